What follows belongs to an exercise in optimizing a design on an open flow for small area, a short achievable clock period and few clock cycles per item; a production flow would make more cautious choices.
Where RTL was checked, it was by simulation tests only, not by an equivalence proof against the original.
Order is by start time. A run may have started before the one above it ended, and the first run may already hold edits.
Some runs may be left out. An edit can pass the tests and still lose a function that they never use.
The RTL of runs 1 and 4 to 7 was laid out without a check of its function.
No activity file was given, so power comes from the tool's default toggle rates.

[flow/config.mk]
export PLATFORM = sky130hd
export DESIGN_NAME = dmem_responder
export DESIGN_NICKNAME = dmem_responder
export VERILOG_FILES = /design/flow/design.v
export SDC_FILE = /design/flow/constraint.sdc
export NUM_CORES = 4
export LEC_CHECK = 0
export CAP_MARGIN = 20
export CORE_MARGIN = 2
export CORE_UTILIZATION = 40
export SETUP_SLACK_MARGIN = 5
export SLEW_MARGIN = 20
[flow/constraint.sdc]
create_clock -name core_clock -period 8.0 [get_ports {clk}]
set_input_delay 1.6000 -clock core_clock [delete_from_list [all_inputs] [get_ports {clk}]]
set_output_delay 1.6000 -clock core_clock [all_outputs]
set_load 0.01 [all_outputs]
[flow/design.v]
module dmem_responder #(
  parameter int DATA_W     = 32,
  parameter int DM_ADDRESS = 9,
  parameter int MEM_LAT    = 2
) (
  input  logic                  clk,
  input  logic                  reset,
  input  logic                  req_valid,
  output logic                  req_ready,
  input  logic                  req_we,
  input  logic [2:0]            req_funct3,
  input  logic [DM_ADDRESS-1:0] req_addr,
  input  logic [DATA_W-1:0]     req_wdata,
  output logic                  rsp_valid,
  input  logic                  rsp_ready,
  output logic [DATA_W-1:0]     rsp_rdata,
  output logic                  rsp_err
);
  localparam int NW  = 2**(DM_ADDRESS-2);
  localparam int WAW = DM_ADDRESS - 2;
  logic                  a_v;
  logic                  a_we;
  logic [2:0]            a_f3;
  logic [DM_ADDRESS-1:0] a_addr;
  logic [DATA_W-1:0]     a_wdata;
  logic b_v, h_v, s_v;
  logic b_en;
  assign b_en = !(b_v && s_v);
  always_ff @(posedge clk)
    if (req_ready) begin
      a_we    <= req_we;
      a_f3    <= req_funct3;
      a_addr  <= req_addr;
      a_wdata <= req_wdata;
    end
  logic         is_byte, is_half, is_word, illegal;
  logic [1:0]   boff;
  logic [3:0]   lane_en, lane_we;
  logic [3:0][7:0] lane_wd;
  logic [WAW-1:0] widx;
  logic [NW-1:0]  wl;
  always_comb begin
    is_byte = (a_f3[1:0] == 2'b00);
    is_half = (a_f3[1:0] == 2'b01);
    is_word = (a_f3 == 3'b010);
    illegal = !(is_byte || is_half || is_word);
    boff    = is_word ? 2'b00 : is_half ? {a_addr[1], 1'b0} : a_addr[1:0];
  end
  assign widx = a_addr[DM_ADDRESS-1:2];
  genvar i, l;
  generate
    for (l = 0; l < 4; l++) begin : g_lane
      assign lane_en[l] = is_word ||
                          (is_half && (boff[1] == 1'(l >> 1))) ||
                          (is_byte && (boff == 2'(l)));
      assign lane_we[l] = a_v && a_we && !illegal && lane_en[l];
      assign lane_wd[l] = is_word ? a_wdata[8*l +: 8] :
                          is_half ? a_wdata[8*(l%2) +: 8] :
                                    a_wdata[7:0];
    end
    for (i = 0; i < NW; i++) begin : g_wl
      assign wl[i] = (widx == WAW'(i));
    end
  endgenerate
  logic [NW-1:0][DATA_W-1:0] mem;
  logic [DATA_W-1:0]         rword;
  generate
    for (i = 0; i < NW; i++) begin : g_word
      for (l = 0; l < 4; l++) begin : g_byte
        always_ff @(posedge clk)
          if (wl[i] && lane_we[l]) mem[i][8*l +: 8] <= lane_wd[l];
      end
    end
  endgenerate
  always_comb begin
    rword = '0;
    for (int k = 0; k < NW; k++)
      rword = rword | ({DATA_W{wl[k]}} & mem[k]);
  end
  logic [DATA_W-1:0] b_word;
  logic              b_ld, b_err, b_byte, b_half, b_sgn;
  logic [1:0]        b_off;
  always_ff @(posedge clk)
    if (b_en) begin
      b_word <= rword;
      b_ld   <= !a_we && !illegal;
      b_err  <= illegal;
      b_byte <= is_byte;
      b_half <= is_half;
      b_sgn  <= !a_f3[2];
      b_off  <= boff;
    end
  logic [7:0]        bsel;
  logic [15:0]       hsel;
  logic [DATA_W-1:0] res;
  always_comb begin
    bsel = b_word[{b_off, 3'b000} +: 8];
    hsel = b_word[{b_off[1], 4'b0000} +: 16];
    res  = '0;
    if (b_ld) begin
      if (b_byte)
        res = {{(DATA_W-8){b_sgn && bsel[7]}}, bsel};
      else if (b_half)
        res = {{(DATA_W-16){b_sgn && hsel[15]}}, hsel};
      else
        res = b_word;
    end
  end
  logic [DATA_W-1:0] s_rdata;
  logic              s_err;
  logic              push, pop;
  assign push = b_v && !s_v;
  assign pop  = h_v && rsp_ready;
  always_ff @(posedge clk)
    if (!s_v) begin
      s_rdata <= res;
      s_err   <= b_err;
    end
  always_ff @(posedge clk)
    if (pop || !h_v) begin
      rsp_rdata <= s_v ? s_rdata : res;
      rsp_err   <= s_v ? s_err   : b_err;
    end
  logic a_v_n, b_v_n, h_v_n, s_v_n;
  always_comb begin
    a_v_n = req_ready ? req_valid : a_v;
    b_v_n = b_en ? a_v : b_v;
    h_v_n = s_v || push || (h_v && !pop);
    s_v_n = s_v ? !pop : (push && h_v && !pop);
    if (reset) begin
      a_v_n = 1'b0;
      b_v_n = 1'b0;
      h_v_n = 1'b0;
      s_v_n = 1'b0;
    end
  end
  always_ff @(posedge clk) begin
    a_v       <= a_v_n;
    b_v       <= b_v_n;
    h_v       <= h_v_n;
    s_v       <= s_v_n;
    req_ready <= !(a_v_n && b_v_n && s_v_n);
  end
  assign rsp_valid = h_v;
endmodule
[flow/run.sh]
#!/bin/bash
# synth_recipe.tcl (not shown) runs the flow's synth.tcl, then flattens the netlist and writes it again
# the make line also repeats each setting of config.mk as NAME=value (left out here)
make -C /OpenROAD-flow-scripts/flow DESIGN_CONFIG=/design/flow/config.mk WORK_HOME=/design/flow/orfs CLKGATE_MAP_FILE= SYNTH_SCRIPT=/design/flow/synth_recipe.tcl finish
==> results of run 1 <==
Yosys cell counts (12+ instances only):
cell,count,area (sq um)
o22ai_1,146,913
buf_4,24,180
nor2_1,676,2540
nor4_1,98,613
a21oi_1,99,495
a22o_1,190,1660
nor3_1,30,150
and4_1,17,149
a221oi_1,51,447
a32oi_1,13,114
clkbuf_1,328,1230
o21ai_0,71,355
dfxtp_1,38,761
o22a_1,28,245
a222oi_1,65,651
buf_2,198,991
a211oi_1,18,135
buf_1,59,221
o2111ai_1,25,219
nand3_1,366,1830
o2bb2ai_1,25,219
nand3b_1,21,158
o211ai_1,32,240
or4_1,46,345
edfxtp_1,4213,127000
mux2i_1,216,2160
and3_1,175,1090
nor2b_1,12,75.1
buf_6,29,327
a2111oi_0,60,526
a21o_1,17,128
nand2_1,263,987
mux2_2,142,1600
a22oi_1,1103,8280
nand4_1,265,1660
a2bb2oi_1,51,447
per-layer routing:
layer	global-route usage [%]	overflow
met1	63.8	0
met2	72.9	0
met4	50.3	0
met3	39.5	2
met5	20.5	0
cells by family after synthesis:
| group | count (synthesis) | synth area share (%) |
|---|---|---|
| buffers and inverters | 647 | 1.86 |
| muxes | 374 | 2.52 |
| AOI/OAI and AO/OA | 2038 | 9.68 |
| DFF | 4251 | 79.4 |
| and+or+nand+nor | 2068 | 6.53 |
what timing repair did:
item / 4_1_cts
cloned: 98
setup buffers: 765
resized for setup: 2064
pin swaps: 517
hold buffers: 0
setup endpoints to repair: 6168
power by group through the flow:
stage | sequential [mW] | combinational (mW) | clock (mW)
after floorplan | 25.3 | 0.855 | 0
after detailed placement | 25.5 | 2.48 | 0
after CTS | 25.0 | 3.10 | 21.7
after global placement | 25.5 | 2.43 | 0
through the flow:
stage / power (mW) / hold slack, ns / worst slack (ns) / instance area (sq um)
floorplan: 26.2 / 0.418 / 4.12 / 161000
global placement: 27.9 / 0.435 / 1.37 / 172000
detailed placement: 28.0 / 0.446 / 2.34 / 175000
CTS: 49.8 / 0.457 / 4.23 / 210000
how the worst min path moves through the flow:
stage	start	to	slack (ns)	cells after the start
after detailed placement	s_rdata[26]$_DFF_P_	s_rdata[26]$_DFF_P_	0.45	1
after CTS	s_rdata[26]$_DFF_P_	s_rdata[26]$_DFF_P_	0.46	1
after floorplan	s_rdata[7]$_DFF_P_	s_rdata[7]$_DFF_P_	0.42	2
after global placement	s_rdata[26]$_DFF_P_	s_rdata[26]$_DFF_P_	0.44	1
==> impl_metrics.py, run 1 <==
metrics = {
    "synthesis": {
        "netlist_area_sq_mm": 0.160,
        "yosysWarnings": 1,
        "async_flop_share_pct": 0,
        "ys_seq_area_share_pct": 79.4,
        "synth_cell_types": 85,
        "synth_edf_count": 4213,
        "synth-seq-cells": 4251,
        "syn_avg_cell_area_sq_um": 17.1,
        "syn_nets": 9427,
        "synth_cells": 9378,
        "synth_ff_type": "edfxtp_1",
    },
    "floorplanning": {
        "rows": 232,
        "ioPinCount": 84,
        "fp.dieH_um": 637,
        "start_util_pct": 40.2,
        "chipWidth_um": 637,
    },
    "clock_tree": {
        "clockRootBuffer": "clkbuf_16",
        "clkSinkCount": 4251,
        "cts_buffer_depth": 4,
        "htreeDepth": 5,
        "cts_buffers": 457,
    },
    "status": {
        "lastStage": "global routing (5_1_grt)",
        "stop_error": "[ERROR GRT-0232] Routing congestion too high. Check the congestion heatmap in the GUI.",
        "status": "stopped before the end",
    },
    "placement": {
        "place.gp.congestion": 1.10,
        "dp_cells": 14800,
        "place.detailed.hpwl_mm": 726,
        "io_buffers": 83,
    },
    "global_route": {
        "grt-ovfl-total": 2,
        "grt_max_degree": 132,
        "grtUsageTotal_pct": 58.0,
    },
}
==> inputs of run 2 (changes only) <==
==> flow/design.v (replaced) <==
module dmem_responder #(
  parameter int DATA_W     = 32,
  parameter int DM_ADDRESS = 9,
  parameter int MEM_LAT    = 2
) (
  input  logic                  clk,
  input  logic                  reset,
  input  logic                  req_valid,
  output logic                  req_ready,
  input  logic                  req_we,
  input  logic [2:0]            req_funct3,
  input  logic [DM_ADDRESS-1:0] req_addr,
  input  logic [DATA_W-1:0]     req_wdata,
  output logic                  rsp_valid,
  input  logic                  rsp_ready,
  output logic [DATA_W-1:0]     rsp_rdata,
  output logic                  rsp_err
);
  localparam int WAW = DM_ADDRESS - 2;        
  localparam int NW  = 2**WAW;                
  localparam int HW  = WAW / 2;               
  localparam int LW  = WAW - HW;              
  localparam int NH  = 2**HW;
  localparam int NL  = 2**LW;
  logic            r_byte, r_half, r_word, r_illegal, r_wr;
  logic [1:0]      r_off;
  logic [3:0]      r_lwe;
  logic [3:0][7:0] r_wd;
  logic [NH-1:0]   r_hi;
  logic [NL-1:0]   r_lo;
  always_comb begin
    r_byte    = (req_funct3[1:0] == 2'b00);
    r_half    = (req_funct3[1:0] == 2'b01);
    r_word    = (req_funct3 == 3'b010);
    r_illegal = !(r_byte || r_half || r_word);
    r_off     = r_word ? 2'b00 : r_half ? {req_addr[1], 1'b0} : req_addr[1:0];
    r_wr      = req_valid && req_we && !r_illegal;
    for (int l = 0; l < 4; l++) begin
      r_lwe[l] = r_wr && (r_word ||
                          (r_half && (r_off[1] == 1'(l >> 1))) ||
                          (r_byte && (r_off == 2'(l))));
      r_wd[l]  = r_word ? req_wdata[8*l +: 8] :
                 r_half ? req_wdata[8*(l%2) +: 8] :
                          req_wdata[7:0];
    end
    for (int h = 0; h < NH; h++)
      r_hi[h] = (req_addr[DM_ADDRESS-1 -: HW] == HW'(h));
    for (int j = 0; j < NL; j++)
      r_lo[j] = (req_addr[2 +: LW] == LW'(j));
  end
  logic              a_v;
  logic [3:0]        a_lwe;
  logic [3:0][7:0]   a_wd;
  logic [NH-1:0]     a_hi;
  logic [NL-1:0]     a_lo;
  logic              a_ld, a_err, a_byte, a_half, a_sgn;
  logic [1:0]        a_off;
  always_ff @(posedge clk)
    if (req_ready) begin
      a_wd   <= r_wd;
      a_hi   <= r_hi;
      a_lo   <= r_lo;
      a_ld   <= !req_we && !r_illegal;
      a_err  <= r_illegal;
      a_byte <= r_byte;
      a_half <= r_half;
      a_sgn  <= !req_funct3[2];
      a_off  <= r_off;
    end
  logic [NW-1:0]             wl;
  logic [NW-1:0][DATA_W-1:0] mem;
  logic [DATA_W-1:0]         rword;
  genvar i, l;
  generate
    for (i = 0; i < NW; i++) begin : g_word
      assign wl[i] = a_hi[i / NL] && a_lo[i % NL];
      for (l = 0; l < 4; l++) begin : g_byte
        always_ff @(posedge clk)
          if (wl[i] && a_lwe[l]) mem[i][8*l +: 8] <= a_wd[l];
      end
    end
  endgenerate
  always_comb begin
    rword = '0;
    for (int k = 0; k < NW; k++)
      rword = rword | ({DATA_W{wl[k]}} & mem[k]);
  end
  logic              b_v, h_v, s_v;
  logic              b_en;
  logic [DATA_W-1:0] b_word;
  logic              b_ld, b_err, b_byte, b_half, b_sgn;
  logic [1:0]        b_off;
  assign b_en = !(b_v && s_v);
  always_ff @(posedge clk)
    if (b_en) begin
      b_word <= rword;
      b_ld   <= a_ld;
      b_err  <= a_err;
      b_byte <= a_byte;
      b_half <= a_half;
      b_sgn  <= a_sgn;
      b_off  <= a_off;
    end
  logic [7:0]        bsel;
  logic [15:0]       hsel;
  logic [DATA_W-1:0] res;
  always_comb begin
    bsel = b_word[{b_off, 3'b000} +: 8];
    hsel = b_word[{b_off[1], 4'b0000} +: 16];
    res  = '0;
    if (b_ld) begin
      if (b_byte)
        res = {{(DATA_W-8){b_sgn && bsel[7]}}, bsel};
      else if (b_half)
        res = {{(DATA_W-16){b_sgn && hsel[15]}}, hsel};
      else
        res = b_word;
    end
  end
  logic [DATA_W-1:0] s_rdata;
  logic              s_err;
  logic              push, pop;
  assign push = b_v && !s_v;
  assign pop  = h_v && rsp_ready;
  always_ff @(posedge clk)
    if (!s_v) begin
      s_rdata <= res;
      s_err   <= b_err;
    end
  always_ff @(posedge clk)
    if (pop || !h_v) begin
      rsp_rdata <= s_v ? s_rdata : res;
      rsp_err   <= s_v ? s_err   : b_err;
    end
  logic a_v_n, b_v_n, h_v_n, s_v_n;
  always_comb begin
    a_v_n = req_ready ? req_valid : a_v;
    b_v_n = b_en ? a_v : b_v;
    h_v_n = s_v || push || (h_v && !pop);
    s_v_n = s_v ? !pop : (push && h_v && !pop);
    if (reset) begin
      a_v_n = 1'b0;
      b_v_n = 1'b0;
      h_v_n = 1'b0;
      s_v_n = 1'b0;
    end
  end
  always_ff @(posedge clk) begin
    a_v       <= a_v_n;
    b_v       <= b_v_n;
    h_v       <= h_v_n;
    s_v       <= s_v_n;
    req_ready <= !(a_v_n && b_v_n && s_v_n);
    if (reset)          a_lwe <= '0;
    else if (req_ready) a_lwe <= r_lwe;
  end
  assign rsp_valid = h_v;
endmodule
==> run 2 against run 1 <==
Compared with the run above:
- now clean on timing, DRC and antenna
- area after synthesis grew 0.43%
- synthesized cell count up 1.5%
==> impl_metrics.py, run 2 <==
metrics = {
    "synthesis": {
        "syn_avg_cell_area_sq_um": 16.9,
        "synth_top_area_cell": "edfxtp_1",
        "synthMuxAreaShare_pct": 0.300,
        "synth_cells": 9520,
        "synthTopCellsByArea": "edfxtp_1 (79%), a22oi_1 (5.8%), a22o_1 (2.8%), and3_1 (2.3%), nand3_1 (2.1%)",
        "yosys.area_share.simple_pct": 6.87,
        "synth_edf_count": 4231,
        "synth_compound_area_share_pct": 11.2,
        "async_flop_share_pct": 0,
        "ys_seq_area_share_pct": 79.4,
        "synth-seq-cells": 4273,
        "synth_comb_area_leader": "compound AO/OA/AOI/OAI gates",
        "synthTopCellsByCount": "edfxtp_1 (4231), a22oi_1 (1246), nand3_1 (677)",
        "synth-xor-area-share_pct": 0,
        "syn_nets": 9569,
        "yosysMostFrequentCell": "edfxtp_1",
        "yosysWarnings": 1,
        "synth.top_cell.area_share_pct": 78.9,
        "synth_ff_type": "edfxtp_1",
        "synth_cell_types": 51,
        "synth-adder-area-share_pct": 0,
        "netlist_area_sq_mm": 0.161,
    },
    "setup_path": {
        "crit_path_cell_trace": "buf_2",
        "cpPeakStageDelay_ns": 0.39,
        "crit_fanout": 1,
        "worst-setup-path-type": "reg -> out",
        "crit_path_end_kind": "primary output",
        "critPathBufInv": 1,
        "critPathArrivalTime_ns": 1.52,
        "cp_slowest_cell": "edfxtp_1",
        "required_ns": 6.40,
        "crit_family": "flip-flops",
        "start_kind": "flop",
    },
    "timing": {
        "slew_headroom_pct": 21.6,
        "fmax_mhz": 321,
        "final-setup-viol-count": 0,
        "finalHoldViolCount": 0,
        "worst_slew_pin_slew_ns": 1.18,
        "slew_violations": 0,
        "grt_setup_unrepaired": "true",
        "fin_skew_ns": 0.0487,
        "fin_crit_ns": 3.12,
        "fin_crit_sh_pct": 39.0,
        "fin_setup_tns_ns": 0,
    },
    "global_route": {
        "grtUsageTotal_pct": 20.3,
        "grt_pass1_vias": 89100,
        "grt_pass1_wl_mm": 621,
        "antenna_found_initial": 21,
        "grt_max_degree": 155,
        "grt-ovfl-total": 0,
    },
    "pwr": {
        "combPwrFrac_pct": 4.1,
        "power.leakage_nw": 57.6,
        "switching_share_pct": 21.5,
        "p_int_mw": 36.2,
        "ir_drop_v": 0.000184,
        "p_per_area_mw_per_mm2": 255,
        "power.total_mw": 46.1,
        "p_clk_share_pct": 41.4,
        "p_sw_mw": 9.92,
        "pwr-share-seq_pct": 54.5,
    },
    "placement": {
        "io_buffers": 83,
        "place.gp.congestion": 0.845,
        "place.detailed.hpwl_mm": 245,
    },
    "detailed_routing": {
        "drc": 0,
        "ant_nets": 0,
        "drtIter0Drc": 13100,
        "firstDrtPassIters": 8,
        "wl_per_cell_um": 29.1,
        "vias_per_cell": 6.13,
        "wirelength_mm": 437,
        "vias": 92100,
    },
    "finish": {
        "syn2layout_area_growth_pct": 12.3,
        "layout_commonest_cell": "edfxtp_1",
        "fin_nets": 9446,
        "multiInputGateArea_sq_mm": 0.0300,
        "largest_reg_flops": 4096,
        "fillers": 34000,
        "mostFrequentLayoutCells": "edfxtp_1 (4231), a22oi_1 (1239), nand3_1 (676)",
        "drive_gt1_share_pct": 9.52,
        "regMostFlops": "mem",
        "seqCellArea_sq_mm": 0.128,
    },
    "floorplanning": {
        "fp.dieH_um": 638,
        "coreArea_sq_mm": 0.400,
        "ioPinCount": 84,
        "dieArea_sq_mm": 0.408,
        "start_util_pct": 40.2,
        "rows": 232,
        "chipWidth_um": 638,
    },
    "clock_tree": {
        "clockRootBuffer": "clkbuf_16",
        "cts_buffer_depth": 4,
        "cts_buffers": 409,
        "path_clk_slew_ns": 0.07,
        "htreeDepth": 5,
        "clkSinkCount": 4273,
        "cts_tree": "done",
        "clk_latency_ns": 0.98,
    },
    "hold_path": {
        "hold_class": "reg -> reg",
    },
    "status": {
        "status": "complete, no violations",
    },
    "flow_run": {
        "drv_cap": 0,
    },
}
run 2: cell types whose count changed after synthesis, sizes merged, moves of 132 or more:
cell	delta
nand3	+310
and3	+407
nor2	-659
a22o	+320
clkbuf	+243
a22oi	+141
mux2i	-206
mux2	-132
run 2: power groups by stage:
stage | registers [mW] | clock network, mW | logic, mW
CTS | 25.1 | 19.3 | 1.85
global placement | 25.6 | 0 | 1.79
global route | 25.1 | 20.1 | 2.01
detailed placement | 25.6 | 0 | 1.83
floorplan | 25.7 | 0 | 0.722
finish | 25.1 | 19.1 | 1.90
run 2: layout make-up:
| cell class | count | area share, % |
|---|---|---|
| sequential | 4273 | 70.8 |
| multi-input combinational | 4410 | 16.6 |
| clock buffer | 498 | 5.98 |
| tap | 5265 | 3.65 |
| timing repair buffer | 291 | 1.67 |
| clock inverter | 258 | 1.26 |
| inverter | 12 | 0.0318 |
| antenna | 13 | 0.0180 |
run 2: worst register-to-register path, cell delays in order, from the launching register on:
cell and delay, ns:
edfxtp_1 0.44, buf_12 0.24, a22o_1 0.77, a22oi_2 0.27, nand4_1 0.38, nor4_4 0.51
nand4_1 0.18
run 2: cells by family (layout without fill, tap and decap cells):
| kind of cell | after synthesis | count (layout) |
|---|---|---|
| AOI/OAI and AO/OA | 2362 | 2362 |
| muxes | 36 | 36 |
| and+or+nand+nor | 2012 | 2012 |
| buffers and inverters | 837 | 1059 |
| other | 0 | 13 |
| DFF | 4273 | 4273 |
run 2: metrics by stage:
step	util (%)	cells	instance area [sq um]	hold slack (ns)	worst slack (ns)
6_report	45.2	15000	181000	0.422	4.88
5_1_grt	45.2	15000	181000	0.430	4.82
4_1_cts	45.0	15000	180000	0.422	4.80
3_5_place_dp	41.6	14200	167000	0.405	3.82
3_3_place_gp	41.6	14200	167000	0.415	3.86
2_1_floorplan	-	9520	161000	0.400	5.03
run 2: what timing repair did:
action / in CTS / in global routing
cloned: 1 / 12
setup buffers: 12 / 9
setup endpoints to repair: 237 / 63
pin swaps: 6 / 17
resized for setup: 221 / 71
hold buffers: 0 / 0
run 2: worst paths after layout:
| kind | cells past startpoint | slack (ns) | startpoint | to |
|---|---|---|---|---|
| worst min-delay path | 0 | 0.42 | a_sgn$_DFFE_PP_ | b_sgn$_DFFE_PN_ |
| worst max register to register | 6 | 4.94 | a_lo[11]$_DFFE_PP_ | b_word[23]$_DFFE_PN_ |
| worst max-delay path | 1 | 4.88 | rsp_rdata[28]$_DFFE_PN_ | rsp_rdata[28] |
| worst min register to register | 0 | 0.42 | a_sgn$_DFFE_PP_ | b_sgn$_DFFE_PN_ |
run 2: layer usage:
layer  GRT usage (%)  share of wire, %  vias up
li1                -                 -    39200
met1            28.6                41    47800
met2            32.9                48     4425
met3            3.21               9.0      632
met4            5.27               2.6        4
met5               0            0.0053        -
Testbench counts for the RTL of run 2, summed over its fixed seeds: cycles 12,024, items 12,000.
==> inputs of run 3 (changes only) <==
--- a/flow/config.mk
+++ b/flow/config.mk
@@ -8,5 +8,7 @@
 export CAP_MARGIN = 20
 export CORE_MARGIN = 2
 export CORE_UTILIZATION = 40
+export CTS_CLUSTER_DIAMETER = 150
+export CTS_CLUSTER_SIZE = 30
 export SETUP_SLACK_MARGIN = 5
 export SLEW_MARGIN = 20
==> run 3 against run 2 <==
Compared with the run above:
- still clean on timing, DRC and antenna
- sequential power is essentially flat
- die area is the same
- global-route usage shrank 0.26 points
- fmax grew 1.7%
- utilization shrank 2.2 points
- clock power shrank 46%
- hold slack gained 0.039 ns
- first-iteration DRC count shrank 4.0%
- wire length shrank 2.4%
- total power shrank 19%
- via count shrank 2.4%
- critical path depth is the same
- largest cell class unchanged
- largest power group unchanged
==> impl_metrics.py, run 3 <==
metrics = {
    "status": {
        "status": "complete, no violations",
    },
    "detailed_routing": {
        "firstDrtPassIters": 9,
        "ant_nets": 0,
        "drtIter0Drc": 12600,
        "drc": 0,
        "wirelength_mm": 426,
        "vias": 89900,
        "wl_per_cell_um": 29.5,
        "vias_per_cell": 6.22,
    },
    "timing": {
        "fin_crit_ns": 3.07,
        "fin_skew_ns": 0.0553,
        "fin_crit_sh_pct": 38.3,
        "fmax_mhz": 326,
        "worst_slew_pin_slew_ns": 1.13,
        "slew_headroom_pct": 24.6,
        "finalWorstSetupSlack_ns": 4.93,
        "grt_setup_unrepaired": "true",
        "finalHoldViolCount": 0,
        "slew_violations": 0,
        "fin_setup_tns_ns": 0,
        "final-setup-viol-count": 0,
    },
    "floorplanning": {
        "dieArea_sq_mm": 0.408,
        "fp.dieH_um": 638,
        "start_util_pct": 40.2,
        "rows": 232,
        "chipWidth_um": 638,
        "ioPinCount": 84,
        "coreArea_sq_mm": 0.400,
    },
    "synthesis": {
        "yosysWarnings": 1,
        "synth_cell_types": 51,
        "synth_cells": 9520,
        "synthTopCellsByCount": "edfxtp_1 (4231), a22oi_1 (1246), nand3_1 (677)",
        "synth-seq-cells": 4273,
        "syn_nets": 9569,
        "syn_avg_cell_area_sq_um": 16.9,
        "synthTopCellsByArea": "edfxtp_1 (79%), a22oi_1 (5.8%), a22o_1 (2.8%), and3_1 (2.3%), nand3_1 (2.1%)",
        "synth.top_cell.area_share_pct": 78.9,
        "async_flop_share_pct": 0,
        "synth_edf_count": 4231,
        "synth_top_area_cell": "edfxtp_1",
        "ys_seq_area_share_pct": 79.4,
        "netlist_area_sq_mm": 0.161,
        "yosysMostFrequentCell": "edfxtp_1",
        "synth_ff_type": "edfxtp_1",
    },
    "pwr": {
        "combPwrFrac_pct": 5.1,
        "switching_share_pct": 21.7,
        "p_clk_share_pct": 27.8,
        "pwr-share-seq_pct": 67.1,
        "power.total_mw": 37.3,
        "p_int_mw": 29.3,
        "ir_drop_v": 0.000164,
        "p_per_area_mw_per_mm2": 217,
        "p_sw_mw": 8.09,
        "power.leakage_nw": 53.3,
    },
    "global_route": {
        "grt_pass1_vias": 86700,
        "grt_pass1_wl_mm": 612,
        "antenna_found_initial": 17,
        "grt_max_degree": 155,
        "grt-ovfl-total": 0,
        "grtUsageTotal_pct": 20.0,
    },
    "finish": {
        "design_area_sq_mm": 0.172,
        "largest_reg_flops": 4096,
        "regMostFlops": "mem",
        "syn2layout_area_growth_pct": 6.79,
        "mostFrequentLayoutCells": "edfxtp_1 (4231), a22oi_1 (1244), nand3_1 (676)",
        "layout_commonest_cell": "edfxtp_1",
        "drive_gt1_share_pct": 5.59,
        "fin_nets": 9197,
    },
    "placement": {
        "placed_area_sq_mm": 0.167,
        "place.detailed.hpwl_mm": 245,
        "io_buffers": 83,
        "preCtsSetupSlack_ns": 3.82,
        "place.gp.congestion": 0.845,
    },
    "setup_path": {
        "worst-setup-path-type": "reg -> out",
        "crit_family": "flip-flops",
        "critPathArrivalTime_ns": 1.47,
        "cp_slowest_cell": "edfxtp_1",
        "start_kind": "flop",
        "reg2reg_setup_slack_ns": 5.00,
        "cpPeakStageDelay_ns": 0.41,
        "crit_path_cell_trace": "buf_2",
        "crit_path_end_kind": "primary output",
        "critPathBufInv": 1,
        "crit_fanout": 1,
        "required_ns": 6.40,
    },
    "clock_tree": {
        "clk_latency_ns": 0.92,
        "htreeDepth": 4,
        "clkSinkCount": 4273,
        "cts.hold.buffers_added": 0,
        "clockRootBuffer": "clkbuf_16",
        "cts_buffer_depth": 4,
        "cts_buffers": 168,
        "path_clk_slew_ns": 0.12,
        "cts_tree": "done",
    },
    "flow_run": {
        "drv_cap": 0,
    },
    "hold_path": {
        "hold_class": "reg -> reg",
    },
}
run 3: cell counts after synthesis:
No cell type changed its count.
run 3: kinds of logic (layout without fill, tap and decap cells):
logic type             after synthesis  count (layout)  share of synthesized area, %
DFF                               4273            4273                          79.4
AOI/OAI and AO/OA                 2362            2362                          11.2
and+or+nand+nor                   2012            2012                          6.87
buffers and inverters              837             487                          2.17
muxes                               36              36                         0.300
other                                0               7                             0
run 3: through the flow:
step	utilization (%)	hold slack [ns]	cells
floorplan	-	0.400	9520
global placement	41.6	0.415	14200
detailed placement	41.6	0.405	14200
CTS	42.9	0.448	14400
global route	43.0	0.463	14400
finish	43.0	0.461	14400
run 3: layout make-up:
| type | instances | area, sq um |
|---|---|---|
| multi-input combinational | 4410 | 30000 |
| antenna | 7 | 17.5 |
| clock buffer | 189 | 4390 |
| fill | 34700 | 228000 |
| sequential | 4273 | 128000 |
| inverter | 12 | 57.6 |
| clock inverter | 3 | 37.5 |
| tap | 5265 | 6590 |
| timing repair buffer | 283 | 2920 |
run 3: what timing repair did:
item	4_1_cts	5_1_grt
cloned	3	5
pin swaps	10	10
setup buffers	15	3
setup endpoints to repair	245	64
resized for setup	231	58
run 3: power groups by stage:
stage | sequential (mW) | combinational [mW] | clock [mW]
2_1_floorplan | 25.7 | 0.722 | 0
3_3_place_gp | 25.6 | 1.79 | 0
3_5_place_dp | 25.6 | 1.83 | 0
4_1_cts | 25.1 | 1.86 | 10.5
5_1_grt | 25.1 | 2.00 | 11.2
6_report | 25.1 | 1.89 | 10.4
run 3: path summary, 6_finish.rpt:
check | startpoint | to | cells after the start
max reg2reg | a_hi[0]$_DFFE_PP_ | b_word[27]$_DFFE_PN_ | 6
min reg2reg | a_sgn$_DFFE_PP_ | b_sgn$_DFFE_PN_ | 0
max | rsp_rdata[31]$_DFFE_PN_ | rsp_rdata[31] | 1
min | a_sgn$_DFFE_PP_ | b_sgn$_DFFE_PN_ | 0
run 3: metal layers:
metal / global-route usage, % / wire, um / up-vias
li1: - / - / 38300
met1: 28.6 / 176000 / 47100
met2: 32.6 / 204000 / 4009
met3: 2.84 / 35800 / 471
met4: 4.52 / 10800 / 6
met5: 0 / 38 / -
==> inputs of run 4 (changes only) <==
--- a/flow/design.v
+++ b/flow/design.v
@@ -80,10 +80,23 @@
       end
     end
   endgenerate
+  logic [NH-1:0][DATA_W-1:0] grp;
+  genvar h;
+  generate
+    for (h = 0; h < NH; h++) begin : g_grp
+      always_comb begin
+        logic [DATA_W-1:0] acc;
+        acc = '0;
+        for (int j = 0; j < NL; j++)
+          acc = acc | ({DATA_W{a_lo[j]}} & mem[h*NL + j]);
+        grp[h] = acc;
+      end
+    end
+  endgenerate
   always_comb begin
     rword = '0;
-    for (int k = 0; k < NW; k++)
-      rword = rword | ({DATA_W{wl[k]}} & mem[k]);
+    for (int k = 0; k < NH; k++)
+      rword = rword | ({DATA_W{a_hi[k]}} & grp[k]);
   end
   logic              b_v, h_v, s_v;
   logic              b_en;
==> run 4 against run 3 <==
Compared with the run above:
- still clean
- die area decreased by 2.9%
- clock power about the same
- cell count decreased by 8.7%
- flip-flop and latch count unchanged
- sequential power about the same
- sequential share of layout area increased by 2.0 points
==> impl_metrics.py, run 4 <==
metrics = {
    "status": {
        "status": "complete, no violations",
    },
    "timing": {
        "fmax_mhz": 307,
        "final-setup-viol-count": 0,
        "slew_violations": 0,
        "fin_skew_ns": 0.0671,
        "grt_setup_unrepaired": "true",
        "fin_crit_ns": 3.26,
        "fin_crit_sh_pct": 40.7,
        "finalWorstSetupSlack_ns": 4.74,
        "worst_slew_pin_slew_ns": 1.23,
        "fin_setup_tns_ns": 0,
        "hold_ws_ns": 0.432,
        "finalHoldViolCount": 0,
        "slew_headroom_pct": 17.7,
    },
    "synthesis": {
        "synth_edf_count": 4231,
        "yosysMostFrequentCell": "edfxtp_1",
        "synth_ff_type": "edfxtp_1",
        "async_flop_share_pct": 0,
        "ys_seq_area_share_pct": 81.8,
        "synth_cells": 8193,
        "synthTopCellsByCount": "edfxtp_1 (4231), a221oi_1 (1024), a22o_1 (1024)",
        "yosysWarnings": 1,
        "netlist_area_sq_mm": 0.156,
        "synth_top_area_cell": "edfxtp_1",
        "synth-seq-cells": 4273,
        "synth_cell_types": 34,
        "synth.top_cell.area_share_pct": 81.3,
        "syn_nets": 8242,
        "synthTopCellsByArea": "edfxtp_1 (81%), a221oi_1 (5.7%), a22o_1 (5.7%), and3_1 (2.1%), nand4_1 (1.2%)",
        "syn_avg_cell_area_sq_um": 19.1,
    },
    "detailed_routing": {
        "firstDrtPassIters": 5,
        "wl_per_cell_um": 29.3,
        "wirelength_mm": 386,
        "ant_nets": 0,
        "drc": 0,
        "vias": 80600,
        "vias_per_cell": 6.11,
        "drtIter0Drc": 9577,
    },
    "placement": {
        "preCtsSetupSlack_ns": 3.61,
        "io_buffers": 83,
        "place.detailed.hpwl_mm": 226,
        "place.gp.congestion": 0.808,
    },
    "global_route": {
        "grt.met2_usage_pct": 30.8,
        "grtUsageTotal_pct": 18.7,
        "antenna_found_initial": 40,
        "grt-ovfl-total": 0,
        "grt_use_met3_pct": 2.58,
        "grt_pass1_vias": 78300,
        "grt_max_degree": 137,
        "grt_pass1_wl_mm": 552,
        "busiest_layer": "met2",
        "met1_usage_pct": 26.8,
    },
    "setup_path": {
        "crit_family": "flip-flops",
        "cp_slowest_cell": "dfxtp_4",
        "crit_fanout": 2,
        "reg2reg_setup_slack_ns": 4.95,
        "critPathArrivalTime_ns": 1.66,
        "start_kind": "flop",
        "critPathBufInv": 1,
        "critPathLaunch": "req_ready$_DFF_P_",
        "cp_num_cells": 1,
        "timing.rr.end": "b_word[24]$_DFFE_PN_",
        "worst-setup-path-type": "reg -> out",
        "crit_path_cell_trace": "buf_8",
        "reg2regPathDepth": 7,
        "regToRegStartpoint": "a_lo[14]$_DFFE_PP_",
        "required_ns": 6.40,
        "cpPeakStageDelay_ns": 0.52,
        "crit_path_end_kind": "primary output",
        "crit_path_end": "req_ready",
    },
    "clock_tree": {
        "cts.hold.buffers_added": 0,
        "path_clk_slew_ns": 0.11,
        "cts_tree": "done",
        "clk_latency_ns": 0.92,
        "cts_buffers": 164,
        "htreeDepth": 4,
        "clockRootBuffer": "clkbuf_16",
        "cts_buffer_depth": 4,
        "clkSinkCount": 4273,
    },
    "finish": {
        "syn2layout_area_growth_pct": 7.07,
        "post-route-util_pct": 43.0,
        "drive_gt1_share_pct": 6.71,
        "regMostFlops": "mem",
        "largest_reg_flops": 4096,
        "mostFrequentLayoutCells": "edfxtp_1 (4231), a22o_1 (1024), a221oi_1 (983)",
        "layout_commonest_cell": "edfxtp_1",
        "fin_nets": 8001,
    },
    "pwr": {
        "ir_drop_v": 0.000201,
        "p_per_area_mw_per_mm2": 222,
        "power.leakage_nw": 51.8,
    },
    "floorplanning": {
        "fp.dieH_um": 629,
        "rows": 229,
        "ioPinCount": 84,
        "dieArea_sq_mm": 0.396,
        "start_util_pct": 40.2,
        "chipWidth_um": 629,
        "coreArea_sq_mm": 0.389,
    },
    "hold_path": {
        "hold_class": "reg -> reg",
    },
    "flow_run": {
        "drv_cap": 0,
    },
}
-- run 4: repair_timing --
item                       4_1_cts  5_1_grt
pin swaps                        1        8
setup buffers                   15        5
gates resized for setup        198       68
cloned                           1        3
setup endpoints to repair      350      576
-- run 4: worst min-delay path by stage --
stage | from | to | slack (ns) | cells past startpoint
detailed placement | a_ld$_DFFE_PP_ | b_ld$_DFFE_PN_ | 0.40 | 0
finish | a_ld$_DFFE_PP_ | b_ld$_DFFE_PN_ | 0.43 | 0
floorplan | a_byte$_DFFE_PP_ | b_byte$_DFFE_PN_ | 0.40 | 0
global route | a_half$_DFFE_PP_ | b_half$_DFFE_PN_ | 0.44 | 0
global placement | a_half$_DFFE_PP_ | b_half$_DFFE_PN_ | 0.41 | 0
CTS | a_ld$_DFFE_PP_ | b_ld$_DFFE_PN_ | 0.43 | 0
-- run 4: power breakdown --
group | switching [mW] | total (mW) | leakage (nW) | internal [mW]
Clock | 6.32 | 10.2 | 2.13 | 3.87
Combinational | 1.42 | 1.90 | 10.9 | 0.480
Sequential | 0.158 | 25.0 | 38.7 | 24.9
-- run 4: final cells by class --
cell class / instances / area [sq um]
clock inverters: 5 / 61.3
fillers: 33300 / 222000
multi-input cells: 3242 / 26100
well taps: 5197 / 6500
flip-flops and latches: 4273 / 128000
clock buffers: 187 / 4300
inverters: 5 / 18.8
diodes: 10 / 25.0
repair buffers: 266 / 2510
-- run 4: metal layers --
metal  up-vias  wire, um  share of wire [%]
li1      34500         -                  -
met1     42700    165000                 43
met2      3011    187000                 48
met3       341     28300                7.3
met4        40      6410                1.7
met5         -       263              0.068
-- run 4: kinds of logic (layout without fill, tap and decap cells) --
logic type,count (synthesis),in the layout,synth area share (%)
DFF,4273,4273,81.8
AOI/OAI and AO/OA,2265,2265,12.4
and+or+nand+nor,941,941,3.63
buffers and inverters,678,463,1.86
muxes,36,36,0.309
other,0,10,0
-- run 4: stage by stage --
step	instances	area [sq um]	total power [mW]
finish	13200	167000	37.1
global route	13200	167000	38.1
CTS	13200	167000	37.3
detailed placement	13000	162000	27.4
floorplan	8193	156000	26.4
global placement	13000	162000	27.3
==> inputs of run 5 (changes only) <==
--- a/flow/design.v
+++ b/flow/design.v
@@ -22,6 +22,7 @@
   localparam int LW  = WAW - HW;              
   localparam int NH  = 2**HW;
   localparam int NL  = 2**LW;
+  logic a_en;
   logic            r_byte, r_half, r_word, r_illegal, r_wr;
   logic [1:0]      r_off;
   logic [3:0]      r_lwe;
@@ -56,7 +57,7 @@
   logic              a_ld, a_err, a_byte, a_half, a_sgn;
   logic [1:0]        a_off;
   always_ff @(posedge clk)
-    if (req_ready) begin
+    if (a_en) begin
       a_wd   <= r_wd;
       a_hi   <= r_hi;
       a_lo   <= r_lo;
@@ -104,6 +105,7 @@
   logic              b_ld, b_err, b_byte, b_half, b_sgn;
   logic [1:0]        b_off;
   assign b_en = !(b_v && s_v);
+  assign a_en = !(a_v && b_v && s_v);
   always_ff @(posedge clk)
     if (b_en) begin
       b_word <= rword;
@@ -147,7 +149,7 @@
     end
   logic a_v_n, b_v_n, h_v_n, s_v_n;
   always_comb begin
-    a_v_n = req_ready ? req_valid : a_v;
+    a_v_n = a_en ? req_valid : a_v;
     b_v_n = b_en ? a_v : b_v;
     h_v_n = s_v || push || (h_v && !pop);
     s_v_n = s_v ? !pop : (push && h_v && !pop);
@@ -165,7 +167,7 @@
     s_v       <= s_v_n;
     req_ready <= !(a_v_n && b_v_n && s_v_n);
     if (reset)          a_lwe <= '0;
-    else if (req_ready) a_lwe <= r_lwe;
+    else if (a_en)      a_lwe <= r_lwe;
   end
   assign rsp_valid = h_v;
 endmodule
==> run 5 against run 4 <==
Compared with the run above:
- sequential power barely moved
- sequential share of layout area is 0.18 points lower
- total power is 0.22% higher
- fmax up 2.3%
==> impl_metrics.py, run 5 <==
metrics = {
    "status": {
        "status": "complete, no violations",
    },
    "finish": {
        "design_area_sq_mm": 0.168,
        "layout_commonest_cell": "edfxtp_1",
        "fin_nets": 8025,
        "syn2layout_area_growth_pct": 7.30,
        "regMostFlops": "mem",
        "drive_gt1_share_pct": 6.68,
        "mostFrequentLayoutCells": "edfxtp_1 (4231), a22o_1 (1024), a221oi_1 (990)",
        "largest_reg_flops": 4096,
        "post-route-util_pct": 43.1,
    },
    "synthesis": {
        "synth_cell_types": 37,
        "synth_cells": 8208,
        "yosysWarnings": 1,
        "yosysMostFrequentCell": "edfxtp_1",
        "synth-seq-cells": 4273,
        "synth.top_cell.area_share_pct": 81.3,
        "synthTopCellsByCount": "edfxtp_1 (4231), a221oi_1 (1024), a22o_1 (1024)",
        "netlist_area_sq_mm": 0.156,
        "syn_nets": 8257,
        "syn_avg_cell_area_sq_um": 19.1,
        "synthTopCellsByArea": "edfxtp_1 (81%), a221oi_1 (5.7%), a22o_1 (5.7%), and3_1 (2.1%), nand4_1 (1.2%)",
        "synth_top_area_cell": "edfxtp_1",
        "synth_edf_count": 4231,
        "ys_seq_area_share_pct": 81.8,
        "synth_ff_type": "edfxtp_1",
        "async_flop_share_pct": 0,
    },
    "pwr": {
        "ir_drop_v": 0.000157,
        "power.total_mw": 37.2,
        "p_per_area_mw_per_mm2": 222,
        "power.leakage_nw": 51.9,
    },
    "setup_path": {
        "start_kind": "flop",
        "worst-setup-path-type": "reg -> reg",
        "regToRegStartpoint": "a_lo[12]$_DFFE_PN_",
        "crit_fanout": 68,
        "critPathArrivalTime_ns": 3.83,
        "required_ns": 8.64,
        "critPathLaunch": "a_lo[12]$_DFFE_PN_",
        "crit_path_end_kind": "flop",
    },
    "hold_path": {
        "hold_class": "reg -> reg",
        "hold_start": "a_off[1]$_DFFE_PN_",
    },
    "detailed_routing": {
        "ant_nets": 0,
        "wirelength_mm": 394,
        "drc": 0,
        "wl_per_cell_um": 29.8,
        "firstDrtPassIters": 6,
        "drtIter0Drc": 10200,
        "vias": 81500,
        "vias_per_cell": 6.17,
    },
    "clock_tree": {
        "cts_buffers": 165,
        "cts_tree": "done",
        "clkSinkCount": 4273,
        "cts_buffer_depth": 4,
        "clockRootBuffer": "clkbuf_16",
        "path_clk_slew_ns": 0.11,
        "clk_latency_ns": 0.94,
        "htreeDepth": 4,
    },
    "global_route": {
        "grt_max_degree": 149,
        "grt_pass1_vias": 78600,
        "grt_pass1_wl_mm": 554,
        "antenna_found_initial": 27,
        "grt-ovfl-total": 0,
        "grtUsageTotal_pct": 18.7,
    },
    "timing": {
        "slew_headroom_pct": 23.5,
        "fin_skew_ns": 0.0683,
        "final-setup-viol-count": 0,
        "fin_setup_tns_ns": 0,
        "finalHoldViolCount": 0,
        "worst_slew_pin_slew_ns": 1.15,
        "fmax_mhz": 314,
        "fin_crit_ns": 3.18,
        "grt_setup_unrepaired": "true",
        "slew_violations": 0,
        "hold_ws_ns": 0.432,
        "fin_crit_sh_pct": 39.8,
    },
    "placement": {
        "io_buffers": 83,
        "place.detailed.hpwl_mm": 226,
        "place.gp.congestion": 0.805,
        "placed_area_sq_mm": 0.162,
    },
    "floorplanning": {
        "coreArea_sq_mm": 0.389,
        "ioPinCount": 84,
        "start_util_pct": 40.2,
        "dieArea_sq_mm": 0.396,
        "rows": 229,
        "chipWidth_um": 629,
        "fp.dieH_um": 629,
    },
    "flow_run": {
        "drv_cap": 0,
    },
}
==> run 5: cell types whose count changed after synthesis, moves of 4 or more <==
| cell | delta |
|---|---|
| nand2_1 | +27 |
| buf_2 | -9 |
| mux2_2 | -8 |
| clkbuf_1 | +6 |
| buf_1 | -4 |
| buf_4 | +4 |
| nor2b_1 | -4 |
==> run 5: cell type report <==
| type | count | area [sq um] |
|---|---|---|
| Sequential cell | 4273 | 128000 |
| Fill cell | 33200 | 221000 |
| Multi-Input combinational cell | 3257 | 26000 |
| Inverter | 5 | 21.3 |
| Timing Repair Buffer | 274 | 2880 |
| Clock buffer | 185 | 4250 |
| Antenna cell | 5 | 12.5 |
| Tap cell | 5197 | 6500 |
| Clock inverter | 12 | 181 |
==> run 5: cell families (layout without fill, tap and decap cells) <==
| family | Yosys count | count (layout) | synth area share (%) |
|---|---|---|---|
| buffers and inverters | 678 | 476 | 1.87 |
| AO/OA/AOI/OAI | 2269 | 2269 | 12.4 |
| flip-flops | 4273 | 4273 | 81.8 |
| multiplexers | 27 | 27 | 0.245 |
| other | 0 | 5 | 0 |
| AND/OR/NAND/NOR | 961 | 961 | 3.68 |
==> run 5: through the flow <==
step	instances	setup slack, ns
after floorplan	8208	5.15
after global placement	13000	3.64
after detailed placement	13000	3.72
after CTS	13200	4.85
after global routing	13200	4.86
final	13200	4.82
==> run 5: worst paths after layout <==
| path | depth (start not counted) | slack [ns] | endpoint |
|---|---|---|---|
| worst min-delay path | 0 | 0.43 | b_off[1]$_DFFE_PN_ |
| worst min register to register | 0 | 0.43 | b_off[1]$_DFFE_PN_ |
| worst max register to register | 7 | 4.82 | b_word[2]$_DFFE_PN_ |
| worst max-delay path | 7 | 4.82 | b_word[2]$_DFFE_PN_ |
==> run 5: worst max-delay path: stages, from the launching register on <==
cell	delay, ns
edfxtp_1	0.46
buf_12	0.24
buf_16	0.35
a22o_1	0.29
a221oi_1	0.51
nand4_1	0.18
a22oi_2	0.42
nand4_1	0.15
==> run 5: power by group <==
group	switching [mW]	internal, mW
Clock	6.40	3.86
Combinational	1.43	0.479
Sequential	0.151	24.9
==> run 5: layer usage <==
| layer | up-vias | track usage [%] | wire length, um |
|---|---|---|---|
| met5 | - | 0 | 78 |
| met4 | 16 | 3.69 | 8070 |
| met3 | 386 | 2.77 | 31900 |
| met2 | 3353 | 30.4 | 189000 |
| met1 | 43100 | 26.8 | 165000 |
| li1 | 34600 | - | - |
==> run 5: what timing repair did <==
action,4_1_cts,5_1_grt
endpoints found under the setup margin,215,499
setup buffers,6,8
gates cloned,2,13
hold buffers,0,0
resized for setup,208,73
hold endpoints to repair,0,0
pin swaps,7,15
==> inputs of run 6 (changes only) <==
--- a/flow/config.mk
+++ b/flow/config.mk
@@ -7,8 +7,9 @@
 export LEC_CHECK = 0
 export CAP_MARGIN = 20
 export CORE_MARGIN = 2
-export CORE_UTILIZATION = 40
+export CORE_UTILIZATION = 55
 export CTS_CLUSTER_DIAMETER = 150
 export CTS_CLUSTER_SIZE = 30
+export PLACE_DENSITY = 0.65
 export SETUP_SLACK_MARGIN = 5
 export SLEW_MARGIN = 20
==> run 6 against run 5 <==
Compared with the run above:
- synthesized cell count is the same
- sequential share of layout area grew 0.98 points
- wire length shrank 4.8%
- total power shrank 0.35%
- utilization grew 16 points
- via count shrank 0.62%
- cell count shrank 11%
- flip-flop and latch count is the same
- first-iteration DRC count shrank 1.2%
- area after synthesis is the same
- die area shrank 27%
- critical endpoint is now b_word[3]$_DFFE_PN_
==> impl_metrics.py, run 6 <==
metrics = {
    "floorplanning": {
        "ioPinCount": 84,
        "rows": 195,
        "coreArea_sq_mm": 0.283,
        "dieArea_sq_mm": 0.289,
        "fp.dieH_um": 537,
        "start_util_pct": 55.3,
        "chipWidth_um": 537,
    },
    "clock_tree": {
        "clkSinkCount": 4273,
        "path_clk_slew_ns": 0.12,
        "cts_buffer_depth": 4,
        "clk_latency_ns": 0.90,
        "htreeDepth": 4,
        "cts_buffers": 168,
        "clockRootBuffer": "clkbuf_16",
        "cts_tree": "done",
        "cts.hold.buffers_added": 0,
    },
    "placement": {
        "place.detailed.hpwl_mm": 216,
        "place.gp.congestion": 0.826,
        "io_buffers": 83,
        "preCtsSetupSlack_ns": 4.01,
    },
    "finish": {
        "drive_gt1_share_pct": 6.72,
        "fin_nets": 8014,
        "layout_commonest_cell": "edfxtp_1",
        "seqCellArea_sq_mm": 0.128,
        "multiInputGateArea_sq_mm": 0.0261,
        "post-route-util_pct": 58.6,
        "syn2layout_area_growth_pct": 5.94,
        "mostFrequentLayoutCells": "edfxtp_1 (4231), a22o_1 (1024), a221oi_1 (979)",
        "largest_reg_flops": 4096,
        "regMostFlops": "mem",
        "fillers": 20400,
    },
    "synthesis": {
        "synth.top_cell.area_share_pct": 81.3,
        "synth_comb_area_leader": "compound AO/OA/AOI/OAI gates",
        "synth_top_area_cell": "edfxtp_1",
        "synth_ff_type": "edfxtp_1",
        "synthTopCellsByCount": "edfxtp_1 (4231), a221oi_1 (1024), a22o_1 (1024)",
        "synth_cell_types": 37,
        "syn_avg_cell_area_sq_um": 19.1,
        "synth-xor-area-share_pct": 0,
        "synth-adder-area-share_pct": 0,
        "synth_edf_count": 4231,
        "yosysWarnings": 1,
        "synth_cells": 8208,
        "yosys.area_share.simple_pct": 3.68,
        "synth_compound_area_share_pct": 12.4,
        "synthMuxAreaShare_pct": 0.245,
        "synthTopCellsByArea": "edfxtp_1 (81%), a221oi_1 (5.7%), a22o_1 (5.7%), and3_1 (2.1%), nand4_1 (1.2%)",
        "syn_nets": 8257,
        "ys_seq_area_share_pct": 81.8,
        "yosysMostFrequentCell": "edfxtp_1",
        "synth-seq-cells": 4273,
        "netlist_area_sq_mm": 0.156,
        "async_flop_share_pct": 0,
    },
    "hold_path": {
        "hold_class": "reg -> reg",
        "whs_path_depth": 0,
        "worst_hold_path.endpoint": "b_off[0]$_DFFE_PN_",
        "hold_start": "a_off[0]$_DFFE_PN_",
    },
    "detailed_routing": {
        "wl_per_cell_um": 32.0,
        "ant_nets": 0,
        "firstDrtPassIters": 6,
        "drc": 0,
        "wirelength_mm": 375,
        "vias": 81000,
        "drtIter0Drc": 10100,
        "vias_per_cell": 6.90,
    },
    "setup_path": {
        "cpMostUsedCell": "nand4_1",
        "required_ns": 8.62,
        "worst-setup-path-type": "reg -> reg",
        "start_kind": "flop",
        "reg2reg_setup_slack_ns": 4.87,
        "crit_path_end_kind": "flop",
        "regToRegStartpoint": "a_lo[14]$_DFFE_PN_",
        "cpPeakStageDelay_ns": 0.43,
        "cp_slowest_cell": "edfxtp_1",
        "crit_path_cell_trace": "buf_12 > clkbuf_16 > a22o_1 > a221oi_1 > nand4_1 > a22oi_1 > nand4_1",
        "critPathBufInv": 2,
        "reg2regPathDepth": 7,
        "timing.rr.end": "b_word[3]$_DFFE_PN_",
        "critPathArrivalTime_ns": 3.74,
        "crit_family": "compound AO/OA/AOI/OAI gates",
        "crit_fanout": 124,
    },
    "timing": {
        "fin_setup_tns_ns": 0,
        "slew_headroom_pct": 27.4,
        "fin_skew_ns": 0.0537,
        "fin_crit_ns": 3.13,
        "slew_violations": 0,
        "finalWorstSetupSlack_ns": 4.87,
        "grt_setup_unrepaired": "true",
        "fmax_mhz": 320,
        "fin_crit_sh_pct": 39.1,
        "finalHoldViolCount": 0,
        "worst_slew_pin_slew_ns": 1.09,
        "final-setup-viol-count": 0,
    },
    "global_route": {
        "antenna_found_initial": 13,
        "grt_pass1_vias": 77100,
        "grt_max_degree": 143,
        "grt-ovfl-total": 0,
        "grt_pass1_wl_mm": 537,
        "grtUsageTotal_pct": 25.1,
    },
    "pwr": {
        "p_per_area_mw_per_mm2": 224,
        "power.leakage_nw": 51.8,
        "ir_drop_v": 0.000156,
    },
    "status": {
        "status": "complete, no violations",
    },
    "flow_run": {
        "drv_cap": 0,
    },
}
-- run 6: logic make-up (layout without fill, tap and decap cells) --
group / count (synthesis) / after routing
compound gates: 2269 / 2269
buf+inv: 678 / 450
flops: 4273 / 4273
mux: 27 / 27
other cells: 0 / 8
simple gates: 961 / 961
-- run 6: per-layer routing --
| metal | GRT usage, % | wire, um |
|---|---|---|
| met2 | 39.6 | 179000 |
| met4 | 4.63 | 6450 |
| met5 | 0 | 44 |
| met3 | 4.01 | 33700 |
| met1 | 37.7 | 156000 |
-- run 6: final cells by class --
| cell class | count | area share (%) |
|---|---|---|
| Antenna cell | 8 | 0.0121 |
| Clock inverter | 3 | 0.0196 |
| Multi-Input combinational cell | 3257 | 15.8 |
| Clock buffer | 182 | 2.63 |
| Timing Repair Buffer | 260 | 1.51 |
| Inverter | 5 | 0.0128 |
| Tap cell | 3743 | 2.83 |
| Sequential cell | 4273 | 77.2 |
-- run 6: report_power, final --
part	internal (mW)	leakage [nW]	switching (mW)
logic	0.471	10.9	1.39
clock network	3.93	2.15	6.26
registers	24.9	38.7	0.153
total	29.3	51.8	7.80
-- run 6: how the worst max path moves through the flow --
stage	from	endpoint	slack, ns	depth (start not counted)
finish	a_lo[14]$_DFFE_PN_	b_word[3]$_DFFE_PN_	4.87	7
global route	rsp_rdata[25]$_DFFE_PN_	rsp_rdata[25]	4.88	1
CTS	rsp_rdata[25]$_DFFE_PN_	rsp_rdata[25]	4.87	1
detailed placement	req_funct3[0]	a_wd[8]$_DFFE_PN_	4.01	5
global placement	req_funct3[0]	a_wd[9]$_DFFE_PN_	4.03	5
floorplan	rsp_ready	rsp_err$_DFFE_PN_	5.15	1
-- run 6: metrics by stage --
stage               cells  total power [mW]  hold slack [ns]  cell area [sq um]
global route        11700              38.0            0.443             166000
global placement    11500              27.3            0.404             160000
finish              11700              37.1            0.431             166000
floorplan            8208              26.4            0.400             156000
detailed placement  11500              27.3            0.407             160000
CTS                 11700              37.2            0.435             165000
-- run 6: worst reg2reg max path, stage by stage, from the launching register on --
cell and delay, ns:
edfxtp_1 0.43, buf_12 0.29, clkbuf_16 0.60, a22o_1 0.33, a221oi_1 0.40, nand4_1 0.30, a22oi_1 0.37, nand4_1 0.13
-- run 6: timing repair --
| item | 4_1_cts | 5_1_grt |
|---|---|---|
| setup buffers | 5 | 2 |
| resized for setup | 211 | 81 |
| gates cloned | 2 | 8 |
| pin swaps | 4 | 7 |
| endpoints found under the setup margin | 146 | 422 |
==> inputs of run 7 (changes only) <==
--- a/flow/design.v
+++ b/flow/design.v
@@ -22,6 +22,8 @@
   localparam int LW  = WAW - HW;              
   localparam int NH  = 2**HW;
   localparam int NL  = 2**LW;
+  localparam int NS  = 4;                  
+  localparam int GS  = NH / NS;             
   logic a_en;
   logic            r_byte, r_half, r_word, r_illegal, r_wr;
   logic [1:0]      r_off;
@@ -29,6 +31,7 @@
   logic [3:0][7:0] r_wd;
   logic [NH-1:0]   r_hi;
   logic [NL-1:0]   r_lo;
+  logic [NS-1:0][NL-1:0] r_los;
   always_comb begin
     r_byte    = (req_funct3[1:0] == 2'b00);
     r_half    = (req_funct3[1:0] == 2'b01);
@@ -49,18 +52,24 @@
     for (int j = 0; j < NL; j++)
       r_lo[j] = (req_addr[2 +: LW] == LW'(j));
   end
+  genvar s;
+  generate
+    for (s = 0; s < NS; s++) begin : g_los
+      assign r_los[s] = (req_addr[DM_ADDRESS-1 -: $clog2(NS)] == $clog2(NS)'(s)) ? r_lo : '0;
+    end
+  endgenerate
   logic              a_v;
   logic [3:0]        a_lwe;
   logic [3:0][7:0]   a_wd;
   logic [NH-1:0]     a_hi;
-  logic [NL-1:0]     a_lo;
+  logic [NS-1:0][NL-1:0] a_lo;    
   logic              a_ld, a_err, a_byte, a_half, a_sgn;
   logic [1:0]        a_off;
   always_ff @(posedge clk)
     if (a_en) begin
       a_wd   <= r_wd;
       a_hi   <= r_hi;
-      a_lo   <= r_lo;
+      a_lo   <= r_los;
       a_ld   <= !req_we && !r_illegal;
       a_err  <= r_illegal;
       a_byte <= r_byte;
@@ -74,7 +83,7 @@
   genvar i, l;
   generate
     for (i = 0; i < NW; i++) begin : g_word
-      assign wl[i] = a_hi[i / NL] && a_lo[i % NL];
+      assign wl[i] = a_hi[i / NL] && a_lo[i / (NL*GS)][i % NL];
       for (l = 0; l < 4; l++) begin : g_byte
         always_ff @(posedge clk)
           if (wl[i] && a_lwe[l]) mem[i][8*l +: 8] <= a_wd[l];
@@ -89,7 +98,7 @@
         logic [DATA_W-1:0] acc;
         acc = '0;
         for (int j = 0; j < NL; j++)
-          acc = acc | ({DATA_W{a_lo[j]}} & mem[h*NL + j]);
+          acc = acc | ({DATA_W{a_lo[h / GS][j]}} & mem[h*NL + j]);
         grp[h] = acc;
       end
     end
==> run 7 against run 6 <==
Compared with the run above:
- non-clock buffer count increased by 8
- global-route usage about the same
- combinational power decreased by 31%
- total power decreased by 0.50%
- clock power about the same
- clock skew increased by 0.0024 ns
- hold slack improved by 0.0042 ns
- setup slack got worse by 0.29 ns
- sequential power about the same
- flip-flop and latch count increased by 48
- sequential share of layout area increased by 0.28 points
- still clean on timing, DRC and antenna
- largest power group unchanged
==> impl_metrics.py, run 7 <==
metrics = {
    "timing": {
        "slew_violations": 0,
        "final-setup-viol-count": 0,
        "grt_setup_unrepaired": "true",
        "worst_slew_pin_slew_ns": 1.09,
        "fin_crit_sh_pct": 42.7,
        "finalHoldViolCount": 0,
        "fin_setup_tns_ns": 0,
        "hold_ws_ns": 0.435,
        "slew_headroom_pct": 27.0,
        "fmax_mhz": 293,
        "fin_crit_ns": 3.42,
        "fin_skew_ns": 0.0561,
    },
    "status": {
        "status": "complete, no violations",
    },
    "hold_path": {
        "hold_class": "reg -> reg",
        "whs_path_depth": 0,
        "hold_start": "a_off[0]$_DFFE_PN_",
    },
    "clock_tree": {
        "clkSinkCount": 4321,
        "path_clk_slew_ns": 0.12,
        "clockRootBuffer": "clkbuf_16",
        "cts_tree": "done",
        "clk_latency_ns": 0.93,
        "htreeDepth": 4,
        "cts_buffers": 170,
        "cts_buffer_depth": 4,
        "cts.hold.buffers_added": 0,
    },
    "setup_path": {
        "crit_fanout": 1,
        "reg2regPathDepth": 5,
        "regToRegStartpoint": "a_lo[56]$_SDFFCE_PP0N_",
        "start_kind": "flop",
        "critPathBufInv": 1,
        "critPathArrivalTime_ns": 1.82,
        "crit_family": "flip-flops",
        "worst-setup-path-type": "reg -> out",
        "required_ns": 6.40,
        "cp_slowest_cell": "edfxtp_1",
        "crit_path_cell_trace": "buf_2",
        "cp_num_cells": 1,
        "critPathLaunch": "rsp_rdata[3]$_DFFE_PN_",
        "cpPeakStageDelay_ns": 0.68,
        "crit_path_end_kind": "primary output",
    },
    "synthesis": {
        "yosysMostFrequentCell": "edfxtp_1",
        "synth_ff_type": "edfxtp_1",
        "synth_cell_types": 31,
        "synth.top_cell.area_share_pct": 81.4,
        "synth_top_area_cell": "edfxtp_1",
        "syn_avg_cell_area_sq_um": 18.9,
        "yosysWarnings": 1,
        "synth_cells": 8331,
        "synth-seq-cells": 4321,
        "synth_edf_count": 4279,
        "ys_seq_area_share_pct": 82.0,
        "netlist_area_sq_mm": 0.158,
        "synthTopCellsByCount": "edfxtp_1 (4279), a221oi_1 (1024), a22o_1 (1024)",
        "synthTopCellsByArea": "edfxtp_1 (81%), a221oi_1 (5.7%), a22o_1 (5.7%), and3_1 (2.1%), clkbuf_1 (1.5%)",
        "async_flop_share_pct": 0,
        "syn_nets": 8380,
    },
    "detailed_routing": {
        "wirelength_mm": 373,
        "wl_per_cell_um": 31.3,
        "highest_layer": "met5",
        "drc": 0,
        "ant_nets": 0,
        "m1WireLength_mm": 152,
        "vias": 81200,
        "drtIter0Drc": 10800,
        "vias_per_cell": 6.82,
        "met2_wirelength_mm": 182,
        "firstDrtPassIters": 5,
        "wl_met3_mm": 28.0,
    },
    "flow_run": {
        "drv_cap": 0,
    },
    "finish": {
        "drive_gt1_share_pct": 6.21,
        "reg.largest.list": "mem x4096, a_lo x64",
        "fin_nets": 8142,
        "mostFrequentLayoutCells": "edfxtp_1 (4279), a22o_1 (1024), a221oi_1 (1020)",
        "layout_commonest_cell": "edfxtp_1",
        "largest_reg_flops": 4096,
        "fillers": 20600,
        "syn2layout_area_growth_pct": 5.79,
        "regMostFlops": "mem",
    },
    "floorplanning": {
        "coreArea_sq_mm": 0.285,
        "ioPinCount": 84,
        "fp.dieH_um": 540,
        "dieArea_sq_mm": 0.291,
        "start_util_pct": 55.3,
        "rows": 196,
        "chipWidth_um": 540,
    },
    "pwr": {
        "combPwrFrac_pct": 3.5,
        "power.leakage_nw": 52.5,
        "p_sw_mw": 7.49,
        "pwr-share-seq_pct": 68.3,
        "p_int_mw": 29.4,
        "p_per_area_mw_per_mm2": 221,
        "ir_drop_v": 0.000177,
        "p_clk_share_pct": 28.2,
        "switching_share_pct": 20.3,
        "power.total_mw": 36.9,
    },
    "global_route": {
        "grt_pass1_wl_mm": 543,
        "grt-ovfl-total": 0,
        "grt_pass1_vias": 79100,
        "antenna_found_initial": 8,
        "grt_max_degree": 94,
        "grtUsageTotal_pct": 25.2,
    },
    "placement": {
        "io_buffers": 83,
        "place.detailed.hpwl_mm": 227,
        "place.gp.congestion": 0.869,
    },
}
-- run 7: cells by family (layout without fill, tap and decap cells) --
kind of cell | count (synthesis) | count (layout) | synth area share, %
AO/OA/AOI/OAI | 2269 | 2269 | 12.3
buffers and inverters | 686 | 486 | 1.69
flip-flops | 4321 | 4321 | 82.0
multiplexers | 27 | 27 | 0.243
other | 0 | 9 | 0
AND/OR/NAND/NOR | 1028 | 1029 | 3.80
-- run 7: per-layer routing --
metal  global-route usage (%)  vias up
met5                        0        -
met4                     6.71        4
met3                     3.56      417
met2                     41.0     3286
met1                     35.9    42500
li1                         -    35000
-- run 7: worst paths after layout --
| path | slack (ns) | endpoint |
|---|---|---|
| worst max-delay path | 4.58 | rsp_rdata[3] |
| worst min-delay path | 0.43 | b_off[0]$_DFFE_PN_ |
| worst max register to register | 5.06 | b_word[23]$_DFFE_PN_ |
| worst min register to register | 0.43 | b_off[0]$_DFFE_PN_ |
-- run 7: repair_timing --
action	4_1_cts	5_1_grt
setup buffers	5	20
resized for setup	187	32
gates cloned	2	0
endpoints found under the hold margin	0	0
endpoints found under the setup margin	136	74
pin swaps	0	11
-- run 7: power by group through the flow --
| stage | combinational [mW] | clock [mW] | sequential, mW |
|---|---|---|---|
| 4_1_cts | 1.27 | 10.5 | 25.2 |
| 3_5_place_dp | 1.27 | 0 | 25.7 |
| 6_report | 1.28 | 10.4 | 25.2 |
| 2_1_floorplan | 0.369 | 0 | 25.9 |
| 3_3_place_gp | 1.22 | 0 | 25.7 |
| 5_1_grt | 1.36 | 11.2 | 25.2 |
-- run 7: metrics by stage --
stage | util (%) | worst slack, ns | cell area (sq um) | std cells
final | 58.5 | 4.58 | 167000 | 11900
after global placement | 56.8 | 3.71 | 162000 | 11700
after global routing | 58.5 | 4.63 | 167000 | 11900
after CTS | 58.4 | 4.59 | 167000 | 11900
after detailed placement | 56.8 | 3.81 | 162000 | 11700
after floorplan | - | 5.03 | 158000 | 8331
-- run 7: area by class of cell --
cell class,count,area (sq um),share of cell area [%]
Timing Repair Buffer,268,2160,1.29
Sequential cell,4321,129000,77.5
Antenna cell,9,22.5,0.0135
Tap cell,3762,4710,2.82
Timing Repair inverter,1,5.00,0.00300
Multi-Input combinational cell,3325,26100,15.6
Inverter,6,26.3,0.0157
Clock buffer,209,4510,2.70
Clock inverter,2,38.8,0.0232
==> inputs of run 8 (changes only) <==
--- a/flow/design.v
+++ b/flow/design.v
@@ -22,7 +22,7 @@
   localparam int LW  = WAW - HW;              
   localparam int NH  = 2**HW;
   localparam int NL  = 2**LW;
-  localparam int NS  = 4;                  
+  localparam int NS  = 2;                  
   localparam int GS  = NH / NS;             
   logic a_en;
   logic            r_byte, r_half, r_word, r_illegal, r_wr;
==> run 8 against run 7 <==
Compared with the run above:
- still clean
- critical path depth stayed put
- via count is 0.44% lower
- cell count is 0.79% lower
- non-clock buffer count is 22 higher
- critical endpoint is now rsp_rdata[22]
==> impl_metrics.py, run 8 <==
metrics = {
    "setup_path": {
        "worst-setup-path-type": "reg -> out",
        "crit_path_end": "rsp_rdata[22]",
        "cpPeakStageDelay_ns": 0.46,
        "critPathLaunch": "rsp_rdata[22]$_DFFE_PN_",
        "regToRegStartpoint": "a_lo[7]$_SDFFCE_PP0N_",
        "crit_path_end_kind": "primary output",
        "start_kind": "flop",
        "crit_fanout": 1,
        "crit_path_cell_trace": "buf_2",
        "cp_slowest_cell": "edfxtp_1",
        "crit_family": "flip-flops",
        "critPathBufInv": 1,
        "cp_num_cells": 1,
        "reg2regPathDepth": 5,
        "timing.rr.end": "b_word[27]$_DFFE_PN_",
        "required_ns": 6.40,
        "reg2reg_setup_slack_ns": 4.98,
        "critPathArrivalTime_ns": 1.53,
    },
    "timing": {
        "final-setup-viol-count": 0,
        "fin_crit_ns": 3.13,
        "fin_skew_ns": 0.0502,
        "fin_crit_sh_pct": 39.2,
        "fin_setup_tns_ns": 0,
        "finalHoldViolCount": 0,
        "worst_slew_pin_slew_ns": 1.09,
        "grt_setup_unrepaired": "true",
        "slew_violations": 0,
        "finalWorstSetupSlack_ns": 4.87,
        "slew_headroom_pct": 27.6,
        "fmax_mhz": 319,
    },
    "finish": {
        "fin_nets": 8068,
        "mostFrequentLayoutCells": "edfxtp_1 (4247), a22o_1 (1024), a221oi_1 (1011)",
        "regMostFlops": "mem",
        "drive_gt1_share_pct": 6.36,
        "layout_commonest_cell": "edfxtp_1",
        "final_cells": 11800,
        "design_area_sq_mm": 0.166,
        "largest_reg_flops": 4096,
        "fillers": 20700,
        "syn2layout_area_growth_pct": 5.31,
    },
    "synthesis": {
        "synth_compound_area_share_pct": 12.3,
        "async_flop_share_pct": 0,
        "yosysMostFrequentCell": "edfxtp_1",
        "synth_edf_count": 4247,
        "synth-seq-cells": 4289,
        "netlist_area_sq_mm": 0.157,
        "synth_cells": 8239,
        "synth_ff_type": "edfxtp_1",
        "synth-adder-area-share_pct": 0,
        "yosys.area_share.simple_pct": 3.65,
        "synth_top_area_cell": "edfxtp_1",
        "synth_comb_area_leader": "compound AO/OA/AOI/OAI gates",
        "synthTopCellsByCount": "edfxtp_1 (4247), a221oi_1 (1024), a22o_1 (1024)",
        "syn_nets": 8288,
        "syn_avg_cell_area_sq_um": 19.1,
        "synth.top_cell.area_share_pct": 81.0,
        "synthMuxAreaShare_pct": 0.300,
        "ys_seq_area_share_pct": 81.5,
        "yosysWarnings": 1,
        "synthTopCellsByArea": "edfxtp_1 (81%), a221oi_1 (5.7%), a22o_1 (5.7%), and3_1 (2.1%), nand4_1 (1.1%)",
        "synth_cell_types": 38,
        "synth-xor-area-share_pct": 0,
    },
    "pwr": {
        "p_clk_share_pct": 28.0,
        "ir_drop_v": 0.000196,
        "power.leakage_nw": 52.1,
        "p_per_area_mw_per_mm2": 222,
        "switching_share_pct": 20.6,
        "pwr-share-seq_pct": 68.0,
        "p_sw_mw": 7.60,
        "p_int_mw": 29.3,
        "combPwrFrac_pct": 4.1,
    },
    "placement": {
        "preCtsSetupSlack_ns": 3.92,
        "place.detailed.hpwl_mm": 220,
        "dp_cells": 11600,
        "place.gp.congestion": 0.823,
        "placed_area_sq_mm": 0.161,
        "io_buffers": 83,
    },
    "detailed_routing": {
        "firstDrtPassIters": 6,
        "vias_per_cell": 6.85,
        "ant_nets": 0,
        "vias": 80900,
        "wirelength_mm": 371,
        "drtIter0Drc": 9626,
        "drc": 0,
        "wl_per_cell_um": 31.5,
    },
    "clock_tree": {
        "cts.hold.buffers_added": 0,
        "cts_tree": "done",
        "path_clk_slew_ns": 0.11,
        "clkSinkCount": 4289,
        "clockRootBuffer": "clkbuf_16",
        "cts_buffers": 169,
        "htreeDepth": 4,
        "clk_latency_ns": 0.89,
        "cts_buffer_depth": 4,
    },
    "global_route": {
        "grt_max_degree": 127,
        "grt-ovfl-total": 0,
        "grt_pass1_vias": 79000,
        "antenna_found_initial": 7,
        "grtUsageTotal_pct": 25.1,
        "grt_pass1_wl_mm": 543,
    },
    "floorplanning": {
        "chipWidth_um": 539,
        "fp.dieH_um": 539,
        "dieArea_sq_mm": 0.291,
        "rows": 196,
        "ioPinCount": 84,
        "start_util_pct": 55.3,
        "coreArea_sq_mm": 0.285,
    },
    "hold_path": {
        "hold_class": "reg -> reg",
        "hold_start": "a_err$_DFFE_PN_",
    },
    "flow_run": {
        "drv_cap": 0,
    },
    "status": {
        "status": "complete, no violations",
    },
}
-- run 8: per-stage QoR --
step           util [%]  total power, mW  hold slack [ns]
4_1_cts            58.1             37.0            0.436
5_1_grt            58.2             37.8            0.440
3_5_place_dp       56.5             27.1            0.408
3_3_place_gp       56.5             27.0            0.409
6_report           58.2             36.9            0.434
2_1_floorplan         -             26.3            0.400
-- run 8: layer usage --
layer / GRT usage, % / vias to the layer above / part of all wire (%)
met1: 35.8 / 42700 / 40
met3: 2.76 / 416 / 6.9
met2: 42.0 / 3088 / 50
li1: - / 34700 / -
met5: 0 / - / 0
met4: 5.96 / 0 / 2.5
-- run 8: repair_timing --
action | 4_1_cts | 5_1_grt
resized for setup | 162 | 29
pin swaps | 1 | 1
setup buffers | 30 | 4
endpoints found under the setup margin | 116 | 226
-- run 8: worst min path at each step --
stage                  endpoint  cells past startpoint
2_1_floorplan  b_byte$_DFFE_PN_                      0
3_3_place_gp    b_err$_DFFE_PN_                      0
3_5_place_dp    b_err$_DFFE_PN_                      0
4_1_cts         b_err$_DFFE_PN_                      0
5_1_grt         b_err$_DFFE_PN_                      0
6_report        b_err$_DFFE_PN_                      0
-- run 8: cell families after synthesis --
group,count (synthesis)
flip-flops,4289
AO/OA/AOI/OAI,2269
AND/OR/NAND/NOR,958
buffers and inverters,688
multiplexers,35
-- run 8: final cells by class --
cell class / count / area (sq um) / area share [%]
clock buffers: 190 / 4440 / 2.67
clock inverters: 2 / 32.5 / 0.0196
inverters: 7 / 30.0 / 0.0181
multi-input cells: 3262 / 25800 / 15.6
repair buffers: 290 / 2390 / 1.44
diodes: 7 / 17.5 / 0.0106
well taps: 3762 / 4710 / 2.84
flip-flops and latches: 4289 / 128000 / 77.4
-- run 8: power groups by stage --
stage / clock (mW) / sequential (mW) / combinational (mW)
6_report: 10.3 / 25.1 / 1.50
5_1_grt: 11.1 / 25.1 / 1.60
4_1_cts: 10.4 / 25.1 / 1.49
3_5_place_dp: 0 / 25.6 / 1.49
3_3_place_gp: 0 / 25.6 / 1.45
2_1_floorplan: 0 / 25.7 / 0.537
Testbench counts for the RTL of run 8, summed over its fixed seeds: cycles 12,024, items 12,000.
==> inputs of run 9 (changes only) <==
--- a/flow/config.mk
+++ b/flow/config.mk
@@ -7,9 +7,9 @@
 export LEC_CHECK = 0
 export CAP_MARGIN = 20
 export CORE_MARGIN = 2
-export CORE_UTILIZATION = 55
+export CORE_UTILIZATION = 65
 export CTS_CLUSTER_DIAMETER = 150
 export CTS_CLUSTER_SIZE = 30
-export PLACE_DENSITY = 0.65
+export PLACE_DENSITY = 0.75
 export SETUP_SLACK_MARGIN = 5
 export SLEW_MARGIN = 20
==> run 9 against run 8 <==
Compared with the run above:
- sequential power barely moved
- still clean on timing, DRC and antenna
- clock-buffer cell count down 9
- global-route usage grew 3.6 points
- largest power group unchanged
- combinational power about the same
==> impl_metrics.py, run 9 <==
metrics = {
    "status": {
        "status": "complete, no violations",
    },
    "synthesis": {
        "synth-xor-area-share_pct": 0,
        "synth_top_area_cell": "edfxtp_1",
        "yosysMostFrequentCell": "edfxtp_1",
        "synth.top_cell.area_share_pct": 81.0,
        "async_flop_share_pct": 0,
        "yosys.area_share.simple_pct": 3.65,
        "synthTopCellsByCount": "edfxtp_1 (4247), a221oi_1 (1024), a22o_1 (1024)",
        "synthMuxAreaShare_pct": 0.300,
        "synth_comb_area_leader": "compound AO/OA/AOI/OAI gates",
        "syn_nets": 8288,
        "synth_compound_area_share_pct": 12.3,
        "yosysWarnings": 1,
        "synthTopCellsByArea": "edfxtp_1 (81%), a221oi_1 (5.7%), a22o_1 (5.7%), and3_1 (2.1%), nand4_1 (1.1%)",
        "synth_ff_type": "edfxtp_1",
        "netlist_area_sq_mm": 0.157,
        "synth_edf_count": 4247,
        "synth_cells": 8239,
        "synth-adder-area-share_pct": 0,
        "synth-seq-cells": 4289,
        "synth_cell_types": 38,
        "ys_seq_area_share_pct": 81.5,
        "syn_avg_cell_area_sq_um": 19.1,
    },
    "detailed_routing": {
        "drtIter0Drc": 11100,
        "vias_per_cell": 7.31,
        "wirelength_mm": 357,
        "wl_per_cell_um": 31.9,
        "drc": 0,
        "vias": 81800,
        "ant_nets": 0,
        "firstDrtPassIters": 7,
    },
    "setup_path": {
        "crit_path_end_kind": "primary output",
        "crit_family": "flip-flops",
        "start_kind": "flop",
        "reg2regPathDepth": 6,
        "reg2reg_setup_slack_ns": 4.98,
        "required_ns": 6.40,
        "cpPeakStageDelay_ns": 0.45,
        "crit_fanout": 1,
        "crit_path_cell_trace": "buf_2",
        "worst-setup-path-type": "reg -> out",
        "cp_slowest_cell": "edfxtp_1",
        "regToRegStartpoint": "a_lo[16]$_SDFFCE_PN0N_",
        "critPathArrivalTime_ns": 1.47,
        "critPathBufInv": 1,
        "timing.rr.end": "b_word[15]$_DFFE_PN_",
    },
    "clock_tree": {
        "cts_tree": "done",
        "cts_buffer_depth": 3,
        "htreeDepth": 4,
        "path_clk_slew_ns": 0.11,
        "clockRootBuffer": "clkbuf_16",
        "clk_latency_ns": 0.88,
        "cts_buffers": 160,
        "clkSinkCount": 4289,
    },
    "pwr": {
        "pwr-share-seq_pct": 68.7,
        "p_sw_mw": 7.42,
        "power.leakage_nw": 51.8,
        "power.total_mw": 36.5,
        "ir_drop_v": 0.000268,
        "p_per_area_mw_per_mm2": 221,
        "switching_share_pct": 20.4,
        "p_int_mw": 29.0,
        "combPwrFrac_pct": 4.1,
        "p_clk_share_pct": 27.2,
    },
    "timing": {
        "grt_setup_unrepaired": "true",
        "fin_crit_sh_pct": 38.4,
        "finalWorstSetupSlack_ns": 4.93,
        "finalHoldViolCount": 0,
        "slew_violations": 0,
        "fin_skew_ns": 0.0443,
        "slew_headroom_pct": 19.1,
        "final-setup-viol-count": 0,
        "fin_setup_tns_ns": 0,
        "fmax_mhz": 326,
        "worst_slew_pin_slew_ns": 1.21,
        "fin_crit_ns": 3.07,
    },
    "hold_path": {
        "whs_path_depth": 0,
        "worst_hold_path.endpoint": "b_sgn$_DFFE_PN_",
        "hold_start": "a_sgn$_DFFE_PN_",
        "hold_class": "reg -> reg",
    },
    "placement": {
        "io_buffers": 83,
        "preCtsSetupSlack_ns": 3.81,
        "place.detailed.hpwl_mm": 208,
        "dp_cells": 11000,
        "place.gp.congestion": 0.856,
    },
    "floorplanning": {
        "ioPinCount": 84,
        "rows": 180,
        "chipWidth_um": 496,
        "coreArea_sq_mm": 0.241,
        "fp.dieH_um": 496,
        "start_util_pct": 65.4,
        "dieArea_sq_mm": 0.246,
    },
    "finish": {
        "syn2layout_area_growth_pct": 4.60,
        "post-route-util_pct": 68.4,
        "layout_commonest_cell": "edfxtp_1",
        "drive_gt1_share_pct": 5.81,
        "final_cells": 11200,
        "regMostFlops": "mem",
        "fin_nets": 8021,
        "mostFrequentLayoutCells": "edfxtp_1 (4247), a22o_1 (1024), a221oi_1 (1014)",
        "largest_reg_flops": 4096,
    },
    "flow_run": {
        "drv_cap": 0,
    },
    "global_route": {
        "grtUsageTotal_pct": 28.7,
        "grt_pass1_vias": 78400,
        "grt_pass1_wl_mm": 522,
        "antenna_found_initial": 13,
        "grt_max_degree": 145,
        "grt-ovfl-total": 0,
    },
}
## run 9: cell counts after synthesis
Identical to the previous run, type by type.
## run 9: metal layers
layer / wire length (um) / track usage (%)
met1: 135000 / 41.0
met2: 179000 / 47.5
met4: 10800 / 7.70
met5: 55 / 0
met3: 32500 / 3.94
## run 9: how the worst max path moves through the flow
| stage | to | cells after the start | from |
|---|---|---|---|
| after global routing | rsp_rdata[29] | 1 | rsp_rdata[29]$_DFFE_PN_ |
| after detailed placement | a_lwe[2]$_SDFFE_PP0N_ | 6 | req_funct3[0] |
| after floorplan | rsp_err$_DFFE_PN_ | 1 | rsp_ready |
| after global placement | a_lwe[2]$_SDFFE_PP0N_ | 6 | req_funct3[0] |
| final | rsp_rdata[5] | 1 | rsp_rdata[5]$_DFFE_PN_ |
| after CTS | rsp_rdata[22] | 1 | rsp_rdata[22]$_DFFE_PN_ |
## run 9: area by class of cell
cell class | count | area [sq um]
tap | 3185 | 3990
inverter | 7 | 30.0
antenna | 6 | 15.0
clock inverter | 11 | 144
multi-input combinational | 3262 | 25800
fill | 14600 | 76000
sequential | 4289 | 128000
clock buffer | 181 | 4170
timing repair buffer | 252 | 2190
## run 9: timing repair
item                                    CTS  global route
endpoints found under the setup margin   75            69
hold buffers                              0             0
setup buffers                             9             4
resized for setup                       153            33
pin swaps                                 0             0
## run 9: metrics by stage
step	hold WS, ns	instance area, sq um
2_1_floorplan	0.400	157000
4_1_cts	0.430	165000
3_5_place_dp	0.406	160000
5_1_grt	0.450	165000
6_report	0.439	165000
3_3_place_gp	0.407	160000
## run 9: cells by family after synthesis
| family | after synthesis |
|---|---|
| flops | 4289 |
| compound gates | 2269 |
| simple gates | 958 |
| buf+inv | 688 |
| mux | 35 |
## run 9: power groups by stage
stage                     sequential, mW  combinational (mW)  clock (mW)
after global routing                25.1                1.57        10.7
after detailed placement            25.6                1.47           0
after floorplan                     25.7               0.537           0
after CTS                           25.0                1.46        9.97
final                               25.1                1.48        9.93
after global placement              25.6                1.42           0
==> inputs of run 10 (changes only) <==
--- a/flow/config.mk
+++ b/flow/config.mk
@@ -7,9 +7,9 @@
 export LEC_CHECK = 0
 export CAP_MARGIN = 20
 export CORE_MARGIN = 2
-export CORE_UTILIZATION = 65
-export CTS_CLUSTER_DIAMETER = 150
-export CTS_CLUSTER_SIZE = 30
-export PLACE_DENSITY = 0.75
+export CORE_UTILIZATION = 55
+export CTS_CLUSTER_DIAMETER = 100
+export CTS_CLUSTER_SIZE = 25
+export PLACE_DENSITY = 0.65
 export SETUP_SLACK_MARGIN = 5
 export SLEW_MARGIN = 20
==> run 10 against run 9 <==
Compared with the run above:
- still clean
- flip-flop and latch count unchanged
- clock skew up 0.019 ns
- register-to-register slack improved by 0.03 ns
- utilization decreased by 10 points
- first-iteration DRC count shrank 17%
- die area grew 18%
- via count shrank 0.84%
- area after synthesis is the same
- cell count grew 5.8%
- final area grew 1.1%
- synthesized cell count unchanged
- clock-buffer cell count rose by 41
==> impl_metrics.py, run 10 <==
metrics = {
    "status": {
        "status": "complete, no violations",
    },
    "finish": {
        "layout_commonest_cell": "edfxtp_1",
        "fin_nets": 8095,
        "mostFrequentLayoutCells": "edfxtp_1 (4247), a22o_1 (1024), a221oi_1 (1013)",
        "regMostFlops": "mem",
        "drive_gt1_share_pct": 6.63,
        "syn2layout_area_growth_pct": 5.76,
        "post-route-util_pct": 58.4,
        "multiInputGateArea_sq_mm": 0.0258,
        "fillers": 20700,
        "largest_reg_flops": 4096,
        "seqCellArea_sq_mm": 0.128,
    },
    "synthesis": {
        "netlist_area_sq_mm": 0.157,
        "yosysWarnings": 1,
        "synth_cells": 8239,
        "yosysMostFrequentCell": "edfxtp_1",
        "synth_edf_count": 4247,
        "ys_seq_area_share_pct": 81.5,
        "syn_nets": 8288,
        "synth_ff_type": "edfxtp_1",
        "synth_cell_types": 38,
        "synth.top_cell.area_share_pct": 81.0,
        "synthTopCellsByArea": "edfxtp_1 (81%), a221oi_1 (5.7%), a22o_1 (5.7%), and3_1 (2.1%), nand4_1 (1.1%)",
        "syn_avg_cell_area_sq_um": 19.1,
        "synth-seq-cells": 4289,
        "synthTopCellsByCount": "edfxtp_1 (4247), a221oi_1 (1024), a22o_1 (1024)",
        "async_flop_share_pct": 0,
        "synth_top_area_cell": "edfxtp_1",
    },
    "clock_tree": {
        "cts_tree": "done",
        "clockRootBuffer": "clkbuf_16",
        "clk_latency_ns": 0.91,
        "htreeDepth": 4,
        "path_clk_slew_ns": 0.10,
        "clkSinkCount": 4289,
        "cts_buffer_depth": 4,
        "cts_buffers": 198,
    },
    "flow_run": {
        "drv_cap": 0,
    },
    "setup_path": {
        "cp_slowest_cell": "edfxtp_1",
        "required_ns": 6.40,
        "start_kind": "flop",
        "critPathBufInv": 1,
        "crit_family": "flip-flops",
        "worst-setup-path-type": "reg -> out",
        "crit_fanout": 1,
        "crit_path_cell_trace": "buf_6",
        "crit_path_end_kind": "primary output",
        "cpPeakStageDelay_ns": 0.47,
        "critPathArrivalTime_ns": 1.54,
    },
    "hold_path": {
        "hold_class": "reg -> reg",
    },
    "global_route": {
        "antenna_found_initial": 8,
        "grtUsageTotal_pct": 25.2,
        "grt_pass1_wl_mm": 544,
        "grt_max_degree": 127,
        "grt-ovfl-total": 0,
        "grt_pass1_vias": 79300,
    },
    "timing": {
        "slew_headroom_pct": 27.6,
        "final-setup-viol-count": 0,
        "fin_skew_ns": 0.0636,
        "fin_crit_ns": 3.14,
        "grt_setup_unrepaired": "true",
        "worst_slew_pin_slew_ns": 1.08,
        "fmax_mhz": 318,
        "fin_crit_sh_pct": 39.3,
        "slew_violations": 0,
        "hold_ws_ns": 0.432,
        "fin_setup_tns_ns": 0,
        "finalHoldViolCount": 0,
    },
    "floorplanning": {
        "dieArea_sq_mm": 0.291,
        "start_util_pct": 55.3,
        "chipWidth_um": 539,
        "coreArea_sq_mm": 0.285,
        "rows": 196,
        "ioPinCount": 84,
        "fp.dieH_um": 539,
    },
    "placement": {
        "place.gp.congestion": 0.823,
        "place.detailed.hpwl_mm": 220,
        "io_buffers": 83,
    },
    "detailed_routing": {
        "firstDrtPassIters": 5,
        "drtIter0Drc": 9250,
        "ant_nets": 0,
        "drc": 0,
        "wirelength_mm": 372,
        "vias": 81100,
        "wl_per_cell_um": 31.4,
        "vias_per_cell": 6.85,
    },
    "pwr": {
        "ir_drop_v": 0.000211,
        "p_per_area_mw_per_mm2": 226,
        "power.leakage_nw": 52.4,
    },
}
==> run 10: cell counts after synthesis <==
Identical to the previous run, type by type.
==> run 10: what timing repair did <==
item | CTS | global route
setup endpoints to repair | 118 | 101
pin swaps | 1 | 1
hold endpoints to repair | 0 | 0
setup buffers | 26 | 7
gates cloned | 0 | 0
gates resized for setup | 163 | 27
hold buffers | 0 | 0
==> run 10: metrics by stage <==
step / setup WS, ns / total power [mW] / instances / area [sq um]
CTS: 4.81 / 37.8 / 11800 / 166000
detailed placement: 3.92 / 27.1 / 11600 / 161000
finish: 4.86 / 37.6 / 11800 / 167000
global placement: 3.76 / 27.0 / 11600 / 161000
floorplan: 5.15 / 26.3 / 8239 / 157000
global route: 4.80 / 38.6 / 11800 / 167000
==> run 10: area by class of cell <==
type	instances	share of cell area [%]
Inverter	7	0.0180
Antenna cell	5	0.00751
Multi-Input combinational cell	3262	15.5
Clock buffer	222	3.08
Sequential cell	4289	77.1
Timing Repair Buffer	288	1.42
Tap cell	3762	2.83
Clock inverter	5	0.0616
==> run 10: worst paths after layout <==
kind / slack, ns / start / end / depth (start not counted)
worst max-delay path: 4.86 / rsp_rdata[30]$_DFFE_PN_ / rsp_rdata[30] / 1
worst min-delay path: 0.43 / a_ld$_DFFE_PN_ / b_ld$_DFFE_PN_ / 0
worst max register to register: 5.01 / a_lo[7]$_SDFFCE_PP0N_ / b_word[26]$_DFFE_PN_ / 5
worst min register to register: 0.43 / a_ld$_DFFE_PN_ / b_ld$_DFFE_PN_ / 0
==> run 10: logic make-up after synthesis <==
| logic type | share of synthesized area, % |
|---|---|
| AND/OR/NAND/NOR | 3.65 |
| multiplexers | 0.300 |
| flip-flops | 81.5 |
| buffers and inverters | 2.21 |
| AO/OA/AOI/OAI | 12.3 |
==> run 10: power breakdown <==
group	leakage (nW)	total [mW]	internal [mW]	switching [mW]
Clock	2.56	11.1	4.60	6.47
Combinational	11.0	1.50	0.349	1.15
Sequential	38.9	25.1	24.9	0.131
==> run 10: routing by layer <==
layer  vias up  global-route usage (%)  share of wire, %
met5         -                       0            0.0032
met4         2                    6.16               2.6
met3       439                    3.19               7.1
met2      3108                    41.9                50
met1     42800                    35.6                40
li1      34800                       -                 -
==> inputs of run 11 (changes only) <==
--- a/flow/config.mk
+++ b/flow/config.mk
@@ -7,9 +7,9 @@
 export LEC_CHECK = 0
 export CAP_MARGIN = 20
 export CORE_MARGIN = 2
-export CORE_UTILIZATION = 55
-export CTS_CLUSTER_DIAMETER = 100
-export CTS_CLUSTER_SIZE = 25
-export PLACE_DENSITY = 0.65
+export CORE_UTILIZATION = 50
+export CTS_CLUSTER_DIAMETER = 150
+export CTS_CLUSTER_SIZE = 30
+export PLACE_DENSITY = 0.6
 export SETUP_SLACK_MARGIN = 5
 export SLEW_MARGIN = 20
==> run 11 against run 10 <==
Compared with the run above:
- area after synthesis is the same
- critical path depth unchanged
- clock skew decreased by 0.022 ns
- combinational power barely moved
- via count down 0.38%
- global-route usage shrank 1.7 points
- flip-flop and latch count unchanged
- largest cell class unchanged
- largest power group unchanged
==> impl_metrics.py, run 11 <==
metrics = {
    "setup_path": {
        "cpPeakStageDelay_ns": 0.44,
        "worst-setup-path-type": "reg -> out",
        "cp_slowest_cell": "edfxtp_1",
        "required_ns": 6.40,
        "critPathArrivalTime_ns": 1.48,
        "crit_family": "flip-flops",
        "reg2regPathDepth": 7,
        "crit_path_cell_trace": "buf_2",
        "critPathLaunch": "rsp_rdata[30]$_DFFE_PN_",
        "crit_fanout": 1,
        "regToRegStartpoint": "a_lo[16]$_SDFFCE_PN0N_",
        "critPathBufInv": 1,
        "cp_num_cells": 1,
        "reg2reg_setup_slack_ns": 4.97,
        "crit_path_end_kind": "primary output",
        "start_kind": "flop",
    },
    "detailed_routing": {
        "firstDrtPassIters": 6,
        "wirelength_mm": 383,
        "wl_per_cell_um": 31.4,
        "drtIter0Drc": 9216,
        "vias": 80800,
        "drc": 0,
        "vias_per_cell": 6.63,
        "ant_nets": 0,
    },
    "synthesis": {
        "synth_top_area_cell": "edfxtp_1",
        "synth.top_cell.area_share_pct": 81.0,
        "ys_seq_area_share_pct": 81.5,
        "synth-seq-cells": 4289,
        "synth_cell_types": 38,
        "synth_edf_count": 4247,
        "synth_cells": 8239,
        "syn_nets": 8288,
        "syn_avg_cell_area_sq_um": 19.1,
        "synthTopCellsByCount": "edfxtp_1 (4247), a221oi_1 (1024), a22o_1 (1024)",
        "yosysWarnings": 1,
        "synthTopCellsByArea": "edfxtp_1 (81%), a221oi_1 (5.7%), a22o_1 (5.7%), and3_1 (2.1%), nand4_1 (1.1%)",
        "async_flop_share_pct": 0,
        "synth_ff_type": "edfxtp_1",
        "yosysMostFrequentCell": "edfxtp_1",
        "netlist_area_sq_mm": 0.157,
    },
    "hold_path": {
        "whs_path_depth": 0,
        "hold_class": "reg -> reg",
        "hold_start": "a_off[0]$_DFFE_PN_",
    },
    "placement": {
        "place.gp.congestion": 0.815,
        "place.detailed.hpwl_mm": 229,
        "io_buffers": 83,
    },
    "timing": {
        "hold_ws_ns": 0.440,
        "worst_slew_pin_slew_ns": 1.11,
        "slew_violations": 0,
        "slew_headroom_pct": 25.8,
        "fin_crit_ns": 3.08,
        "finalHoldViolCount": 0,
        "fin_skew_ns": 0.0419,
        "fmax_mhz": 325,
        "final-setup-viol-count": 0,
        "fin_setup_tns_ns": 0,
        "grt_setup_unrepaired": "true",
        "fin_crit_sh_pct": 38.5,
    },
    "floorplanning": {
        "fp.dieH_um": 565,
        "coreArea_sq_mm": 0.314,
        "chipWidth_um": 565,
        "rows": 206,
        "ioPinCount": 84,
        "dieArea_sq_mm": 0.319,
        "start_util_pct": 50.1,
    },
    "global_route": {
        "antenna_found_initial": 6,
        "grt.met2_usage_pct": 40.1,
        "grt_use_met3_pct": 2.02,
        "grt_max_degree": 118,
        "grt-ovfl-total": 0,
        "busiest_layer": "met2",
        "met1_usage_pct": 33.4,
        "grt_pass1_wl_mm": 551,
        "grt_pass1_vias": 78600,
        "grtUsageTotal_pct": 23.5,
    },
    "clock_tree": {
        "clk_latency_ns": 0.89,
        "cts.hold.buffers_added": 0,
        "clkSinkCount": 4289,
        "cts_buffer_depth": 4,
        "path_clk_slew_ns": 0.12,
        "cts_tree": "done",
        "cts_buffers": 168,
        "htreeDepth": 4,
        "clockRootBuffer": "clkbuf_16",
    },
    "finish": {
        "layout_commonest_cell": "edfxtp_1",
        "drive_gt1_share_pct": 6.43,
        "mostFrequentLayoutCells": "edfxtp_1 (4247), a22o_1 (1024), a221oi_1 (993)",
        "syn2layout_area_growth_pct": 5.63,
        "largest_reg_flops": 4096,
        "post-route-util_pct": 52.9,
        "fin_nets": 8055,
        "regMostFlops": "mem",
    },
    "pwr": {
        "ir_drop_v": 0.000204,
        "p_per_area_mw_per_mm2": 221,
        "power.leakage_nw": 52.0,
    },
    "flow_run": {
        "drv_cap": 0,
    },
    "status": {
        "status": "complete, no violations",
    },
}
## run 11: cell counts after synthesis
No cell type changed its count.
## run 11: kinds of logic (layout without fill, tap and decap cells)
logic type	Yosys count	in the layout	share of synthesized area [%]
DFF	4289	4289	81.5
AOI/OAI and AO/OA	2269	2269	12.3
and+or+nand+nor	958	958	3.65
buffers and inverters	688	472	2.21
muxes	35	35	0.300
other	0	2	0
## run 11: final timing paths
path,to
max,rsp_rdata[30]
min,b_off[0]$_DFFE_PN_
min reg2reg,b_off[0]$_DFFE_PN_
max reg2reg,b_word[8]$_DFFE_PN_
## run 11: worst reg2reg max path, stage by stage, from the launching register on
cell and delay (ns):
edfxtp_1 0.40, buf_4 0.30, buf_4 0.47, a22o_1 0.28, a221oi_1 0.45, nand4_1 0.27, a22oi_1 0.43, nand4_1 0.15
## run 11: power breakdown
part	switching (mW)	total [mW]	internal, mW
clock	6.30	10.2	3.88
sequential	0.135	25.1	24.9
combinational	1.17	1.52	0.354
## run 11: routing by layer
| layer | vias to the layer above | routed length, um |
|---|---|---|
| met5 | - | 0 |
| met4 | 0 | 7270 |
| met3 | 347 | 21300 |
| met2 | 2797 | 193000 |
| met1 | 43000 | 161000 |
| li1 | 34700 | - |
## run 11: metrics by stage
| step | power (mW) | instances | cell area (sq um) | setup WS (ns) |
|---|---|---|---|---|
| finish | 36.8 | 12200 | 166000 | 4.92 |
| global route | 37.7 | 12200 | 166000 | 4.86 |
| CTS | 36.9 | 12200 | 166000 | 4.85 |
| detailed placement | 27.1 | 12000 | 162000 | 4.16 |
| global placement | 27.1 | 12000 | 162000 | 4.01 |
| floorplan | 26.3 | 8239 | 157000 | 5.15 |
## run 11: timing repair
action,in CTS,in global routing
gates resized for setup,178,54
endpoints found under the setup margin,139,71
pin swaps,1,2
endpoints found under the hold margin,0,0
setup buffers,16,2
## run 11: final cells by class
class,instances,area [sq um]
antenna,2,5.00
clock buffer,186,4310
inverter,7,30.0
tap,4160,5200
clock inverter,1,16.3
multi-input combinational,3262,26000
fill,24200,148000
sequential,4289,128000
timing repair buffer,278,2400
==> inputs of run 12 (changes only) <==
==> flow/flow/run.sh (new file) <==
#!/bin/bash
# Standard layout, with TritonCTS told to space clock buffers further
# apart (fewer, longer clock-tree segments and a lower insertion delay).
set -e
export CTS_BUF_DISTANCE=200
bash standard.sh > standard.log 2>&1
==> flow/standard.sh (new file) <==
#!/bin/bash
# synth_recipe.tcl (not shown) runs the flow's synth.tcl, then flattens the netlist and writes it again
# the make line also repeats each setting of config.mk as NAME=value (left out here)
make -C /OpenROAD-flow-scripts/flow DESIGN_CONFIG=/design/flow/config.mk WORK_HOME=/design/flow/orfs CLKGATE_MAP_FILE= SYNTH_SCRIPT=/design/flow/synth_recipe.tcl "${@:-finish}"
--- a/flow/config.mk
+++ b/flow/config.mk
@@ -7,9 +7,9 @@
 export LEC_CHECK = 0
 export CAP_MARGIN = 20
 export CORE_MARGIN = 2
-export CORE_UTILIZATION = 50
+export CORE_UTILIZATION = 55
 export CTS_CLUSTER_DIAMETER = 150
 export CTS_CLUSTER_SIZE = 30
-export PLACE_DENSITY = 0.6
+export PLACE_DENSITY = 0.65
 export SETUP_SLACK_MARGIN = 5
 export SLEW_MARGIN = 20
removed: flow/run.sh
==> run 12 against run 11 <==
Compared with the run above:
- flip-flop and latch count unchanged
- sequential power about the same
- hold slack got worse by 0.0051 ns
- global-route usage increased by 1.6 points
- still clean
- cell count decreased by 3.1%
- synthesized cell count unchanged
- clock skew increased by 0.010 ns
- die area decreased by 9.0%
- critical endpoint is now rsp_rdata[22]
- area after synthesis unchanged
- critical path depth unchanged
- clock-buffer cell count increased by 2
==> impl_metrics.py, run 12 <==
metrics = {
    "setup_path": {
        "crit_fanout": 1,
        "critPathArrivalTime_ns": 1.49,
        "required_ns": 6.40,
        "crit_path_end_kind": "primary output",
        "start_kind": "flop",
        "regToRegStartpoint": "a_lo[14]$_SDFFCE_PP0N_",
        "cpPeakStageDelay_ns": 0.46,
        "crit_family": "flip-flops",
        "critPathBufInv": 1,
        "crit_path_cell_trace": "buf_2",
        "worst-setup-path-type": "reg -> out",
        "cp_slowest_cell": "edfxtp_1",
        "critPathLaunch": "rsp_rdata[22]$_DFFE_PN_",
    },
    "clock_tree": {
        "clockRootBuffer": "clkbuf_16",
        "clkSinkCount": 4289,
        "clk_latency_ns": 0.86,
        "cts_buffers": 165,
        "path_clk_slew_ns": 0.11,
        "cts_tree": "done",
        "cts_buffer_depth": 4,
        "htreeDepth": 4,
    },
    "pwr": {
        "power.total_mw": 36.9,
        "power.leakage_nw": 52.0,
        "p_per_area_mw_per_mm2": 222,
        "ir_drop_v": 0.000194,
    },
    "detailed_routing": {
        "vias": 80900,
        "ant_nets": 0,
        "highest_layer": "met5",
        "firstDrtPassIters": 6,
        "met2_wirelength_mm": 186,
        "drtIter0Drc": 9192,
        "vias_per_cell": 6.85,
        "drc": 0,
        "wirelength_mm": 372,
        "wl_per_cell_um": 31.5,
        "m1WireLength_mm": 151,
        "wl_met3_mm": 24.8,
    },
    "floorplanning": {
        "dieArea_sq_mm": 0.291,
        "rows": 196,
        "fp.dieH_um": 539,
        "start_util_pct": 55.3,
        "ioPinCount": 84,
        "chipWidth_um": 539,
        "coreArea_sq_mm": 0.285,
    },
    "finish": {
        "drive_gt1_share_pct": 6.36,
        "regMostFlops": "mem",
        "syn2layout_area_growth_pct": 5.28,
        "largest_reg_flops": 4096,
        "fillers": 20700,
        "design_area_sq_mm": 0.166,
        "fin_nets": 8062,
        "layout_commonest_cell": "edfxtp_1",
        "mostFrequentLayoutCells": "edfxtp_1 (4247), a22o_1 (1024), a221oi_1 (1011)",
    },
    "timing": {
        "fin_crit_ns": 3.09,
        "final-setup-viol-count": 0,
        "fin_skew_ns": 0.0524,
        "grt_setup_unrepaired": "true",
        "fmax_mhz": 323,
        "slew_violations": 0,
        "fin_crit_sh_pct": 38.7,
        "fin_setup_tns_ns": 0,
        "worst_slew_pin_slew_ns": 1.07,
        "finalHoldViolCount": 0,
        "slew_headroom_pct": 28.3,
    },
    "hold_path": {
        "hold_class": "reg -> reg",
        "hold_start": "a_err$_DFFE_PN_",
    },
    "synthesis": {
        "async_flop_share_pct": 0,
        "synthTopCellsByArea": "edfxtp_1 (81%), a221oi_1 (5.7%), a22o_1 (5.7%), and3_1 (2.1%), nand4_1 (1.1%)",
        "synth_comb_area_leader": "compound AO/OA/AOI/OAI gates",
        "synth_top_area_cell": "edfxtp_1",
        "synth_cell_types": 38,
        "synth_compound_area_share_pct": 12.3,
        "synth-adder-area-share_pct": 0,
        "yosysMostFrequentCell": "edfxtp_1",
        "netlist_area_sq_mm": 0.157,
        "synth_ff_type": "edfxtp_1",
        "synth-seq-cells": 4289,
        "syn_avg_cell_area_sq_um": 19.1,
        "synth_cells": 8239,
        "synth.top_cell.area_share_pct": 81.0,
        "syn_nets": 8288,
        "synthTopCellsByCount": "edfxtp_1 (4247), a221oi_1 (1024), a22o_1 (1024)",
        "ys_seq_area_share_pct": 81.5,
        "yosys.area_share.simple_pct": 3.65,
        "yosysWarnings": 1,
        "synth_edf_count": 4247,
        "synth-xor-area-share_pct": 0,
        "synthMuxAreaShare_pct": 0.300,
    },
    "flow_run": {
        "drv_cap": 0,
    },
    "global_route": {
        "grt_pass1_wl_mm": 543,
        "grt_pass1_vias": 78900,
        "grt_max_degree": 127,
        "grt-ovfl-total": 0,
        "grtUsageTotal_pct": 25.1,
        "antenna_found_initial": 8,
    },
    "status": {
        "status": "complete, no violations",
    },
    "placement": {
        "placed_area_sq_mm": 0.161,
        "place.gp.congestion": 0.823,
        "io_buffers": 83,
        "place.detailed.hpwl_mm": 220,
    },
}
[run 12: cell counts after synthesis]
Identical to the previous run, type by type.
[run 12: repair_timing]
item | CTS | global route
hold buffers | 0 | 0
cloned | 0 | 0
endpoints found under the setup margin | 123 | 247
pin swaps | 0 | 1
resized for setup | 165 | 26
setup buffers | 28 | 4
[run 12: through the flow]
stage / utilization, % / cells / hold WS (ns) / worst slack, ns
detailed placement: 56.5 / 11600 / 0.408 / 3.92
global route: 58.2 / 11800 / 0.440 / 4.83
finish: 58.2 / 11800 / 0.435 / 4.91
floorplan: - / 8239 / 0.400 / 5.15
global placement: 56.5 / 11600 / 0.409 / 3.76
CTS: 58.1 / 11800 / 0.436 / 4.86
[run 12: cell type report]
class	count	area, sq um	share of cell area (%)
antenna	7	17.5	0.0106
sequential	4289	128000	77.4
inverter	7	30.0	0.0181
clock inverter	4	50.0	0.0302
tap	3762	4710	2.84
timing repair buffer	288	2360	1.42
clock buffer	188	4390	2.65
multi-input combinational	3262	25800	15.6
[run 12: where the power goes]
group / internal [mW] / switching, mW
clock: 3.95 / 6.34
combinational: 0.351 / 1.15
sequential: 24.9 / 0.131
[run 12: worst paths after layout]
path | end | slack (ns) | cells after the start
worst max-delay path | rsp_rdata[22] | 4.91 | 1
worst min-delay path | b_err$_DFFE_PN_ | 0.43 | 0
worst max register to register | b_word[25]$_DFFE_PN_ | 4.93 | 6
worst min register to register | b_err$_DFFE_PN_ | 0.43 | 0
[run 12: logic make-up after synthesis]
group           after synthesis
mux                          35
simple gates                958
buf+inv                     688
flops                      4289
compound gates             2269
[run 12: layer usage]
layer,vias to the layer above,track usage [%]
li1,34700,-
met1,42700,35.8
met2,3089,42.0
met3,414,2.72
met4,2,5.56
met5,-,0

==> port drivers added, routing unchanged <==
In the flow no input, the clock included, has a driving cell. The finished layouts below were timed again as built, in two steps. Step 1: set_driving_cell puts a clkbuf_16 on clk and a buf_2 on each other input, an assumption about the parent block. Step 2, shift: input delay + t, output delay - t, t = (earliest + latest rising clock arrival at the registers) / 2. This alone moves slack from input paths to output paths. Three values: ideal ports, drivers, drivers and shift; two values: the first two.
| run | t (ns) | slack for setup (ns) | worst hold slack (ns) |
|---|---|---|---|
| run 2 | 1.049 | 4.882 / 4.785 / 4.118 | 0.422 / 0.422 / 0.422 |
| run 3 | 1.008 | 4.935 / 4.823 / 4.178 | 0.461 / 0.461 / 0.461 |
| run 4 | 0.996 | 4.743 / 4.631 / 4.095 | 0.432 / 0.432 / 0.432 |
| run 5 | 1.004 | 4.816 / 4.816 / 4.071 | 0.432 / 0.432 / 0.432 |
| run 6 | 0.975 | 4.874 / 4.823 / 4.191 | 0.431 / 0.431 / 0.431 |
| run 7 | 0.990 | 4.585 / 4.491 / 4.136 | 0.435 / 0.435 / 0.435 |
| run 8 | 0.971 | 4.868 / 4.771 / 4.386 | 0.434 / 0.434 / 0.434 |
| run 9 | 0.951 | 4.929 / 4.835 / 4.269 | 0.439 / 0.439 / 0.439 |
| run 10 | 0.977 | 4.858 / 4.768 / 4.374 | 0.432 / 0.432 / 0.432 |
| run 11 | 0.970 | 4.923 / 4.829 / 4.404 | 0.440 / 0.440 / 0.440 |
| run 12 | 0.936 | 4.906 / 4.809 / 4.386 | 0.435 / 0.435 / 0.435 |
After both steps every run listed still meets setup and hold. The setup slack of run 2, which loses most, moves by -0.097 ns with the drivers and by -0.764 ns with both steps.
